From an optimization exercise on the open Yosys and OpenROAD flow, aimed at small area, a short achievable clock period and few clock cycles; shortcuts taken in it are not production practice. At most, simulation tests tie the RTL to the original design; equivalence was not proved. Runs are listed by start time; runs that overlapped did not see each other's results, and the first one shown may already differ from the original design. The series may have gaps, and a smaller design here may also do less where the tests do not look. Only the layout flow was run in run 2; the RTL was not checked for function there. Power and IR drop assume default switching activity.

`flow/design.v`:
```
package dpms_pkg;
  localparam int OP_BITS = 3;
  localparam logic [OP_BITS-1:0] OP_ALLOC     = 3'd0;
  localparam logic [OP_BITS-1:0] OP_WRITE_PAY = 3'd1;
  localparam logic [OP_BITS-1:0] OP_SET_TYPE  = 3'd2;
  localparam logic [OP_BITS-1:0] OP_MARK_DEAD = 3'd3;
  localparam logic [OP_BITS-1:0] OP_SWEEP     = 3'd4;
  localparam logic [OP_BITS-1:0] OP_READ      = 3'd5;
  localparam int STATUS_BITS = 2;
  localparam logic [STATUS_BITS-1:0] STATUS_OK       = 2'd0;
  localparam logic [STATUS_BITS-1:0] STATUS_FULL     = 2'd1;
  localparam logic [STATUS_BITS-1:0] STATUS_NOT_LIVE = 2'd2;
  localparam int TYPE_BITS      = 7;
  localparam int TYPE_WORD_BITS = 8;
  localparam int DEAD_POS       = 7;
  localparam logic [TYPE_WORD_BITS-1:0] DEAD_MASK = 8'h80;
  localparam logic [TYPE_WORD_BITS-1:0] TYPE_MASK = 8'h7f;
  typedef struct packed {
    logic type_we;
    logic pay_we;
  } wr_en_t;
endpackage
module dpms_mem #(
  parameter int DEPTH = 64,
  parameter int AW    = 6,
  parameter int PW    = 32
) (
  input  logic                                clk,
  input  logic [AW-1:0]                       rd_addr,
  output logic [dpms_pkg::TYPE_WORD_BITS-1:0] rd_type,
  output logic [PW-1:0]                       rd_pay,
  input  dpms_pkg::wr_en_t                    wr_en,
  input  logic [AW-1:0]                       wr_addr,
  input  logic [dpms_pkg::TYPE_WORD_BITS-1:0] wr_type,
  input  logic [PW-1:0]                       wr_pay
);
  logic [dpms_pkg::TYPE_WORD_BITS-1:0] type_mem [DEPTH];
  logic [PW-1:0]                       pay_mem  [DEPTH];
  always_ff @(posedge clk) begin
    if (wr_en.type_we) begin
      type_mem[wr_addr] <= wr_type;
    end
    if (wr_en.pay_we) begin
      pay_mem[wr_addr] <= wr_pay;
    end
    rd_type <= type_mem[rd_addr];
    rd_pay  <= pay_mem[rd_addr];
  end
endmodule
module dense_pool_mark_sweep_core #(
  parameter int CAPACITY     = 64,
  parameter int PAYLOAD_BITS = 32
) (
  input  logic                                   clk,
  input  logic                                   rst,
  input  logic                                   start,
  output logic                                   busy,
  input  logic [dpms_pkg::OP_BITS-1:0]           opcode,
  input  logic [$clog2(CAPACITY)-1:0]            slot_index,
  input  logic [dpms_pkg::TYPE_BITS-1:0]         type_value,
  input  logic [PAYLOAD_BITS-1:0]                payload_in,
  output logic                                   done,
  output logic [dpms_pkg::STATUS_BITS-1:0]       status,
  output logic [$clog2(CAPACITY)-1:0]            slot_out,
  output logic [dpms_pkg::TYPE_BITS-1:0]         type_out,
  output logic                                   dead_out,
  output logic [PAYLOAD_BITS-1:0]                payload_out,
  output logic [$clog2(CAPACITY+1)-1:0]          live_count,
  output logic [$clog2(CAPACITY+1)-1:0]          free_slots
);
  localparam int SW = $clog2(CAPACITY);
  localparam int CW = $clog2(CAPACITY + 1);
  localparam int TWB = dpms_pkg::TYPE_WORD_BITS;
  localparam logic [CW-1:0] CAP_COUNT = CW'(CAPACITY);
  localparam logic [2:0] S_IDLE   = 3'd0;
  localparam logic [2:0] S_EXEC   = 3'd1;
  localparam logic [2:0] S_SW_RD  = 3'd2;
  localparam logic [2:0] S_SW_CHK = 3'd3;
  localparam logic [2:0] S_SW_CP  = 3'd4;
  logic [2:0]  state, state_next;
  logic [CW-1:0] used, used_next;
  logic [CW-1:0] cur, cur_next;
  logic [CW-1:0] last, last_next;
  logic [CW-1:0] last_m1;
  logic [dpms_pkg::OP_BITS-1:0]   op;
  logic [SW-1:0]                  slot;
  logic [dpms_pkg::TYPE_BITS-1:0] tval;
  logic [PAYLOAD_BITS-1:0]        pay;
  logic            accept;
  logic            live;
  logic [SW-1:0]   rd_addr;
  logic [TWB-1:0]  rd_type;
  logic [PAYLOAD_BITS-1:0] rd_pay;
  dpms_pkg::wr_en_t wr_en;
  logic [SW-1:0]   wr_addr;
  logic [TWB-1:0]  wr_type;
  logic [PAYLOAD_BITS-1:0] wr_pay;
  logic                             res_valid;
  logic [dpms_pkg::STATUS_BITS-1:0] res_status;
  logic [SW-1:0]                    res_slot;
  logic [dpms_pkg::TYPE_BITS-1:0]   res_type;
  logic                             res_dead;
  logic [PAYLOAD_BITS-1:0]          res_pay;
  assign busy    = (state != S_IDLE);
  assign accept  = start && !busy;
  assign live    = (CW'(slot) < used);
  assign last_m1 = last - CW'(1);
  dpms_mem #(
    .DEPTH (CAPACITY),
    .AW    (SW),
    .PW    (PAYLOAD_BITS)
  ) u_mem (
    .clk     (clk),
    .rd_addr (rd_addr),
    .rd_type (rd_type),
    .rd_pay  (rd_pay),
    .wr_en   (wr_en),
    .wr_addr (wr_addr),
    .wr_type (wr_type),
    .wr_pay  (wr_pay)
  );
  always_comb begin
    unique case (state)
      S_IDLE:   rd_addr = slot_index;
      S_SW_RD:  rd_addr = cur[SW-1:0];
      S_SW_CHK: rd_addr = last_m1[SW-1:0];
      default:  rd_addr = slot;
    endcase
  end
  always_comb begin
    state_next = state;
    used_next  = used;
    cur_next   = cur;
    last_next  = last;
    wr_en      = '0;
    wr_addr    = slot;
    wr_type    = rd_type;
    wr_pay     = pay;
    res_valid  = 1'b0;
    res_status = dpms_pkg::STATUS_OK;
    res_slot   = '0;
    res_type   = '0;
    res_dead   = 1'b0;
    res_pay    = '0;
    unique case (state)
      S_IDLE: begin
        if (accept) begin
          cur_next  = '0;
          last_next = used;
          state_next = (opcode == dpms_pkg::OP_SWEEP) ? S_SW_RD : S_EXEC;
        end
      end
      S_EXEC: begin
        res_valid  = 1'b1;
        state_next = S_IDLE;
        case (op)
          dpms_pkg::OP_ALLOC: begin
            if (used == CAP_COUNT) begin
              res_status = dpms_pkg::STATUS_FULL;
            end else begin
              wr_en.type_we = 1'b1;
              wr_addr   = used[SW-1:0];
              wr_type   = '0;
              res_slot  = used[SW-1:0];
              used_next = used + CW'(1);
            end
          end
          dpms_pkg::OP_WRITE_PAY: begin
            if (!live) begin
              res_status = dpms_pkg::STATUS_NOT_LIVE;
            end else begin
              wr_en.pay_we = 1'b1;
            end
          end
          dpms_pkg::OP_SET_TYPE: begin
            if (!live) begin
              res_status = dpms_pkg::STATUS_NOT_LIVE;
            end else begin
              wr_en.type_we = 1'b1;
              wr_type = (rd_type & dpms_pkg::DEAD_MASK) | {1'b0, tval};
            end
          end
          dpms_pkg::OP_MARK_DEAD: begin
            if (!live) begin
              res_status = dpms_pkg::STATUS_NOT_LIVE;
            end else begin
              wr_en.type_we = 1'b1;
              wr_type = rd_type | dpms_pkg::DEAD_MASK;
            end
          end
          dpms_pkg::OP_READ: begin
            if (!live) begin
              res_status = dpms_pkg::STATUS_NOT_LIVE;
            end else begin
              res_slot = slot;
              res_type = rd_type[dpms_pkg::TYPE_BITS-1:0];
              res_dead = rd_type[dpms_pkg::DEAD_POS];
              res_pay  = rd_pay;
            end
          end
          default: begin
          end
        endcase
      end
      S_SW_RD: begin
        if (cur >= last) begin
          used_next  = last;
          res_valid  = 1'b1;
          state_next = S_IDLE;
        end else begin
          state_next = S_SW_CHK;
        end
      end
      S_SW_CHK: begin
        if (!rd_type[dpms_pkg::DEAD_POS]) begin
          cur_next   = cur + CW'(1);
          state_next = S_SW_RD;
        end else if (cur == last_m1) begin
          last_next  = last_m1;
          state_next = S_SW_RD;
        end else begin
          state_next = S_SW_CP;
        end
      end
      S_SW_CP: begin
        wr_en.type_we = 1'b1;
        wr_en.pay_we  = 1'b1;
        wr_addr    = cur[SW-1:0];
        wr_type    = rd_type;
        wr_pay     = rd_pay;
        last_next  = last_m1;
        state_next = S_SW_RD;
      end
      default: begin
        state_next = S_IDLE;
      end
    endcase
  end
  always_ff @(posedge clk) begin
    if (rst) begin
      state <= S_IDLE;
      used  <= '0;
      cur   <= '0;
      last  <= '0;
      done  <= 1'b0;
    end else begin
      state <= state_next;
      used  <= used_next;
      cur   <= cur_next;
      last  <= last_next;
      done  <= res_valid;
    end
  end
  always_ff @(posedge clk) begin
    if (accept) begin
      op   <= opcode;
      slot <= slot_index;
      tval <= type_value;
      pay  <= payload_in;
    end
    if (res_valid) begin
      status      <= res_status;
      slot_out    <= res_slot;
      type_out    <= res_type;
      dead_out    <= res_dead;
      payload_out <= res_pay;
      live_count  <= used_next;
      free_slots  <= CAP_COUNT - used_next;
    end
  end
endmodule
```
`flow/constraint.sdc`:
```
create_clock -name core_clock -period 5.0 [get_ports {clk}]
set_input_delay 1.0000 -clock core_clock [delete_from_list [all_inputs] [get_ports {clk}]]
set_output_delay 1.0000 -clock core_clock [all_outputs]
set_load 0.01 [all_outputs]
```
`flow/run.sh`:
```
#!/bin/bash
# synth_recipe.tcl (not shown) runs the flow's synth.tcl, then flattens the netlist and writes it again
# the make line also repeats each setting of config.mk as NAME=value (left out here)
make -C /OpenROAD-flow-scripts/flow DESIGN_CONFIG=/design/flow/config.mk WORK_HOME=/design/flow/orfs CLKGATE_MAP_FILE= SYNTH_SCRIPT=/design/flow/synth_recipe.tcl finish
```
`flow/config.mk`:
```
export PLATFORM = sky130hd
export DESIGN_NAME = dense_pool_mark_sweep_core
export DESIGN_NICKNAME = dense_pool_mark_sweep_core
export VERILOG_FILES = /design/flow/design.v
export SDC_FILE = /design/flow/constraint.sdc
export NUM_CORES = 4
export LEC_CHECK = 0
export CAP_MARGIN = 20
export CORE_MARGIN = 2
export CORE_UTILIZATION = 40
export SLEW_MARGIN = 20
```
==> impl_results.md, run 1 <==
* Routed WL per cell at about 26 um
* TritonCTS buffer count at 303
* Synth warn at 2
* Tcrit/Tclk final at 87.0%
* Drc violations at 0
* Post-route cell area at approximately 130000 um^2
* Die Ht at 524 um
* Final Slew Violations at 0
* Final hold viol count at 0
* CTS HTree Levels at 5
* Setup crit end kind: register
* Maximum clock path buffer count at 4
* Final nets at 8713
* Core Area at roughly 270000 um^2
* Vias/cell at ~5.8
* CTS hold repair buffers at 0
* I/O pin count at 115
* Post-synthesis cell area at 108000 um^2
* Setup violations, final at 0
* Footprint of the multi-input gates at 24800 um^2
* CP arrival at 4.90 ns
* Worst Skew at 0.0950 ns
* Port Buffers at 114
* Max-slew headroom at between 20% and 30%
* Async set-reset flop share out of synthesis at 0%
* Die width at 524 um
* Met2 Use GR at 36.7%
* Slew @ Worst Pin at roughly 1.2 ns
* Most frequent cells in the layout: edfxtp_1 (2669), nand2_1 (2562), nand3_1 (1214)
* Post-synth top area cell: edfxtp_1
* Setup Crit Path Kind: reg2reg
* Clock sink count at 2734
* DR iter-0 viols at 9299
* Hold/Removal Path Class: reg2reg
* Drt pass-1 iters at 6
* GRT Util Overall at 23.1%
* Type of origin of the critical path: register
* HPWL after detailed placement at 190 mm
* CP Cell Sequence: inv_2, nor3_4, buf_4, o21ai_1, inv_2, nand3_1, buf_4, nor3_2, buf_4
* Vias in the first global route at ~68000
* CTS tree: done
* Final min period at 4.35 ns
* Outcome: finished clean
* Area contributors post-synth: edfxtp_1 (74%), nand2_1 (9.0%), nand3_1 (5.6%), a31oi_1 (2.6%), dfxtp_1 (1.2%)
* Clk root buf: clkbuf_16
* DP Area at 117000 um^2
* Critical-path top delay cell: dfxtp_1
* M1 GR Usage at 32.4%
* Pin count of the biggest net entering global routing at 110
* Reg area at a little over 80000 um^2
* Full die area at 274000 um^2
* Starting Density at ~40%
* Filler instances at 23258
* Syn nets at approximately 8400
* Sum Neg Setup Slack at 0 ns
* Number of library cell types mapped by synthesis at 78
* Share of layout cells above drive strength 1 at 11.3%
* Post-synthesis sequential area ratio at between 70% and 80%
* Fin util at 47.0%
* Syn-to-layout area delta at 16.6%
* CTS resizes at 0
* Top Usage Layer GRT: met2
* Avg Synthesized Cell Area at 12.9 um^2
* Post-CTS Setup Inserts at 0
* Post-synth EDFFs at approximately 2700
* Most common cell on crit path: buf_4
* Fmax at about 230 MHz
* Commonest non-fill, non-tap cell in the layout: edfxtp_1
* #FFs+latches synth at between 2000 and 3000
* Routability congestion estimate at 0.879
* Worst VDD drop at 0.262 mV
* P per Cell Area at between 400 and 500 nW/um^2
* CP max stage delay at 0.66 ns
* CP required at 5.55 ns
* RSZ-0062 raised after global routing: no
* Share of the synthesized area in the top cell type at 74.1%
* Cells after Synth at 8357
* Drt total wl at 325 mm
* Critical Path Fanout Max at 35
* Row count at 190
* Via Count at between 70000 and 80000
* Worst-skew pair later-pin latency at 0.97 ns
* Initial antenna violation count at 14
* Total congestion overflow at 0
* Met3 Usage GRT at under 10%
* Clock-pin slew on the worst setup and hold paths at about 0.060 ns
* Antenna-violating nets left at 0
* MaxCap Viol Count at 0
* Primary FF master, synth: edfxtp_1
* First-pass GRT wire length at 468 mm
* Lkg Pwr at 42.8 nW
[path summary, 6_finish.rpt]
check / start / end / slack (ns) / cells after the start
setup / recovery: state[2] / u_mem.pay_mem[17][1] / 0.65 / 9
hold reg to reg: cur[6] / cur[6] / 0.54 / 2
hold / removal: cur[6] / cur[6] / 0.54 / 2
setup reg to reg: state[2] / u_mem.pay_mem[17][1] / 0.65 / 9
[Yosys cell counts (5+ instances only)]
cell       count
nand2_1     2601
a211o_1        5
a31oi_1      449
ha_1          18
nor2b_1        7
a21oi_1       20
o21a_1         5
and3_1        29
buf_6          7
or3_1          5
nand3_1     1214
a22oi_1      150
buf_4         26
and4_1        11
edfxtp_1    2669
a211oi_1      26
nor3_1        98
or4_1         38
a22o_1        14
nor2_1        72
buf_2        126
xor2_1         6
a311oi_1       9
and2_1        38
a221oi_1       8
mux2i_1       27
mux4_2         6
nand2_2        5
o21ai_0       25
inv_1         24
nand4_1       24
buf_1         79
a21o_1         5
clkbuf_1     322
o211a_1        5
xnor2_1       13
o2111ai_1      8
nand2b_1      13
nor3_2        11
dfxtp_1       65
a32oi_1       10
[registers in the layout (all words and copies together), names as in the netlist, 6 cells and up]
signal,flops
u_mem.rd_pay,32
u_mem.pay_mem,2048
free_slots,6
slot_out,6
pay,32
slot,6
last,7
u_mem.type_mem,512
u_mem.rd_type,8
cur,7
used,7
type_out,7
tval,7
payload_out,32
live_count,7
[logic make-up after synthesis]
group,Yosys count,synth area share (%)
AO/OA/AOI/OAI,776,4.90
XOR/XNOR,20,0.179
adder cells (fa/ha/maj),18,0.208
buffers and inverters,586,2.32
flip-flops,2734,75.3
multiplexers,35,0.396
AND/OR/NAND/NOR,4188,16.7
[report_power, final]
| part | total (mW) | internal (mW) | switching, mW |
|---|---|---|---|
| registers | 26.1 | 25.8 | 0.329 |
| logic | 5.76 | 1.60 | 4.16 |
| clock network | 21.4 | 12.6 | 8.81 |
| total | 53.3 | 40.0 | 13.3 |
[layer usage]
metal / up-vias / wire [um]
li1: 31288 / -
met4: 8 / 11100
met2: 3739 / 151000
met5: - / 62
met3: 622 / 29600
met1: 36204 / 133000
[final cells by class]
cell class / count / area share, %
flip-flops and latches: 2734 / 64.6
well taps: 3552 / 3.52
clock inverters: 132 / 0.932
repair buffers: 542 / 4.62
diodes: 6 / 0.0119
clock buffers: 393 / 6.54
multi-input cells: 5037 / 19.7
inverters: 26 / 0.0774
[stage by stage]
| stage | total power, mW | instances | hold WS (ns) | setup WS (ns) |
|---|---|---|---|---|
| floorplan | 29.6 | 8357 | 0.487 | 0.100 |
| global placement | 32.2 | 11889 | 0.508 | 0.471 |
| detailed placement | 32.3 | 11889 | 0.533 | 0.454 |
| CTS | 53.5 | 12414 | 0.544 | 0.787 |
| global route | 54.8 | 12419 | 0.556 | 0.500 |
| finish | 53.3 | 12422 | 0.537 | 0.651 |
[worst max-delay path: cells and delay by family, from the launching register on]
kind,cells,cell delay (ns)
compound gates,1,0.48
buf+inv,5,1.89
simple gates,3,0.84
flops,1,0.66
Testbench counts, summed over its fixed seeds: cycles 17,928.
==> run 2: changes to the inputs <==
==> flow/design.v (replaced) <==
package dpms_pkg;
  localparam int OP_BITS = 3;
  localparam logic [OP_BITS-1:0] OP_ALLOC     = 3'd0;
  localparam logic [OP_BITS-1:0] OP_WRITE_PAY = 3'd1;
  localparam logic [OP_BITS-1:0] OP_SET_TYPE  = 3'd2;
  localparam logic [OP_BITS-1:0] OP_MARK_DEAD = 3'd3;
  localparam logic [OP_BITS-1:0] OP_SWEEP     = 3'd4;
  localparam logic [OP_BITS-1:0] OP_READ      = 3'd5;
  localparam int STATUS_BITS = 2;
  localparam logic [STATUS_BITS-1:0] STATUS_OK       = 2'd0;
  localparam logic [STATUS_BITS-1:0] STATUS_FULL     = 2'd1;
  localparam logic [STATUS_BITS-1:0] STATUS_NOT_LIVE = 2'd2;
  localparam int TYPE_BITS      = 7;
  localparam int TYPE_WORD_BITS = 8;
  localparam int DEAD_POS       = 7;
  localparam logic [TYPE_WORD_BITS-1:0] DEAD_MASK = 8'h80;
  localparam logic [TYPE_WORD_BITS-1:0] TYPE_MASK = 8'h7f;
  typedef struct packed {
    logic type_we;
    logic pay_we;
  } wr_en_t;
endpackage
module dpms_mem #(
  parameter int DEPTH = 64,
  parameter int AW    = 6,
  parameter int TW    = 7,
  parameter int PW    = 32
) (
  input  logic          clk,
  input  logic [AW-1:0] rd_addr,
  output logic [TW-1:0] rd_type,
  output logic [PW-1:0] rd_pay,
  input  logic          type_we,
  input  logic          pay_we,
  input  logic [AW-1:0] wr_addr,
  input  logic [TW-1:0] wr_type,
  input  logic [PW-1:0] wr_pay
);
  logic [TW-1:0] type_mem [DEPTH];
  logic [PW-1:0] pay_mem  [DEPTH];
  always_ff @(posedge clk) begin
    if (type_we) type_mem[wr_addr] <= wr_type;
    if (pay_we)  pay_mem[wr_addr]  <= wr_pay;
  end
  always_comb begin
    rd_type = '0;
    rd_pay  = '0;
    for (int i = 0; i < DEPTH; i++) begin
      if (rd_addr == AW'(i)) begin
        rd_type = rd_type | type_mem[i];
        rd_pay  = rd_pay  | pay_mem[i];
      end
    end
  end
endmodule
module dense_pool_mark_sweep_core #(
  parameter int CAPACITY     = 64,
  parameter int PAYLOAD_BITS = 32
) (
  input  logic                                   clk,
  input  logic                                   rst,
  input  logic                                   start,
  output logic                                   busy,
  input  logic [dpms_pkg::OP_BITS-1:0]           opcode,
  input  logic [$clog2(CAPACITY)-1:0]            slot_index,
  input  logic [dpms_pkg::TYPE_BITS-1:0]         type_value,
  input  logic [PAYLOAD_BITS-1:0]                payload_in,
  output logic                                   done,
  output logic [dpms_pkg::STATUS_BITS-1:0]       status,
  output logic [$clog2(CAPACITY)-1:0]            slot_out,
  output logic [dpms_pkg::TYPE_BITS-1:0]         type_out,
  output logic                                   dead_out,
  output logic [PAYLOAD_BITS-1:0]                payload_out,
  output logic [$clog2(CAPACITY+1)-1:0]          live_count,
  output logic [$clog2(CAPACITY+1)-1:0]          free_slots
);
  localparam int N  = CAPACITY;
  localparam int SW = $clog2(CAPACITY);
  localparam int CW = $clog2(CAPACITY + 1);
  localparam int TB = dpms_pkg::TYPE_BITS;
  localparam logic [CW-1:0] CAP_COUNT = CW'(CAPACITY);
  logic                           c_valid;
  logic [dpms_pkg::OP_BITS-1:0]   c_op;
  logic [SW-1:0]                  c_slot;    
  logic                           c_live;    
  logic [TB-1:0]                  c_tval;
  logic [PAYLOAD_BITS-1:0]        c_pay;
  logic [CW-1:0] used;        
  logic [N-1:0]  lv, dv;      
  logic          busy_r;
  logic          sw_active;   
  logic          mv_valid;    
  logic [SW-1:0] mv_dst;
  assign busy = busy_r;
  logic [TB-1:0]           rd_type;
  logic [PAYLOAD_BITS-1:0] rd_pay;
  logic                    type_we, pay_we;
  logic [SW-1:0]           wr_addr;
  logic [TB-1:0]           wr_type;
  logic [PAYLOAD_BITS-1:0] wr_pay;
  dpms_mem #(
    .DEPTH (CAPACITY),
    .AW    (SW),
    .TW    (TB),
    .PW    (PAYLOAD_BITS)
  ) u_mem (
    .clk     (clk),
    .rd_addr (c_slot),
    .rd_type (rd_type),
    .rd_pay  (rd_pay),
    .type_we (type_we),
    .pay_we  (pay_we),
    .wr_addr (wr_addr),
    .wr_type (wr_type),
    .wr_pay  (wr_pay)
  );
  logic          sweeping;
  logic [N-1:0]  dv_below, lv_a1, lv_a2;
  logic [N-1:0]  d_hot, h_hot;
  logic          move_ok, move2_ok, any_live;
  logic [SW-1:0] d_idx, h_idx;
  always_comb begin
    logic [N-1:0] p, a1, a2, n1, n2;
    p = dv;
    for (int s = 1; s < N; s = s * 2) p = p | (p << s);
    dv_below = p << 1;
    a1 = lv;
    a2 = '0;
    for (int s = 1; s < N; s = s * 2) begin
      n1 = a1 >> s;
      n2 = a2 >> s;
      a2 = a2 | n2 | (a1 & n1);
      a1 = a1 | n1;
    end
    lv_a1 = a1 >> 1;
    lv_a2 = a2 >> 1;
  end
  assign sweeping = (c_valid && c_op == dpms_pkg::OP_SWEEP) || sw_active;
  assign d_hot    = dv & ~dv_below;
  assign h_hot    = lv & ~lv_a1;
  assign move_ok  = |(dv & lv_a1);
  assign move2_ok = |(dv & dv_below & lv_a2);
  assign any_live = |lv;
  always_comb begin
    d_idx = '0;
    h_idx = '0;
    for (int i = 0; i < N; i++) begin
      if (d_hot[i]) d_idx = d_idx | SW'(i);
      if (h_hot[i]) h_idx = h_idx | SW'(i);
    end
  end
  logic is_alloc, full;
  assign is_alloc = c_op == dpms_pkg::OP_ALLOC;
  assign full     = used[SW];
  always_comb begin
    type_we = 1'b0;
    pay_we  = 1'b0;
    wr_addr = c_slot;
    wr_type = c_tval;
    wr_pay  = c_pay;
    if (mv_valid) begin
      type_we = 1'b1;
      pay_we  = 1'b1;
      wr_addr = mv_dst;
      wr_type = rd_type;
      wr_pay  = rd_pay;
    end else if (c_valid) begin
      case (c_op)
        dpms_pkg::OP_ALLOC: begin
          type_we = !full;
          wr_addr = used[SW-1:0];
          wr_type = '0;
        end
        dpms_pkg::OP_WRITE_PAY: pay_we  = c_live;
        dpms_pkg::OP_SET_TYPE:  type_we = c_live;
        default: ;
      endcase
    end
  end
  logic                             res_valid;
  logic [dpms_pkg::STATUS_BITS-1:0] res_status;
  logic [SW-1:0]                    res_slot;
  logic [TB-1:0]                    res_type;
  logic                             res_dead;
  logic [PAYLOAD_BITS-1:0]          res_pay;
  logic [CW-1:0]                    used_next;
  logic [N-1:0]                     lv_next, dv_next;
  logic                             alloc_now;
  always_comb begin
    res_valid  = 1'b0;
    res_status = dpms_pkg::STATUS_OK;
    res_slot   = '0;
    res_type   = '0;
    res_dead   = 1'b0;
    res_pay    = '0;
    used_next  = used;
    lv_next    = lv;
    dv_next    = dv;
    alloc_now  = 1'b0;
    if (sweeping) begin
      if (move_ok) begin
        lv_next = (lv & ~h_hot) | d_hot;
        dv_next = dv & ~d_hot;
      end else begin
        res_valid = 1'b1;
        used_next = any_live ? CW'(h_idx) + CW'(1) : '0;
        dv_next   = '0;
      end
    end else if (c_valid) begin
      res_valid = 1'b1;
      case (c_op)
        dpms_pkg::OP_ALLOC: begin
          if (full) begin
            res_status = dpms_pkg::STATUS_FULL;
          end else begin
            alloc_now = 1'b1;
            res_slot  = used[SW-1:0];
            used_next = used + CW'(1);
            lv_next[used[SW-1:0]] = 1'b1;
          end
        end
        dpms_pkg::OP_WRITE_PAY, dpms_pkg::OP_SET_TYPE: begin
          if (!c_live) res_status = dpms_pkg::STATUS_NOT_LIVE;
        end
        dpms_pkg::OP_MARK_DEAD: begin
          if (!c_live) begin
            res_status = dpms_pkg::STATUS_NOT_LIVE;
          end else begin
            lv_next[c_slot] = 1'b0;
            dv_next[c_slot] = 1'b1;
          end
        end
        dpms_pkg::OP_READ: begin
          if (!c_live) begin
            res_status = dpms_pkg::STATUS_NOT_LIVE;
          end else begin
            res_slot = c_slot;
            res_type = rd_type;
            res_dead = dv[c_slot];
            res_pay  = rd_pay;
          end
        end
        default: ;
      endcase
    end
  end
  logic live_in;
  assign live_in = lv[slot_index] || (dv[slot_index] && !sw_active) ||
                   (alloc_now && slot_index == used[SW-1:0]);
  always_ff @(posedge clk) begin
    if (rst) begin
      c_valid   <= 1'b0;
      busy_r    <= 1'b0;
      sw_active <= 1'b0;
      mv_valid  <= 1'b0;
      used      <= '0;
      lv        <= '0;
      dv        <= '0;
      done      <= 1'b0;
    end else begin
      c_valid   <= start && !busy_r;
      busy_r    <= (start && !busy_r && opcode == dpms_pkg::OP_SWEEP) ||
                   (sweeping && move_ok && move2_ok);
      sw_active <= sweeping && move_ok;
      mv_valid  <= sweeping && move_ok;
      used      <= used_next;
      lv        <= lv_next;
      dv        <= dv_next;
      done      <= res_valid;
    end
  end
  always_ff @(posedge clk) begin
    mv_dst <= d_idx;
    c_op   <= opcode;
    c_slot <= (sweeping && move_ok) ? h_idx : slot_index;
    c_live <= live_in;
    c_tval <= type_value;
    c_pay  <= payload_in;
    status      <= res_status;
    slot_out    <= res_slot;
    type_out    <= res_type;
    dead_out    <= res_dead;
    payload_out <= res_pay;
    live_count  <= used_next;
    free_slots  <= CAP_COUNT - used_next;
  end
endmodule
==> impl_results.md, run 2 <==
* Post-synth top area cell: edfxtp_1
* RSZ-0062 raised after global routing: no
* CP max stage delay at approximately 0.91 ns
* Drc violations at 0
* Final Slew Violations at 0
* Syn-to-layout area delta at 21.9%
* Drt total wl at 574 mm
* Clock-pin slew on the worst setup and hold paths at 0.07 ns
* Antenna-violating nets left at 0
* Worst VDD drop at 0.351 mV
* Number of library cell types mapped by synthesis at just over 100
* Fin util at 48.9%
* Post-synth EDFFs at 2496
* Largest family of logic cells by synthesized area: compound AO/OA/AOI/OAI gates
* Primary FF master, synth: edfxtp_1
* Die Ht at 530 um
* CP Cell Sequence: buf_4, or4_1, buf_4, a2111oi_0, a21oi_1, a21o_1, nor4_1, nand4_1, a2111oi_0, a211o_1, o211ai_1, nor4_1, buf_4, a41oi_1
* I/O pin count at 115
* Post-synthesis adder-cell area fraction at 0.610%
* Die width at 530 um
* CP arrival at 5.83 ns
* Total congestion overflow at 0
* Tcrit/Tclk final at 100%
* CP required at 5.81 ns
* Post-synthesis compound-gate area fraction at 15.1%
* P per Cell Area at 360 nW/um^2
* Most frequent cells in the layout: edfxtp_1 (2496), buf_4 (943), a221oi_1 (637)
* XOR/XNOR Fraction of Synth Area at 0.174%
* Clk root buf: clkbuf_16
* Lkg Pwr at approximately 45 nW
* HPWL after detailed placement at approximately 380 mm
* Synth warn at 2
* Routed WL per cell at 46.5 um
* CP top delay family: compound AO/OA/AOI/OAI gates
* CTS hold repair buffers at 0
* Filler instances at between 20000 and 25000
* Starting Density at around 40%
* TritonCTS buffer count at between 200 and 300
* SO Faults: negative setup slack
* Multiplexer area fraction after synthesis at 1.39%
* Simple-gate area share of the yosys netlist at 8.15%
* Fmax at about 200 MHz
* Setup crit end kind: register
* GRT Util Overall at 39.9%
* Vias in the first global route at 79990
* Share of layout cells above drive strength 1 at 21.1%
* Final min period at 5.02 ns
* CP bufs+invs at 3
* Most frequent cells after synthesis: edfxtp_1 (2496), a221oi_1 (637), a22o_1 (627)
* Share of the synthesized area in the top cell type at about two thirds
* Slew @ Worst Pin at 1.28 ns
* Cell with the most instances after synthesis: edfxtp_1
* Most common cell on crit path: buf_4
* Cells after Synth at 7452
* Outcome: failed layout checks
* Critical Path Fanout Max at 13
* Critical-path top delay cell: a2111oi_0
* Power Total at 48.5 mW
* Routability congestion estimate at 1.06
* Initial antenna violation count at 42
* Post-synthesis cell area at 111000 um^2
* Core Area at between 200000 and 300000 um^2
* Full die area at approximately 280000 um^2
* Port Buffers at 114
* Pin count of the biggest net entering global routing at around 140
* Setup Crit Path Kind: reg2reg
* Worst Skew at 0.0787 ns
* Max-slew headroom at 14.6%
* CTS HTree Levels at 5
* Final nets at 8438
* Worst-skew pair later-pin latency at 0.94 ns
* Maximum clock path buffer count at 4
* Row count at ~190
* Commonest non-fill, non-tap cell in the layout: edfxtp_1
* Area contributors post-synth: edfxtp_1 (68%), a221oi_1 (5.0%), a22o_1 (5.0%), dfxtp_1 (4.6%), nor2_1 (2.1%)
* Syn nets at 7516
* Setup violations, final at 32
* Hold/Removal Path Class: in2reg
* MaxCap Viol Count at 0
* #FFs+latches synth at around 2800
* First-pass GRT wire length at 747 mm
* Type of origin of the critical path: register
* Via Count at 87125
* Avg Synthesized Cell Area at 14.8 um^2
* Drt pass-1 iters at 6
* Top Registers: u_mem.pay_mem (2048), u_mem.type_mem (448)
* Register with the most flip-flops: u_mem.pay_mem
* Fin worst setup slack at -0.0226 ns
* Post-CTS Setup Inserts at 0
* DR iter-0 viols at ~17000
* Final hold viol count at 0
* Vias/cell at 7.06
* Post-synthesis sequential area ratio at 72.4%
* Clock sink count at 2751
* CTS tree: done
* Max FFs per register at 2048
* Async set-reset flop share out of synthesis at 0%
-- run 2: layout make-up --
| class | count | area [um^2] | share of cell area, % |
|---|---|---|---|
| repair buffers | 1211 | 11300 | 8.40 |
| inverters | 43 | 163 | 0.121 |
| clock buffers | 365 | 7730 | 5.73 |
| diodes | 34 | 85.1 | 0.0631 |
| clock inverters | 149 | 1260 | 0.938 |
| flip-flops and latches | 2751 | 80100 | 59.4 |
| multi-input cells | 4076 | 29500 | 21.9 |
| well taps | 3705 | 4640 | 3.44 |
-- run 2: report_power, final --
group	leakage (nW)	switching, mW	total, mW	internal [mW]
Clock	4.39	9.27	21.0	11.8
Sequential	24.5	0.0471	25.1	25.1
Combinational	16.1	1.62	2.29	0.672
-- run 2: repair_timing --
item / 4_1_cts / 5_1_grt
pin swaps: 0 / 1
gates resized for setup: 2 / 3
setup endpoints to repair: 20 / 3
-- run 2: worst paths after layout --
| check | slack, ns | end | startpoint | depth (start not counted) |
|---|---|---|---|---|
| hold reg to reg | 0.57 | lv[17] | lv[17] | 2 |
| setup reg to reg | -0.02 | busy_r | lv[49] | 14 |
| hold / removal | 0.30 | c_valid | rst | 2 |
| setup / recovery | -0.02 | busy_r | lv[49] | 14 |
-- run 2: kinds of logic after synthesis --
logic type / count (synthesis)
flip-flops: 2751
AO/OA/AOI/OAI: 2117
adder cells (fa/ha/maj): 64
buffers and inverters: 625
AND/OR/NAND/NOR: 1799
XOR/XNOR: 22
multiplexers: 74
-- run 2: per-layer routing --
layer | vias up | wire (um) | global-route usage [%]
li1 | 32664 | - | -
met1 | 43805 | 195000 | 49.6
met2 | 8508 | 250000 | 60.2
met3 | 2128 | 77400 | 11.3
met4 | 20 | 51000 | 28.1
met5 | - | 135 | 0
-- run 2: per-stage QoR --
step / area (um^2) / setup TNS, ns / hold slack, ns / worst slack [ns] / instances
after global placement: 125000 / -14.33 / 0.528 / -0.630 / 11778
final: 135000 / -0.185 / 0.298 / -0.0226 / 12334
after CTS: 135000 / 0 / 0.290 / 0.0498 / 12296
after detailed placement: 126000 / -1.10 / 0.547 / -0.172 / 11782
after floorplan: 111000 / 0 / 0.458 / 0.105 / 7452
after global routing: 135000 / 0 / 0.309 / 0.0232 / 12308
==> run 3: changes to the inputs <==
==> flow/design.v (replaced) <==
package dpms_pkg;
  localparam int OP_BITS = 3;
  localparam logic [OP_BITS-1:0] OP_ALLOC     = 3'd0;
  localparam logic [OP_BITS-1:0] OP_WRITE_PAY = 3'd1;
  localparam logic [OP_BITS-1:0] OP_SET_TYPE  = 3'd2;
  localparam logic [OP_BITS-1:0] OP_MARK_DEAD = 3'd3;
  localparam logic [OP_BITS-1:0] OP_SWEEP     = 3'd4;
  localparam logic [OP_BITS-1:0] OP_READ      = 3'd5;
  localparam int STATUS_BITS = 2;
  localparam logic [STATUS_BITS-1:0] STATUS_OK       = 2'd0;
  localparam logic [STATUS_BITS-1:0] STATUS_FULL     = 2'd1;
  localparam logic [STATUS_BITS-1:0] STATUS_NOT_LIVE = 2'd2;
  localparam int TYPE_BITS      = 7;
  localparam int TYPE_WORD_BITS = 8;
  localparam int DEAD_POS       = 7;
  localparam logic [TYPE_WORD_BITS-1:0] DEAD_MASK = 8'h80;
  localparam logic [TYPE_WORD_BITS-1:0] TYPE_MASK = 8'h7f;
  typedef struct packed {
    logic type_we;
    logic pay_we;
  } wr_en_t;
endpackage
module dpms_mem #(
  parameter int DEPTH = 64,
  parameter int TW    = 7,
  parameter int PW    = 32
) (
  input  logic             clk,
  input  logic [DEPTH-1:0] rd_sel,
  output logic [TW-1:0]    rd_type,
  output logic [PW-1:0]    rd_pay,
  input  logic [DEPTH-1:0] type_we,
  input  logic [DEPTH-1:0] pay_we,
  input  logic [TW-1:0]    wr_type,
  input  logic [PW-1:0]    wr_pay
);
  logic [TW-1:0] type_mem [DEPTH];
  logic [PW-1:0] pay_mem  [DEPTH];
  always_ff @(posedge clk) begin
    for (int i = 0; i < DEPTH; i++) begin
      if (type_we[i]) type_mem[i] <= wr_type;
      if (pay_we[i])  pay_mem[i]  <= wr_pay;
    end
  end
  always_comb begin
    rd_type = '0;
    rd_pay  = '0;
    for (int i = 0; i < DEPTH; i++) begin
      rd_type = rd_type | (type_mem[i] & {TW{rd_sel[i]}});
      rd_pay  = rd_pay  | (pay_mem[i]  & {PW{rd_sel[i]}});
    end
  end
endmodule
module dense_pool_mark_sweep_core #(
  parameter int CAPACITY     = 64,
  parameter int PAYLOAD_BITS = 32
) (
  input  logic                                   clk,
  input  logic                                   rst,
  input  logic                                   start,
  output logic                                   busy,
  input  logic [dpms_pkg::OP_BITS-1:0]           opcode,
  input  logic [$clog2(CAPACITY)-1:0]            slot_index,
  input  logic [dpms_pkg::TYPE_BITS-1:0]         type_value,
  input  logic [PAYLOAD_BITS-1:0]                payload_in,
  output logic                                   done,
  output logic [dpms_pkg::STATUS_BITS-1:0]       status,
  output logic [$clog2(CAPACITY)-1:0]            slot_out,
  output logic [dpms_pkg::TYPE_BITS-1:0]         type_out,
  output logic                                   dead_out,
  output logic [PAYLOAD_BITS-1:0]                payload_out,
  output logic [$clog2(CAPACITY+1)-1:0]          live_count,
  output logic [$clog2(CAPACITY+1)-1:0]          free_slots
);
  localparam int N  = CAPACITY;
  localparam int SW = $clog2(CAPACITY);
  localparam int CW = $clog2(CAPACITY + 1);
  localparam int TB = dpms_pkg::TYPE_BITS;
  localparam logic [CW-1:0] CAP_COUNT = CW'(CAPACITY);
  logic                           c_valid;
  logic [dpms_pkg::OP_BITS-1:0]   c_op;
  logic [SW-1:0]                  c_slot;
  logic [N-1:0]                   c_sel;     
  logic                           c_live;    
  logic [TB-1:0]                  c_tval;
  logic [PAYLOAD_BITS-1:0]        c_pay;
  logic [CW-1:0] used;        
  logic [N-1:0]  lv, dv;      
  logic          busy_r;
  logic          sw_active;   
  logic          mv_valid;    
  logic          sw_clear;    
  logic [N-1:0]  mv_dst;      
  assign busy = busy_r;
  logic [TB-1:0]           rd_type;
  logic [PAYLOAD_BITS-1:0] rd_pay;
  logic [N-1:0]            type_we, pay_we;
  logic [TB-1:0]           wr_type;
  logic [PAYLOAD_BITS-1:0] wr_pay;
  dpms_mem #(
    .DEPTH (CAPACITY),
    .TW    (TB),
    .PW    (PAYLOAD_BITS)
  ) u_mem (
    .clk     (clk),
    .rd_sel  (c_sel),
    .rd_type (rd_type),
    .rd_pay  (rd_pay),
    .type_we (type_we),
    .pay_we  (pay_we),
    .wr_type (wr_type),
    .wr_pay  (wr_pay)
  );
  logic          sweeping;
  logic [N-1:0]  dv_below, lv_a1;
  logic [N-1:0]  d_hot, h_hot, d_eff, h_eff, dl_edge;
  logic          move_ok, move2_ok, any_live;
  logic [N-1:0]  e_hot;       
  logic [SW-1:0] e_idx;
  logic [CW-1:0] e_cnt;       
  always_comb begin
    logic [N-1:0] p, a;
    p = dv;
    for (int s = 1; s < N; s = s * 2) p = p | (p << s);
    dv_below = p << 1;
    a = lv;
    for (int s = 1; s < N; s = s * 2) a = a | (a >> s);
    lv_a1 = a >> 1;
  end
  assign sweeping = (c_valid && c_op == dpms_pkg::OP_SWEEP) || sw_active;
  assign d_hot    = dv & ~dv_below;
  assign h_hot    = lv & ~lv_a1;
  assign dl_edge  = dv & (lv >> 1);    
  assign move_ok  = |dl_edge;
  assign d_eff    = d_hot & lv_a1;
  assign h_eff    = h_hot & dv_below;
  logic         edge_two, edge_run;
  assign edge_run = |(dl_edge & (dv << 1));
  always_comb begin
    logic [N-1:0] t1, t2;
    t1 = dl_edge;
    t2 = '0;
    for (int s = 1; s < N; s = s * 2) begin
      for (int i = 0; i < N; i += 2 * s) begin
        t2[i] = t2[i] | t2[i+s] | (t1[i] & t1[i+s]);
        t1[i] = t1[i] | t1[i+s];
      end
    end
    edge_two = t2[0];
  end
  assign move2_ok = edge_two || edge_run;
  assign any_live = lv[0];    
  assign e_hot = lv & ~(lv >> 1);
  always_comb begin
    e_idx = '0;
    e_cnt = '0;
    for (int i = 0; i < N; i++) begin
      if (e_hot[i]) e_idx = e_idx | SW'(i);
      if (e_hot[i]) e_cnt = e_cnt | CW'(i + 1);
    end
  end
  logic         full;
  logic [N-1:0] used_hot;
  assign full = used[SW];
  always_comb begin
    for (int i = 0; i < N; i++) used_hot[i] = (used == CW'(i));
  end
  logic op_alloc, op_wpay, op_stype, op_dead, op_read;
  assign op_alloc = c_valid && c_op == dpms_pkg::OP_ALLOC;
  assign op_wpay  = c_valid && c_op == dpms_pkg::OP_WRITE_PAY;
  assign op_stype = c_valid && c_op == dpms_pkg::OP_SET_TYPE;
  assign op_dead  = c_valid && c_op == dpms_pkg::OP_MARK_DEAD;
  assign op_read  = c_valid && c_op == dpms_pkg::OP_READ;
  logic alloc_now;
  assign alloc_now = op_alloc && !full;
  always_comb begin
    if (mv_valid) begin
      type_we = mv_dst;
      pay_we  = mv_dst;
      wr_type = rd_type;
      wr_pay  = rd_pay;
    end else begin
      type_we = (alloc_now ? used_hot : '0) |
                ((op_stype && c_live) ? c_sel : '0);
      pay_we  = (op_wpay && c_live) ? c_sel : '0;
      wr_type = op_alloc ? '0 : c_tval;
      wr_pay  = c_pay;
    end
  end
  logic                             res_valid;
  logic [dpms_pkg::STATUS_BITS-1:0] res_status;
  logic [SW-1:0]                    res_slot;
  logic [TB-1:0]                    res_type;
  logic                             res_dead;
  logic [PAYLOAD_BITS-1:0]          res_pay;
  logic [CW-1:0]                    used_next, free_next;
  logic [N-1:0]                     lv_next, dv_next;
  always_comb begin
    res_valid  = 1'b0;
    res_status = dpms_pkg::STATUS_OK;
    res_slot   = '0;
    res_type   = '0;
    res_dead   = 1'b0;
    res_pay    = '0;
    used_next  = used;
    free_next  = CAP_COUNT - used;
    lv_next    = lv;
    dv_next    = dv;
    if (sweeping) begin
      lv_next = (lv & ~h_eff) | d_eff;
      dv_next = dv & ~d_eff;
      if (!move_ok) begin
        res_valid = 1'b1;
        used_next = e_cnt;
        free_next = any_live ? {1'b0, ~e_idx} : CAP_COUNT;
      end
    end else begin
      if (sw_clear) dv_next = '0;
      res_valid = c_valid;
      if (op_alloc) begin
        if (full) begin
          res_status = dpms_pkg::STATUS_FULL;
        end else begin
          res_slot  = used[SW-1:0];
          used_next = used + CW'(1);
          free_next = {1'b0, ~used[SW-1:0]};
          lv_next   = lv | used_hot;
        end
      end
      if ((op_wpay || op_stype || op_dead || op_read) && !c_live) begin
        res_status = dpms_pkg::STATUS_NOT_LIVE;
      end
      if (op_dead && c_live) begin
        lv_next = lv & ~c_sel;
        dv_next = dv_next | c_sel;
      end
      if (op_read && c_live) begin
        res_slot = c_slot;
        res_type = rd_type;
        res_dead = |(dv & c_sel);
        res_pay  = rd_pay;
      end
    end
  end
  logic [N-1:0] slot_hot;
  always_comb begin
    for (int i = 0; i < N; i++) slot_hot[i] = (slot_index == SW'(i));
  end
  logic live_in;
  assign live_in = |(slot_hot & (lv | ((sw_active || sw_clear) ? '0 : dv) |
                                 (alloc_now ? used_hot : '0)));
  always_ff @(posedge clk) begin
    if (rst) begin
      c_valid   <= 1'b0;
      busy_r    <= 1'b0;
      sw_active <= 1'b0;
      mv_valid  <= 1'b0;
      sw_clear  <= 1'b0;
      used      <= '0;
      lv        <= '0;
      dv        <= '0;
      done      <= 1'b0;
    end else begin
      c_valid   <= start && !busy_r;
      busy_r    <= (start && !busy_r && opcode == dpms_pkg::OP_SWEEP) ||
                   (sweeping && move_ok && move2_ok);
      sw_active <= sweeping && move_ok;
      mv_valid  <= sweeping && move_ok;
      sw_clear  <= sweeping && !move_ok;
      used      <= used_next;
      lv        <= lv_next;
      dv        <= dv_next;
      done      <= res_valid;
    end
  end
  always_ff @(posedge clk) begin
    mv_dst <= d_hot;
    c_op   <= opcode;
    c_slot <= slot_index;
    c_sel  <= busy_r ? h_hot : slot_hot;
    c_live <= live_in;
    c_tval <= type_value;
    c_pay  <= payload_in;
    status      <= res_status;
    slot_out    <= res_slot;
    type_out    <= res_type;
    dead_out    <= res_dead;
    payload_out <= res_pay;
    live_count  <= used_next;
    free_slots  <= free_next;
  end
endmodule
--- a/flow/config.mk
+++ b/flow/config.mk
@@ -8,4 +8,8 @@
 export CAP_MARGIN = 20
 export CORE_MARGIN = 2
 export CORE_UTILIZATION = 40
+export CTS_CLUSTER_DIAMETER = 80
+export CTS_CLUSTER_SIZE = 25
+export SETUP_SLACK_MARGIN = 2.5
 export SLEW_MARGIN = 20
+export TNS_END_PERCENT = 5
==> impl_results.md, run 3 <==
* Outcome: finished clean
* Die width at 528 um
* Hold/Removal Path Class: reg2reg
* Vias/cell at 7.68
* Routed WL per cell at roughly 53 um
* Full die area at 279000 um^2
* Drt pass-1 iters at 9
* Clock sink count at between 2000 and 3000
* TritonCTS buffer count at 158
* Total congestion overflow at 0
* Share of layout cells above drive strength 1 at 22.8%
* Final nets at 7981
* Pin count of the biggest net entering global routing at 84
* Vias in the first global route at 78103
* DP Area at ~120000 um^2
* HPWL after detailed placement at about 340 mm
* Drc violations at 0
* Via Count at between 80000 and 90000
* Port Buffers at 114
* Avg Synthesized Cell Area at 15.1 um^2
* Worst Skew at 0.122 ns
* Syn-to-layout area delta at 20.8%
* Setup violations, final at 0
* Register with the most flip-flops: u_mem.pay_mem
* Max-slew headroom at between 10 and 15%
* CTS tree: done
* GRT Util Overall at between 40% and 50%
* MaxCap Viol Count at 0
* Reg2reg setup slack at around 1.6 ns
* Top Registers: u_mem.pay_mem (2048), u_mem.type_mem (448)
* Syn nets at ~7300
* Core Area at roughly 270000 um^2
* Starting Density at 40.2%
* Max FFs per register at roughly 2000
* Share of the synthesized area in the top cell type at 68.1%
* Final min period at 3.36 ns
* Area contributors post-synth: edfxtp_1 (68%), dfxtp_1 (6.9%), a22oi_1 (4.8%), a22o_1 (3.3%), a221oi_1 (3.1%)
* Die Ht at between 500 and 600 um
* Async set-reset flop share out of synthesis at 0%
* Cells after Synth at 7269
* DR iter-0 viols at 20137
* Post-synth EDFFs at around 2500
* I/O pin count at 115
* Post-synth top area cell: edfxtp_1
* Setup crit end kind: register
* CTS hold repair buffers at 0
* First-pass GRT wire length at just under 800 mm
* #FFs+latches synth at roughly 2900
* Power Total at 44.3 mW
* Drt total wl at approximately 620 mm
* P per Cell Area at roughly 330 nW/um^2
* Hold WS at 0.443 ns
* Clk root buf: clkbuf_16
* Tcrit/Tclk final at approximately two thirds
* Lkg Pwr at 42.8 nW
* Most frequent cells after synthesis: edfxtp_1 (2496), a22oi_1 (704), clkbuf_1 (520)
* Cell with the most instances after synthesis: edfxtp_1
* Maximum clock path buffer count at 4
* Setup Crit Path Kind: reg2reg
* Routability congestion estimate at 1.07
* Commonest non-fill, non-tap cell in the layout: edfxtp_1
* Worst VDD drop at 0.334 mV
* Post-route cell area at 133000 um^2
* Number of library cell types mapped by synthesis at 84
* RSZ-0062 raised after global routing: yes
* Most frequent cells in the layout: edfxtp_1 (2496), buf_4 (713), a22oi_1 (675)
* Initial antenna violation count at 89
* Type of origin of the critical path: register
* CP required at 5.54 ns
* Post-synthesis sequential area ratio at 75.0%
* Slew @ Worst Pin at 1.34 ns
* Primary FF master, synth: edfxtp_1
* Critical Path Fanout Max at 64
* Final hold viol count at 0
* Worst-skew pair later-pin latency at between 0.9 and 1 ns
* Antenna-violating nets left at 0
* Synth warn at 4
* CTS HTree Levels at 4
* Fmax at 298 MHz
* Final Slew Violations at 0
* Clock-pin slew on the worst setup and hold paths at about 0.080 ns
* Post-synthesis cell area at 110000 um^2
* Row count at 192
* Sum Neg Setup Slack at 0 ns
* CP arrival at 3.90 ns
==> run 3: cell types whose count changed after synthesis, sizes merged, moves of 51 or more <==
cell	before	now
a22oi	75	704
or4	113	32
a221oi	640	391
nor2	618	200
maj3	51	0
mux4	63	0
nand3	94	220
dfxtp	255	379
a22o	627	409
==> run 3: cells by family (layout without fill, tap and decap cells) <==
kind of cell | Yosys count | in the layout | share of synthesized area, %
AOI/OAI and AO/OA | 2318 | 2325 | 15.9
xor gates and xnor gates | 1 | 1 | 0.00796
adders and majority gates | 6 | 6 | 0.0682
buffers and inverters | 669 | 1418 | 2.30
DFF | 2875 | 2875 | 75.0
muxes | 1 | 1 | 0.00910
other | 0 | 86 | 0
and+or+nand+nor | 1399 | 1403 | 6.66
==> run 3: path summary, 6_finish.rpt <==
kind / cells after the start / start / to
max: 8 / c_sel[52] / u_mem.type_mem[16][6]
min: 1 / c_slot[0] / slot_out[0]
max reg2reg: 8 / c_sel[52] / u_mem.type_mem[16][6]
min reg2reg: 1 / c_slot[0] / slot_out[0]
==> run 3: timing repair <==
item	CTS	global route
setup buffers	346	127
gates resized for setup	649	129
pin swaps	123	33
gates cloned	20	24
endpoints found under the setup margin	5349	4854
==> run 3: routing by layer <==
layer,global-route usage [%],up-vias,part of all wire (%)
met5,0.0173,-,0.11
met4,32.2,38,9.6
met3,19.5,2623,18
met2,58.7,10735,40
met1,52.3,45220,32
li1,-,31288,-
==> run 3: metrics by stage <==
stage	setup slack (ns)	cells	utilization, %
after floorplan	1.79	7269	-
after global placement	0.754	10835	43.4
after detailed placement	0.683	10835	43.4
after CTS	1.61	11466	47.6
after global routing	1.68	11635	48.5
final	1.64	11704	48.6
==> run 3: cell type report <==
| cell class | count | area, um^2 |
|---|---|---|
| sequential | 2875 | 82900 |
| multi-input combinational | 3736 | 28600 |
| tap | 3589 | 4490 |
| clock buffer | 221 | 4270 |
| clock inverter | 44 | 607 |
| fill | 23047 | 141000 |
| timing repair buffer | 1110 | 11600 |
| inverter | 43 | 165 |
| antenna | 86 | 215 |
==> run 3: report_power, final <==
group	leakage, nW	switching (mW)	total (mW)	internal [mW]
sequential	25.6	0.153	26.2	26.0
clock	2.35	8.35	14.8	6.44
combinational	14.8	2.22	3.27	1.06
total	42.8	10.7	44.3	33.5
==> run 3: critical path, cell delays in order (launching register included) <==
cell and delay, ns:
dfxtp_4 0.42, buf_12 0.19, a22o_1 0.23, a221oi_1 0.45, nand4_1 0.48, or4_1 0.64, nand2_1 0.16, o21ai_4 0.06
buf_4 0.33
Testbench counts for the RTL of run 3, summed over its fixed seeds: cycles 5,359.
==> run 4: changes to the inputs <==
--- a/flow/design.v
+++ b/flow/design.v
@@ -89,8 +89,10 @@
   logic          busy_r;
   logic          sw_active;   
   logic          mv_valid;    
+  logic          mc_valid;    
+  logic [SW-1:0] mv_dst, mc_dst;
+  logic [TB+PAYLOAD_BITS-1:0] rd_q;   
   logic          sw_clear;    
-  logic [N-1:0]  mv_dst;      
   assign busy = busy_r;
   logic [TB-1:0]           rd_type;
   logic [PAYLOAD_BITS-1:0] rd_pay;
@@ -114,7 +116,8 @@
   logic          sweeping;
   logic [N-1:0]  dv_below, lv_a1;
   logic [N-1:0]  d_hot, h_hot, d_eff, h_eff, dl_edge;
-  logic          move_ok, move2_ok, any_live;
+  logic          move_ok, any_live;
+  logic [SW-1:0] d_idx;
   logic [N-1:0]  e_hot;       
   logic [SW-1:0] e_idx;
   logic [CW-1:0] e_cnt;       
@@ -134,23 +137,14 @@
   assign move_ok  = |dl_edge;
   assign d_eff    = d_hot & lv_a1;
   assign h_eff    = h_hot & dv_below;
-  logic         edge_two, edge_run;
-  assign edge_run = |(dl_edge & (dv << 1));
-  always_comb begin
-    logic [N-1:0] t1, t2;
-    t1 = dl_edge;
-    t2 = '0;
-    for (int s = 1; s < N; s = s * 2) begin
-      for (int i = 0; i < N; i += 2 * s) begin
-        t2[i] = t2[i] | t2[i+s] | (t1[i] & t1[i+s]);
-        t1[i] = t1[i] | t1[i+s];
-      end
-    end
-    edge_two = t2[0];
-  end
-  assign move2_ok = edge_two || edge_run;
   assign any_live = lv[0];    
   assign e_hot = lv & ~(lv >> 1);
+  always_comb begin
+    d_idx = '0;
+    for (int i = 0; i < N; i++) begin
+      if (d_hot[i]) d_idx = d_idx | SW'(i);
+    end
+  end
   always_comb begin
     e_idx = '0;
     e_cnt = '0;
@@ -174,11 +168,10 @@
   logic alloc_now;
   assign alloc_now = op_alloc && !full;
   always_comb begin
-    if (mv_valid) begin
-      type_we = mv_dst;
-      pay_we  = mv_dst;
-      wr_type = rd_type;
-      wr_pay  = rd_pay;
+    if (mc_valid) begin
+      for (int i = 0; i < N; i++) type_we[i] = (mc_dst == SW'(i));
+      pay_we  = type_we;
+      {wr_type, wr_pay} = rd_q;
     end else begin
       type_we = (alloc_now ? used_hot : '0) |
                 ((op_stype && c_live) ? c_sel : '0);
@@ -190,18 +183,18 @@
   logic                             res_valid;
   logic [dpms_pkg::STATUS_BITS-1:0] res_status;
   logic [SW-1:0]                    res_slot;
-  logic [TB-1:0]                    res_type;
   logic                             res_dead;
-  logic [PAYLOAD_BITS-1:0]          res_pay;
   logic [CW-1:0]                    used_next, free_next;
+  logic                             r_done, r_read, r_dead;
+  logic [dpms_pkg::STATUS_BITS-1:0] r_status;
+  logic [SW-1:0]                    r_slot;
+  logic [CW-1:0]                    r_live, r_free;
   logic [N-1:0]                     lv_next, dv_next;
   always_comb begin
     res_valid  = 1'b0;
     res_status = dpms_pkg::STATUS_OK;
     res_slot   = '0;
-    res_type   = '0;
     res_dead   = 1'b0;
-    res_pay    = '0;
     used_next  = used;
     free_next  = CAP_COUNT - used;
     lv_next    = lv;
@@ -236,9 +229,7 @@
       end
       if (op_read && c_live) begin
         res_slot = c_slot;
-        res_type = rd_type;
         res_dead = |(dv & c_sel);
-        res_pay  = rd_pay;
       end
     end
   end
@@ -255,6 +246,8 @@
       busy_r    <= 1'b0;
       sw_active <= 1'b0;
       mv_valid  <= 1'b0;
+      mc_valid  <= 1'b0;
+      r_done    <= 1'b0;
       sw_clear  <= 1'b0;
       used      <= '0;
       lv        <= '0;
@@ -263,30 +256,40 @@
     end else begin
       c_valid   <= start && !busy_r;
       busy_r    <= (start && !busy_r && opcode == dpms_pkg::OP_SWEEP) ||
-                   (sweeping && move_ok && move2_ok);
+                   (sweeping && move_ok);
       sw_active <= sweeping && move_ok;
       mv_valid  <= sweeping && move_ok;
+      mc_valid  <= mv_valid;
       sw_clear  <= sweeping && !move_ok;
       used      <= used_next;
       lv        <= lv_next;
       dv        <= dv_next;
-      done      <= res_valid;
+      r_done    <= res_valid;
+      done      <= r_done;
     end
   end
   always_ff @(posedge clk) begin
-    mv_dst <= d_hot;
+    mv_dst <= d_idx;
+    mc_dst <= mv_dst;
+    rd_q   <= {rd_type, rd_pay};
     c_op   <= opcode;
     c_slot <= slot_index;
     c_sel  <= busy_r ? h_hot : slot_hot;
     c_live <= live_in;
     c_tval <= type_value;
     c_pay  <= payload_in;
-    status      <= res_status;
-    slot_out    <= res_slot;
-    type_out    <= res_type;
-    dead_out    <= res_dead;
-    payload_out <= res_pay;
-    live_count  <= used_next;
-    free_slots  <= free_next;
+    r_status    <= res_status;
+    r_slot      <= res_slot;
+    r_dead      <= res_dead;
+    r_read      <= op_read && c_live;
+    r_live      <= used_next;
+    r_free      <= free_next;
+    status      <= r_status;
+    slot_out    <= r_slot;
+    dead_out    <= r_dead;
+    type_out    <= r_read ? rd_q[PAYLOAD_BITS +: TB] : '0;
+    payload_out <= r_read ? rd_q[PAYLOAD_BITS-1:0] : '0;
+    live_count  <= r_live;
+    free_slots  <= r_free;
   end
 endmodule
==> impl_results.md, run 4 <==
* Cells after Synth at 7043
* Tcrit/Tclk final at about 60%
* RSZ-0062 raised after global routing: yes
* CTS HTree Levels at 4
* Drt pass-1 iters at 10
* Worst-skew pair later-pin latency at 0.92 ns
* Drc violations at 0
* Core Area at 273000 um^2
* Post-synth top area cell: edfxtp_1
* CP required at 5.79 ns
* Critical-path top delay cell: dfxtp_4
* Worst VDD drop at 0.277 mV
* HPWL after detailed placement at about 330 mm
* Top Metal Used: met5
* P per Cell Area at 345 nW/um^2
* Share of layout cells above drive strength 1 at between 20% and 30%
* Register with the most flip-flops: u_mem.pay_mem
* Via Count at 84980
* Slew @ Worst Pin at around 1.3 ns
* TritonCTS buffer count at 159
* Worst Skew at 0.0668 ns
* Maximum clock path buffer count at 4
* Critical Path Fanout Max at 25
* Vias in the first global route at 75263
* Setup violations, final at 0
* Setup Crit Path Kind: reg2reg
* Clock-pin slew on the worst setup and hold paths at 0.10 ns
* #FFs+latches synth at 2888
* CP max stage delay at 0.59 ns
* Die Ht at 528 um
* Final min period at between 2 and 3 ns
* Cell with the most instances after synthesis: edfxtp_1
* Commonest non-fill, non-tap cell in the layout: edfxtp_1
* Vias/cell at 7.59
* Die width at approximately 530 um
* Final hold viol count at 0
* Type of origin of the critical path: register
* Total congestion overflow at 0
* Routed WL per cell at about 53 um
* Share of the synthesized area in the top cell type at 68.3%
* Post-synthesis sequential area ratio at 75.4%
* Syn-to-layout area delta at 17.7%
* First-pass GRT wire length at 748 mm
* Synth warn at 4
* DR iter-0 viols at 19408
* Max FFs per register at 2048
* Pin count of the biggest net entering global routing at 107
* CP top delay family: simple AND/OR/NAND/NOR gates
* Hold/Removal Path Class: reg2reg
* CP Cell Sequence: buf_6, a22o_1, a221oi_1, nand4_1, nor4_1, buf_4, nor2_1
* Post-synth EDFFs at 2496
* Initial antenna violation count at 62
* Lkg Pwr at 40.9 nW
* MaxCap Viol Count at 0
* Async set-reset flop share out of synthesis at 0%
* Power Total at 44.6 mW
* Row count at approximately 190
* Max-slew headroom at 13.8%
* Routability congestion estimate at slightly above 1
* Syn nets at 7100
* GRT Util Overall at 40.7%
* Filler instances at 23399
* Routed wl met2 at 245 mm
* Antenna-violating nets left at 0
* I/O pin count at approximately 120
* Full die area at 279000 um^2
* Most frequent cells after synthesis: edfxtp_1 (2496), a221oi_1 (697), a22o_1 (656)
* Final Slew Violations at 0
* Clock sink count at just under 3000
* Drt total wl at slightly below 600 mm
* Fmax at 334 MHz
* Most frequent cells in the layout: edfxtp_1 (2496), a221oi_1 (675), a22o_1 (653)
* Avg Synthesized Cell Area at 15.6 um^2
* Primary FF master, synth: edfxtp_1
* Starting Density at 40.2%
* Setup crit end kind: register
* Port Buffers at 114
* Clk root buf: clkbuf_16
* Post-synthesis cell area at 110000 um^2
* Met3 Wirelength at about 92 mm
* Outcome: finished clean
* CTS tree: done
* CP bufs+invs at 2
* Area contributors post-synth: edfxtp_1 (68%), dfxtp_1 (7.1%), a221oi_1 (5.6%), a22o_1 (5.2%), clkbuf_1 (1.8%)
* Sum Neg Setup Slack at 0 ns
* Number of library cell types mapped by synthesis at 87
* Met1 WL at about 200 mm
* Top Registers: u_mem.pay_mem (2048), u_mem.type_mem (448)
* Final nets at 7483
* CP arrival at 3.79 ns
[run 4: cells by family after synthesis]
kind of cell,count (synthesis),synth area share (%)
mux,33,0.337
compound gates,2229,15.9
flops,2888,75.4
simple gates,1217,5.93
xor+xnor,5,0.0399
buf+inv,665,2.31
fa+ha+maj,6,0.0684
[run 4: power by group]
part	internal (mW)	leakage [nW]	total, mW	switching (mW)
clock	6.43	2.35	14.8	8.42
combinational	1.01	12.8	3.11	2.10
sequential	26.2	25.7	26.6	0.371
[run 4: through the flow]
| step | std cells | hold WS [ns] | util (%) | instance area, um^2 | setup WS, ns |
|---|---|---|---|---|---|
| 2_1_floorplan | 7043 | 0.310 | - | 110000 | 2.05 |
| 3_3_place_gp | 10522 | 0.312 | 43.2 | 118000 | 0.986 |
| 3_5_place_dp | 10528 | 0.312 | 43.3 | 118000 | 1.04 |
| 4_1_cts | 11059 | 0.329 | 46.7 | 128000 | 2.15 |
| 5_1_grt | 11142 | 0.337 | 47.2 | 129000 | 2.16 |
| 6_report | 11193 | 0.326 | 47.3 | 129000 | 2.00 |
[run 4: worst paths after layout]
check | from | slack, ns | endpoint | cells past startpoint
worst max register to register | c_sel[26] | 2.00 | r_dead | 7
worst max-delay path | c_sel[26] | 2.00 | r_dead | 7
worst min register to register | r_free[3] | 0.33 | free_slots[3] | 0
worst min-delay path | r_free[3] | 0.33 | free_slots[3] | 0
[run 4: repair_timing]
action                                  CTS  global route
gates cloned                              7             3
pin swaps                               118            55
endpoints found under the hold margin     0             0
resized for setup                       530           172
setup endpoints to repair              5196          2684
hold buffers                              0             0
setup buffers                           243            72
[run 4: layout make-up]
| cell class | count | area (um^2) | share of cell area [%] |
|---|---|---|---|
| diodes | 58 | 145 | 0.112 |
| clock buffers | 240 | 4400 | 3.40 |
| clock inverters | 41 | 497 | 0.384 |
| inverters | 55 | 229 | 0.177 |
| multi-input cells | 3494 | 27600 | 21.4 |
| flip-flops and latches | 2888 | 83300 | 64.4 |
| well taps | 3589 | 4490 | 3.47 |
| repair buffers | 828 | 8600 | 6.65 |
[run 4: metal layers]
layer  global-route usage [%]  vias to the layer above
met5                    0.294                        -
met4                     27.6                       34
met3                     14.1                     2243
met2                     58.4                     9274
met1                     51.9                    43380
li1                         -                    30049
Testbench counts for the RTL of run 4, summed over its fixed seeds: cycles 5,450.
==> run 5: changes to the inputs <==
==> flow/flow/run.sh (new file) <==
#!/bin/bash
# The standard layout, with every input and output port buffered by
# sky130_fd_sc_hd__buf_4 instead of the buffer buffer_ports picks by default
# (a clkdlybuf4s50_1, about 0.55 ns, which repair does not resize).
# The whole make output goes to standard.log in the work folder; ORFS keeps
# each step's log under orfs/logs.
set -euo pipefail
export BUFFER_PORTS_ARGS="-buffer_cell sky130_fd_sc_hd__buf_4"
bash standard.sh > standard.log 2>&1
==> flow/standard.sh (new file) <==
#!/bin/bash
# synth_recipe.tcl (not shown) runs the flow's synth.tcl, then flattens the netlist and writes it again
# the make line also repeats each setting of config.mk as NAME=value (left out here)
make -C /OpenROAD-flow-scripts/flow DESIGN_CONFIG=/design/flow/config.mk WORK_HOME=/design/flow/orfs CLKGATE_MAP_FILE= SYNTH_SCRIPT=/design/flow/synth_recipe.tcl "${@:-finish}"
removed: flow/run.sh
==> impl_results.md, run 5 <==
* Type of origin of the critical path: register
* Setup Crit Path Kind: reg2reg
* I/O pin count at 115
* GRT Util Overall at 39.6%
* Final min period at 2.99 ns
* Vias in the first global route at roughly 74000
* Final Non-Filler Cells at 11078
* Clk root buf: clkbuf_16
* Full die area at 279000 um^2
* Pin count of the biggest net entering global routing at 118
* Clock-pin slew on the worst setup and hold paths at 0.10 ns
* Port Buffers at 114
* Int Pwr at 33.7 mW
* Final Slew Violations at 0
* Outcome: finished clean
* Combinational share of power at 6.2%
* Drt total wl at 570 mm
* Final hold viol count at 0
* CTS HTree Levels at 4
* Routed WL per cell at a little over 50 um
* Total congestion overflow at 0
* Post-synth EDFFs at 2496
* Hold/Removal Path Class: in2reg
* Syn-to-layout area delta at 16.6%
* Reg2reg setup slack at 2.01 ns
* Vias/cell at between 7 and 8
* Post-synthesis cell area at between 100000 and 150000 um^2
* Tcrit/Tclk final at 59.7%
* Max-slew headroom at 14.8%
* Crit. Startpoint: c_sel[27]
* First-pass GRT wire length at 729 mm
* Crit Reg-Reg Endpoint: u_mem.pay_mem[27][18]
* P per Cell Area at 346 nW/um^2
* Cells after Synth at between 7000 and 8000
* Drc violations at 0
* Syn nets at 7100
* Area contributors post-synth: edfxtp_1 (68%), dfxtp_1 (7.1%), a221oi_1 (5.6%), a22o_1 (5.2%), clkbuf_1 (1.8%)
* Primary FF master, synth: edfxtp_1
* Final nets at 7376
* DR iter-0 viols at 19495
* CTS tree: done
* #FFs+latches synth at slightly below 3000
* CTS hold repair buffers at 0
* Cell with the most instances after synthesis: edfxtp_1
* Slew @ Worst Pin at between 1 and 1.5 ns
* Worst Skew at 0.0787 ns
* RSZ-0062 raised after global routing: yes
* Sw Pwr at 10.6 mW
* Routability congestion estimate at approximately 1.0
* Via Count at 83438
* Async set-reset flop share out of synthesis at 0%
* Register with the most flip-flops: u_mem.pay_mem
* Avg Synthesized Cell Area at 15.6 um^2
* Commonest non-fill, non-tap cell in the layout: edfxtp_1
* Synth warn at 4
* TritonCTS buffer count at 159
* Initial antenna violation count at 56
* Power Total at about 44 mW
* Setup violations, final at 0
* CP arrival at 3.53 ns
* Worst R2R Path Depth at 4
* Clock share of power at 33.8%
* Reg2reg start: c_sel[27]
* Fmax at about 330 MHz
* Switch share at 24.0%
* Die Ht at 528 um
* Top Registers: u_mem.pay_mem (2048), u_mem.type_mem (448)
* Number of library cell types mapped by synthesis at 87
* Die width at 528 um
* HPWL after detailed placement at 321 mm
* Post-synth top area cell: edfxtp_1
* Sum Neg Setup Slack at 0 ns
* Post-placement cell count at 10515
* Setup crit end kind: register
* Sequential share of power at 60.0%
* Antenna-violating nets left at 0
* Setup WS pre-CTS at 1.28 ns
* Setup crit end: u_mem.pay_mem[27][18]
* Critical Path Fanout Max at 32
* Most frequent cells after synthesis: edfxtp_1 (2496), a221oi_1 (697), a22o_1 (656)
* Core Area at 273000 um^2
* Worst-skew pair later-pin latency at 0.90 ns
* Maximum clock path buffer count at 4
* MaxCap Viol Count at 0
* Drt pass-1 iters at 6
* Clock sink count at 2888
* Share of the synthesized area in the top cell type at roughly two thirds
* Max FFs per register at ~2000
* Most frequent cells in the layout: edfxtp_1 (2496), a221oi_1 (669), a22o_1 (653)
* Lkg Pwr at approximately 40 nW
* Row count at 192
* Post-synthesis sequential area ratio at 75.4%
* Fin worst setup slack at 2.01 ns
* CP required at 5.54 ns
* Worst VDD drop at 0.373 mV
* Share of layout cells above drive strength 1 at 20.5%
* Starting Density at between 40% and 50%
run 5: cell counts after synthesis:
No cell type changed its count.
run 5: power by group through the flow:
| stage | combinational, mW | sequential [mW] | clock [mW] |
|---|---|---|---|
| final | 2.73 | 26.6 | 15.0 |
| after global routing | 2.74 | 26.6 | 15.7 |
| after CTS | 2.45 | 26.6 | 14.9 |
| after detailed placement | 2.14 | 27.1 | 0 |
| after global placement | 2.13 | 27.1 | 0 |
| after floorplan | 1.09 | 26.9 | 0 |
run 5: how the worst min path moves through the flow:
stage	start	endpoint	slack [ns]	cells after the start
2_1_floorplan	r_dead	dead_out	0.31	0
3_5_place_dp	r_free[2]	free_slots[2]	0.31	0
3_3_place_gp	r_dead	dead_out	0.31	0
4_1_cts	payload_in[26]	c_pay[26]	0.15	1
6_report	payload_in[10]	c_pay[10]	0.19	1
5_1_grt	payload_in[8]	c_pay[8]	0.18	1
run 5: critical path: stages, from the launching register on:
cell     delay (ns)
dfxtp_4        0.99
buf_4          0.77
nand2_1        0.20
o21ai_4        0.12
buf_12         0.44
run 5: layout make-up:
cell class	instances	area [um^2]
fillers	23401	145000
flip-flops and latches	2888	83200
multi-input cells	3492	27500
repair buffers	723	7410
clock buffers	248	4510
well taps	3589	4490
clock inverters	38	546
inverters	55	219
diodes	45	113
run 5: through the flow:
step,hold WS [ns],util (%),instance area [um^2]
3_5_place_dp,0.312,43.1,118000
2_1_floorplan,0.310,-,110000
6_report,0.191,46.8,128000
5_1_grt,0.183,46.8,128000
3_3_place_gp,0.311,43.0,118000
4_1_cts,0.150,46.4,127000
run 5: cell families (layout without fill, tap and decap cells):
| family | after synthesis | after routing | share of synthesized area, % |
|---|---|---|---|
| flip-flops | 2888 | 2888 | 75.4 |
| AO/OA/AOI/OAI | 2229 | 2230 | 15.9 |
| AND/OR/NAND/NOR | 1217 | 1218 | 5.93 |
| buffers and inverters | 665 | 1064 | 2.31 |
| multiplexers | 33 | 33 | 0.337 |
| adder cells (fa/ha/maj) | 6 | 6 | 0.0684 |
| XOR/XNOR | 5 | 5 | 0.0399 |
| other | 0 | 45 | 0 |
run 5: what timing repair did:
| action | in CTS | in global routing |
|---|---|---|
| pin swaps | 119 | 50 |
| resized for setup | 441 | 152 |
| endpoints found under the setup margin | 4820 | 2700 |
| setup buffers | 169 | 57 |
| cloned | 5 | 1 |
run 5: layer usage:
metal | wire length (um) | global-route usage, %
met3 | 89200 | 13.0
met4 | 48500 | 27.3
met2 | 235000 | 55.7
met1 | 197000 | 51.5
met5 | 245 | 0.364

-- port drivers added, routing unchanged --
How much do the figures lean on ideal ports? The routed layouts below were timed once more, with nothing changed but the port constraints.
Step 1 (the two cells are an assumption about what drives the block):
set clk [get_ports {clk}]
set_driving_cell -lib_cell sky130_fd_sc_hd__clkbuf_16 $clk
set_driving_cell -lib_cell sky130_fd_sc_hd__buf_2 [delete_from_list [all_inputs] $clk]
Step 2 times the ports against the registers' clock, not the clock port: input delays grow and output delays shrink by t, the midpoint of the rising clock arrivals with the driver on.
Slacks: no drivers / after step 1 / after step 2; pairs: no drivers / after step 1.
run	shift t [ns]	slack for setup (ns)	worst setup path after step 2	clock arrival spread, ns	worst data-port slew with drivers (ns)
run 1	0.998	0.651 / 0.651 / 0.370	input to register	0.105 / 0.105	0.09
run 2	1.011	-0.023 / -0.023 / -0.023	register to register	0.086 / 0.087	0.06
run 3	1.010	1.639 / 1.639 / 1.292	input to register	0.125 / 0.125	0.08
run 4	0.999	2.004 / 2.004 / 1.214	input to register	0.069 / 0.070	0.06
run 5	0.972	2.015 / 2.015 / 1.566	input to register	0.086 / 0.086	0.11
For run 4, which loses most, drivers alone change the setup slack by 0.000 ns; drivers and shift together by -0.790 ns.
